Source: an optimization exercise on an open RTL-to-GDS flow (aim: a short achievable clock period and few clock cycles per item). Production flows keep margins and buffers that such runs may drop. In this exercise RTL edits were held to simulation tests only and were not proved equivalent to the original. Runs are listed by start time; runs that overlapped did not see each other's results, and the first one shown may already differ from the original design. Not every run is shown, and edits may drop behaviour that the tests do not exercise. Power is estimated from default activity; no workload was simulated.

--- flow/run.sh ---
#!/bin/bash
# synth_recipe.tcl (not shown) runs the flow's synth.tcl, then flattens the netlist and writes it again
# the make line also repeats each setting of config.mk as NAME=value (left out here)
make -C /OpenROAD-flow-scripts/flow DESIGN_CONFIG=/design/flow/config.mk WORK_HOME=/design/flow/orfs CLKGATE_MAP_FILE= SYNTH_SCRIPT=/design/flow/synth_recipe.tcl finish
--- flow/config.mk ---
export PLATFORM = sky130hd
export DESIGN_NAME = dma_read_top
export DESIGN_NICKNAME = dma_read_top
export VERILOG_FILES = /design/flow/design.v
export SDC_FILE = /design/flow/constraint.sdc
export NUM_CORES = 4
export LEC_CHECK = 0
export CAP_MARGIN = 20
export CORE_MARGIN = 2
export CORE_UTILIZATION = 40
export SLEW_MARGIN = 20
--- flow/constraint.sdc ---
create_clock -name core_clock -period 5.0 [get_ports {i_clk}]
set_input_delay 1.0000 -clock core_clock [delete_from_list [all_inputs] [get_ports {i_clk}]]
set_output_delay 1.0000 -clock core_clock [all_outputs]
set_load 0.01 [all_outputs]
--- flow/design.v ---
package dma_read_pkg;
   localparam int TAG_W       = 4;
   localparam int ENG_TAG_W   = 4;
   localparam int ADDR_W      = 48;
   localparam int CHUNK_BYTES = 128;
   localparam int MAX_CHUNKS  = 4;
   localparam int BEAT_W      = $clog2(MAX_CHUNKS);
   typedef logic [TAG_W-1:0]     tag_t;
   typedef logic [ENG_TAG_W-1:0] eng_tag_t;
   typedef logic [ADDR_W-1:0]    addr_t;
   typedef logic [2:0]           len_t;
   typedef struct packed {
      eng_tag_t eng_tag;
      len_t     len;
   } ctx_t;
   typedef struct packed {
      tag_t tag;
      len_t cnt;
      logic err;
   } done_t;
endpackage
`timescale 1ns/100ps
module sync_fifo #(
   parameter int  DEPTH = 16,
   parameter int  W     = 1
) (
   input  logic i_clk,
   input  logic i_rst_n,
   input  logic i_push,
   input  logic [W-1:0] i_din,
   output logic o_full,
   output logic o_v,
   input  logic i_pop,
   output logic [W-1:0] o_dout
);
   localparam int PTR_W = (DEPTH > 1) ? $clog2(DEPTH) : 1;
   logic [W-1:0]   mem [DEPTH];
   logic [PTR_W-1:0] wr_ptr;
   logic [PTR_W-1:0] rd_ptr;
   logic [PTR_W:0]   count;
   logic             do_push;
   logic             do_pop;
   assign o_full  = (count == (PTR_W+1)'(DEPTH));
   assign o_v     = (count != '0);
   assign o_dout  = mem[rd_ptr];
   assign do_push = i_push & ~o_full;
   assign do_pop  = i_pop & o_v;
   always_ff @(posedge i_clk)
   begin
      if (!i_rst_n)
      begin
         wr_ptr <= '0;
         rd_ptr <= '0;
         count  <= '0;
      end
      else
      begin
         if (do_push)
            wr_ptr <= (wr_ptr == PTR_W'(DEPTH-1)) ? '0 : wr_ptr + PTR_W'(1);
         if (do_pop)
            rd_ptr <= (rd_ptr == PTR_W'(DEPTH-1)) ? '0 : rd_ptr + PTR_W'(1);
         if (do_push && !do_pop)
            count <= count + (PTR_W+1)'(1);
         else if (do_pop && !do_push)
            count <= count - (PTR_W+1)'(1);
      end
   end
   always_ff @(posedge i_clk)
   begin
      if (do_push)
         mem[wr_ptr] <= i_din;
   end
endmodule
`timescale 1ns/100ps
module tag_free_list #(
   parameter int NUM_TAGS = 16
) (
   input  logic               i_clk,
   input  logic               i_rst_n,
   output logic               o_tag_v,
   input  logic               i_tag_r,
   output dma_read_pkg::tag_t o_tag,
   input  logic               i_free_v,
   input  dma_read_pkg::tag_t i_free_tag
);
   logic [dma_read_pkg::TAG_W:0] init_cnt;
   logic           init_done;
   logic           push;
   dma_read_pkg::tag_t           push_tag;
   logic           fifo_v;
   assign init_done = (init_cnt == (dma_read_pkg::TAG_W+1)'(NUM_TAGS));
   assign push      = ~init_done | i_free_v;
   assign push_tag  = init_done ? i_free_tag : init_cnt[dma_read_pkg::TAG_W-1:0];
   assign o_tag_v   = init_done & fifo_v;
   always_ff @(posedge i_clk)
   begin
      if (!i_rst_n)
         init_cnt <= '0;
      else if (!init_done)
         init_cnt <= init_cnt + (dma_read_pkg::TAG_W+1)'(1);
   end
   sync_fifo #(
      .DEPTH (NUM_TAGS),
      .W     (dma_read_pkg::TAG_W)
   ) tag_fifo_inst (
      .i_clk   (i_clk),
      .i_rst_n (i_rst_n),
      .i_push  (push),
      .i_din   (push_tag),
      .o_full  (),
      .o_v     (fifo_v),
      .i_pop   (o_tag_v & i_tag_r),
      .o_dout  (o_tag)
   );
endmodule
`timescale 1ns/100ps
module req_issue #(
   parameter int NUM_TAGS = 16
) (
   input  logic                   i_clk,
   input  logic                   i_rst_n,
   input  logic                   i_req_v,
   output logic                   o_req_r,
   input  dma_read_pkg::eng_tag_t i_req_eng_tag,
   input  dma_read_pkg::addr_t    i_req_addr,
   input  dma_read_pkg::len_t     i_req_len,
   input  logic                   i_tag_v,
   output logic                   o_tag_r,
   input  dma_read_pkg::tag_t     i_tag,
   output logic                   o_cmd_v,
   input  logic                   i_cmd_r,
   output dma_read_pkg::tag_t     o_cmd_tag,
   output dma_read_pkg::addr_t    o_cmd_addr,
   output dma_read_pkg::len_t     o_cmd_len,
   input  dma_read_pkg::tag_t     i_ctx_ra,
   output dma_read_pkg::ctx_t     o_ctx_rd
);
   localparam int LO_SHORT = $clog2(dma_read_pkg::CHUNK_BYTES);
   localparam int LO_LONG  = $clog2(dma_read_pkg::CHUNK_BYTES * dma_read_pkg::MAX_CHUNKS);
   logic [dma_read_pkg::ENG_TAG_W+3-1:0] ctx_mem [NUM_TAGS];
   logic issue;
   assign o_cmd_v = i_req_v & i_tag_v;
   assign o_req_r = i_tag_v & i_cmd_r;
   assign o_tag_r = i_req_v & i_cmd_r;
   assign issue   = i_req_v & i_tag_v & i_cmd_r;
   assign o_cmd_tag  = i_tag;
   assign o_cmd_len  = i_req_len;
   assign o_cmd_addr = (i_req_len == dma_read_pkg::len_t'(1)) ?
                       {i_req_addr[dma_read_pkg::ADDR_W-1:LO_SHORT], {LO_SHORT{1'b0}}} :
                       {i_req_addr[dma_read_pkg::ADDR_W-1:LO_LONG], {LO_LONG{1'b0}}};
   always_ff @(posedge i_clk)
   begin
      if (issue)
      begin
         ctx_mem[i_tag] <= {i_req_eng_tag, i_req_len};
      end
      o_ctx_rd <= ctx_mem[i_ctx_ra];
   end
endmodule
`timescale 1ns/100ps
module cpl_collect #(
   parameter int NUM_TAGS = 16,
   parameter int DATA_W   = 64
) (
   input  logic                  i_clk,
   input  logic                  i_rst_n,
   input  logic                  i_cpl_v,
   input  dma_read_pkg::tag_t    i_cpl_tag,
   input  logic [DATA_W-1:0]     i_cpl_data,
   input  logic                  i_cpl_last,
   input  logic                  i_cpl_err,
   output logic                  o_done_v,
   input  logic                  i_done_r,
   output dma_read_pkg::done_t   o_done,
   input  logic [dma_read_pkg::TAG_W+dma_read_pkg::BEAT_W-1:0] i_buf_ra,
   output logic [DATA_W-1:0]     o_buf_rd
);
   logic [dma_read_pkg::BEAT_W-1:0]   cnt_q [NUM_TAGS];
   logic [NUM_TAGS-1:0] err_q;
   logic [dma_read_pkg::BEAT_W-1:0]   cur_cnt;
   logic                cur_err;
   logic [DATA_W-1:0]   buf_mem [NUM_TAGS*dma_read_pkg::MAX_CHUNKS];
   dma_read_pkg::done_t               done_in;
   assign cur_cnt = cnt_q[i_cpl_tag];
   assign cur_err = err_q[i_cpl_tag] | i_cpl_err;
   assign done_in.tag = i_cpl_tag;
   assign done_in.cnt = dma_read_pkg::len_t'(cur_cnt) + dma_read_pkg::len_t'(1);
   assign done_in.err = cur_err;
   always_ff @(posedge i_clk)
   begin
      if (!i_rst_n)
      begin
         err_q <= '0;
         for (int t = 0; t < NUM_TAGS; t++)
         begin
            cnt_q[t] <= '0;
         end
      end
      else if (i_cpl_v)
      begin
         if (i_cpl_last)
         begin
            cnt_q[i_cpl_tag] <= '0;
            err_q[i_cpl_tag] <= 1'b0;
         end
         else
         begin
            cnt_q[i_cpl_tag] <= cur_cnt + dma_read_pkg::BEAT_W'(1);
            err_q[i_cpl_tag] <= cur_err;
         end
      end
   end
   always_ff @(posedge i_clk)
   begin
      if (i_cpl_v)
         buf_mem[{i_cpl_tag, cur_cnt}] <= i_cpl_data;
      o_buf_rd <= buf_mem[i_buf_ra];
   end
   sync_fifo #(
      .DEPTH (NUM_TAGS),
      .W     (dma_read_pkg::TAG_W + 3 + 1)   
   ) done_fifo_inst (
      .i_clk   (i_clk),
      .i_rst_n (i_rst_n),
      .i_push  (i_cpl_v & i_cpl_last),
      .i_din   (done_in),
      .o_full  (),
      .o_v     (o_done_v),
      .i_pop   (i_done_r),
      .o_dout  (o_done)
   );
endmodule
`timescale 1ns/100ps
module rsp_return #(
   parameter int NUM_TAGS = 16,
   parameter int DATA_W   = 64
) (
   input  logic                   i_clk,
   input  logic                   i_rst_n,
   input  logic                   i_done_v,
   output logic                   o_done_r,
   input  dma_read_pkg::done_t    i_done,
   output dma_read_pkg::tag_t     o_ctx_ra,
   input  dma_read_pkg::ctx_t     i_ctx_rd,
   output logic [dma_read_pkg::TAG_W+dma_read_pkg::BEAT_W-1:0] o_buf_ra,
   input  logic [DATA_W-1:0]      i_buf_rd,
   output logic                   o_rsp_v,
   output dma_read_pkg::eng_tag_t o_rsp_eng_tag,
   output logic [dma_read_pkg::BEAT_W-1:0] o_rsp_beat,
   output logic [DATA_W-1:0]      o_rsp_data,
   output logic                   o_rsp_last,
   output logic                   o_rsp_err,
   input  logic                   i_rsp_r,
   output logic                   o_free_v,
   output dma_read_pkg::tag_t     o_free_tag
);
   typedef enum logic [1:0] {
      ST_IDLE,
      ST_FETCH,
      ST_SEND
   } state_t;
   state_t            state_q;
   dma_read_pkg::tag_t              cur_tag;
   dma_read_pkg::len_t              cur_cnt;
   logic              cur_err;
   logic [dma_read_pkg::BEAT_W-1:0] beat_q;
   logic [dma_read_pkg::BEAT_W-1:0] rd_beat;
   logic              last_beat;
   logic              len_err;
   assign o_done_r = (state_q == ST_IDLE);
   assign o_ctx_ra = (state_q == ST_IDLE) ? i_done.tag : cur_tag;
   assign rd_beat  = (state_q == ST_SEND) ? beat_q + dma_read_pkg::BEAT_W'(1) : beat_q;
   assign o_buf_ra = {o_ctx_ra, rd_beat};
   assign last_beat = (dma_read_pkg::len_t'(beat_q) == i_ctx_rd.len - dma_read_pkg::len_t'(1));
   assign len_err   = (cur_cnt != i_ctx_rd.len);
   assign o_free_tag = cur_tag;
   always_ff @(posedge i_clk)
   begin
      if (!i_rst_n)
      begin
         state_q  <= ST_IDLE;
         beat_q   <= '0;
         o_rsp_v  <= 1'b0;
         o_free_v <= 1'b0;
      end
      else
      begin
         o_free_v <= 1'b0;
         case (state_q)
            ST_IDLE:
            begin
               if (i_done_v)
                  state_q <= ST_FETCH;
            end
            ST_FETCH:
            begin
               o_rsp_v <= 1'b1;
               state_q <= ST_SEND;
            end
            ST_SEND:
            begin
               if (i_rsp_r)
               begin
                  o_rsp_v <= 1'b0;
                  if (o_rsp_last)
                  begin
                     beat_q   <= '0;
                     o_free_v <= 1'b1;
                     state_q  <= ST_IDLE;
                  end
                  else
                  begin
                     beat_q  <= beat_q + dma_read_pkg::BEAT_W'(1);
                     state_q <= ST_FETCH;
                  end
               end
            end
            default:
            begin
               state_q <= ST_IDLE;
            end
         endcase
      end
   end
   always_ff @(posedge i_clk)
   begin
      if (state_q == ST_IDLE && i_done_v)
      begin
         cur_tag <= i_done.tag;
         cur_cnt <= i_done.cnt;
         cur_err <= i_done.err;
      end
      if (state_q == ST_FETCH)
      begin
         o_rsp_eng_tag <= i_ctx_rd.eng_tag;
         o_rsp_beat    <= beat_q;
         o_rsp_data    <= i_buf_rd;
         o_rsp_last    <= last_beat;
         o_rsp_err     <= last_beat & (cur_err | len_err);
      end
   end
endmodule
`timescale 1ns/100ps
module dma_read_top #(
   parameter int NUM_TAGS = 16,
   parameter int DATA_W   = 64
) (
   input  logic                   i_clk,
   input  logic                   i_rst_n,
   input  logic                   i_req_v,
   output logic                   o_req_r,
   input  dma_read_pkg::eng_tag_t i_req_eng_tag,
   input  dma_read_pkg::addr_t    i_req_addr,
   input  dma_read_pkg::len_t     i_req_len,
   output logic                   o_cmd_v,
   input  logic                   i_cmd_r,
   output dma_read_pkg::tag_t     o_cmd_tag,
   output dma_read_pkg::addr_t    o_cmd_addr,
   output dma_read_pkg::len_t     o_cmd_len,
   input  logic                   i_cpl_v,
   input  dma_read_pkg::tag_t     i_cpl_tag,
   input  logic [DATA_W-1:0]      i_cpl_data,
   input  logic                   i_cpl_last,
   input  logic                   i_cpl_err,
   output logic                   o_rsp_v,
   output dma_read_pkg::eng_tag_t o_rsp_eng_tag,
   output logic [dma_read_pkg::BEAT_W-1:0] o_rsp_beat,
   output logic [DATA_W-1:0]      o_rsp_data,
   output logic                   o_rsp_last,
   output logic                   o_rsp_err,
   input  logic                   i_rsp_r
);
   logic                    tag_v;
   logic                    tag_r;
   dma_read_pkg::tag_t                    tag;
   logic                    free_v;
   dma_read_pkg::tag_t                    free_tag;
   dma_read_pkg::tag_t                    ctx_ra;
   dma_read_pkg::ctx_t                    ctx_rd;
   logic                    done_v;
   logic                    done_r;
   dma_read_pkg::done_t                   done;
   logic [dma_read_pkg::TAG_W+dma_read_pkg::BEAT_W-1:0] buf_ra;
   logic [DATA_W-1:0]       buf_rd;
   tag_free_list #(
      .NUM_TAGS (NUM_TAGS)
   ) tag_free_list_inst (
      .i_clk      (i_clk),
      .i_rst_n    (i_rst_n),
      .o_tag_v    (tag_v),
      .i_tag_r    (tag_r),
      .o_tag      (tag),
      .i_free_v   (free_v),
      .i_free_tag (free_tag)
   );
   req_issue #(
      .NUM_TAGS (NUM_TAGS)
   ) req_issue_inst (
      .i_clk         (i_clk),
      .i_rst_n       (i_rst_n),
      .i_req_v       (i_req_v),
      .o_req_r       (o_req_r),
      .i_req_eng_tag (i_req_eng_tag),
      .i_req_addr    (i_req_addr),
      .i_req_len     (i_req_len),
      .i_tag_v       (tag_v),
      .o_tag_r       (tag_r),
      .i_tag         (tag),
      .o_cmd_v       (o_cmd_v),
      .i_cmd_r       (i_cmd_r),
      .o_cmd_tag     (o_cmd_tag),
      .o_cmd_addr    (o_cmd_addr),
      .o_cmd_len     (o_cmd_len),
      .i_ctx_ra      (ctx_ra),
      .o_ctx_rd      (ctx_rd)
   );
   cpl_collect #(
      .NUM_TAGS (NUM_TAGS),
      .DATA_W   (DATA_W)
   ) cpl_collect_inst (
      .i_clk      (i_clk),
      .i_rst_n    (i_rst_n),
      .i_cpl_v    (i_cpl_v),
      .i_cpl_tag  (i_cpl_tag),
      .i_cpl_data (i_cpl_data),
      .i_cpl_last (i_cpl_last),
      .i_cpl_err  (i_cpl_err),
      .o_done_v   (done_v),
      .i_done_r   (done_r),
      .o_done     (done),
      .i_buf_ra   (buf_ra),
      .o_buf_rd   (buf_rd)
   );
   rsp_return #(
      .NUM_TAGS (NUM_TAGS),
      .DATA_W   (DATA_W)
   ) rsp_return_inst (
      .i_clk         (i_clk),
      .i_rst_n       (i_rst_n),
      .i_done_v      (done_v),
      .o_done_r      (done_r),
      .i_done        (done),
      .o_ctx_ra      (ctx_ra),
      .i_ctx_rd      (ctx_rd),
      .o_buf_ra      (buf_ra),
      .i_buf_rd      (buf_rd),
      .o_rsp_v       (o_rsp_v),
      .o_rsp_eng_tag (o_rsp_eng_tag),
      .o_rsp_beat    (o_rsp_beat),
      .o_rsp_data    (o_rsp_data),
      .o_rsp_last    (o_rsp_last),
      .o_rsp_err     (o_rsp_err),
      .i_rsp_r       (i_rsp_r),
      .o_free_v      (free_v),
      .o_free_tag    (free_tag)
   );
endmodule
==> flow_metrics.env, run 1 <==
export IMPL_hold_viol=0
export IMPL_cp_start_kind="register"
export IMPL_timing_critical_path_fanout_max=16
export IMPL_antenna_violating_nets_post_route=0
export IMPL_cts_htree_levels=5
export IMPL_routedWlPerCell_um=30.8
export IMPL_core_area_um2=438000
export IMPL_layout_drive_gt1_share_pct=26.4
export IMPL_post_synth_top_area_share_pct=76.8
export IMPL_min_path_type="register to register"
export IMPL_hold_path_startpoint="cpl_collect_inst.o_buf_rd[59]"
export IMPL_layout_area_overhead_vs_synth_pct=15.7
export IMPL_worst_setup_path_end_kind="primary output"
export IMPL_vias_cell=5.68
export IMPL_overall_track_demand_over_capacity_in_global_routing_pct=20.0
export IMPL_synth_largest_area_cell="sky130_fd_sc_hd__edfxtp_1"
export IMPL_post_synth_num_cell_types=68
export IMPL_critPathRequiredTime_ns=4.00
export IMPL_synth_most_common_cell="sky130_fd_sc_hd__edfxtp_1"
export IMPL_numPlacedInstances=13700
export IMPL_synthCells=7735
export IMPL_drv_slew=0
export IMPL_synth_yosys_warnings=6
export IMPL_grt_remaining_overflow=0
export IMPL_half_perimeter_wire_length_after_detailed_placement_um=258000
export IMPL_clock_tree_buffer_depth=4
export IMPL_floorplan_initialDensity_pct=40.2
export IMPL_final_wirelength_um=451000
export IMPL_final_area_um2=204000
export IMPL_maxCapViolations=0
export IMPL_num_io_pins=261
export IMPL_filler_cell_count=35800
export IMPL_sequential_area_share_after_synthesis_pct=78.3
export IMPL_outcome="complete, no violations"
export IMPL_dr_first_iter_drc_count=9175
export IMPL_dpl_instance_area_um2=189000
export IMPL_total_leakage_power_nw=65.9
export IMPL_number_of_global_route_vias_before_repair=85500
export IMPL_ys_ff_latch=4644
export IMPL_totalNegativeSetupSlack_ns=0
export IMPL_syn_mean_instance_area_um2=22.8
export IMPL_count_of_clock_tree_sinks=4644
export IMPL_synthArstFlopShare_pct=0
export IMPL_layout_min_cycle_time_ns=4.39
export IMPL_die_y_um=668
export IMPL_gp_congestion=0.786
export IMPL_cts_repair_resized=0
export IMPL_setup_viols_final=0
export IMPL_rsz0062_at_grt="false"
export IMPL_synth_cell_area_um2=176000
export IMPL_grt_start_max_net_pins=80
export IMPL_timing_setup_critical_path_class="register to primary output"
export IMPL_maxSlewHeadroom_pct=22.4
export IMPL_std_cell_rows=243
export IMPL_transition_time_of_the_tightest_slew_check_pin_ns=1.16
export IMPL_numPortBuffers=168
export IMPL_remaining_drc_errors=0
export IMPL_cts_hold_bufs=0
export IMPL_cts_post_setup_buffers_inserted=0
export IMPL_clk_pin_slew_ns=0.07
export IMPL_whs_ns=0.388
export IMPL_grt_pass1_wl_um=639000
export IMPL_synth_edff_count=4512
export IMPL_max_clock_freq_ghz=0.228
export IMPL_cts_root_buf="sky130_fd_sc_hd__clkbuf_16"
export IMPL_die_width_um=668
export IMPL_tritoncts="done"
export IMPL_drt_pre_antenna_iters=6
export IMPL_clock_insertion_delay_worst_skew_ns=1.03
export IMPL_net_count_final=8492
export IMPL_synth_top_flop_cell="sky130_fd_sc_hd__edfxtp_1"
export IMPL_power_density_nw_per_um2=502
export IMPL_worst_r2r_startpoint="rsp_return_inst.state_q[1]"
export IMPL_min_period_over_period_pct=87.9
export IMPL_report_power_total_w=0.103
export IMPL_floorplan_die_area_um2=446000
export IMPL_synth_common_cells="sky130_fd_sc_hd__edfxtp_1 (4512), sky130_fd_sc_hd__mux4_2 (1088), sky130_fd_sc_hd__mux2i_1 (541)"
export IMPL_numCtsBuffers=464
export IMPL_vias=83000
export IMPL_vdd_drop_max_uv=391
export IMPL_most_area_consuming_cells_after_synthesis="sky130_fd_sc_hd__edfxtp_1 (77%), sky130_fd_sc_hd__mux4_2 (14%), sky130_fd_sc_hd__mux2i_1 (3.1%)"
export IMPL_grt_antenna_before_repair=36
export IMPL_clock_skew_ns=0.0807
export IMPL_finalNonFillerCells=14600
export IMPL_cp_arrival_ns=3.39
[logic make-up (layout without fill, tap and decap cells)]
kind of cell | Yosys count | after routing | share of synthesized area [%]
AO/OA/AOI/OAI | 407 | 407 | 1.51
XOR/XNOR | 28 | 28 | 0.143
adder cells (fa/ha/maj) | 29 | 29 | 0.214
buffers and inverters | 472 | 1464 | 1.26
flip-flops | 4644 | 4644 | 78.3
multiplexers | 1638 | 1638 | 17.0
other | 1 | 18 | 0.00213
AND/OR/NAND/NOR | 516 | 516 | 1.53
[path summary, 6_finish.rpt]
check / depth (start not counted) / slack (ns) / end
hold / removal: 0 / 0.39 / rsp_return_inst.o_rsp_data[59]
hold reg to reg: 0 / 0.39 / rsp_return_inst.o_rsp_data[59]
setup reg to reg: 10 / 0.66 / cpl_collect_inst.o_buf_rd[35]
setup / recovery: 3 / 0.61 / o_cmd_tag[1]
[flip-flops by register name (all words and copies together) (netlist names), 5 cells and up, named ones only]
signal                                  cells
cpl_collect_inst.buf_mem                 4096
cpl_collect_inst.done_fifo_inst.count       5
cpl_collect_inst.err_q                     16
tag_free_list_inst.tag_fifo_inst.count      5
req_issue_inst.o_ctx_rd                     7
req_issue_inst.ctx_mem                    112
cpl_collect_inst.cnt_q                     32
cpl_collect_inst.done_fifo_inst.mem       128
cpl_collect_inst.o_buf_rd                  64
rsp_return_inst.o_rsp_data                 64
tag_free_list_inst.tag_fifo_inst.mem       64
tag_free_list_inst.init_cnt                 5
[critical path, stage by stage, from the launching register on]
cell	delay, ns
sky130_fd_sc_hd__dfxtp_1	0.82
sky130_fd_sc_hd__mux4_2	0.44
sky130_fd_sc_hd__mux4_2	0.61
sky130_fd_sc_hd__clkdlybuf4s50_1	0.53
[power breakdown]
| part | internal (W) | switching, W |
|---|---|---|
| combinational | 0.00982 | 0.0136 |
| clock | 0.0198 | 0.0149 |
| sequential | 0.0438 | 0.000613 |
| total | 0.0735 | 0.0291 |
[through the flow]
stage	utilization (%)	setup WS (ns)
4_1_cts	46.5	0.517
3_3_place_gp	43.0	0.253
5_1_grt	46.6	0.490
2_1_floorplan	-	-0.882
6_report	46.6	0.606
3_5_place_dp	43.0	0.283
[placed cells by master (no fill, tap or decap), types with 116 or more instances in the layout]
| cell type | Yosys | layout |
|---|---|---|
| sky130_fd_sc_hd__buf_12 | 0 | 168 |
| sky130_fd_sc_hd__nand2_1 | 119 | 116 |
| sky130_fd_sc_hd__buf_4 | 61 | 258 |
| sky130_fd_sc_hd__clkbuf_16 | 0 | 465 |
| sky130_fd_sc_hd__mux2i_1 | 541 | 541 |
| sky130_fd_sc_hd__edfxtp_1 | 4512 | 4512 |
| sky130_fd_sc_hd__o22ai_1 | 256 | 256 |
| sky130_fd_sc_hd__clkbuf_1 | 152 | 134 |
| sky130_fd_sc_hd__mux4_2 | 1088 | 1088 |
| sky130_fd_sc_hd__dfxtp_1 | 132 | 132 |
[per-layer routing]
layer | track usage, % | part of all wire, % | vias up
met2 | 33.2 | 49 | 3069
met5 | 0 | 0.020 | -
met3 | 3.02 | 6.9 | 690
met4 | 5.78 | 3.1 | 14
met1 | 27.5 | 41 | 45300
li1 | - | - | 34000
[area by class of cell]
class | instances | area (um2) | share of cell area (%)
multi-input cells | 2625 | 36700 | 18.0
clock buffers | 625 | 12500 | 6.12
well taps | 5880 | 7360 | 3.60
diodes | 11 | 27.5 | 0.0135
clock inverters | 242 | 2780 | 1.36
repair buffers | 567 | 6610 | 3.24
flip-flops and latches | 4644 | 138000 | 67.7
inverters | 30 | 113 | 0.0552
Testbench counts, summed over its fixed seeds: cycles 19,993, beats 8,016.
==> run 2: changes to the inputs <==
==> flow/design.v (replaced) <==
package dma_read_pkg;
   localparam int TAG_W       = 4;
   localparam int ENG_TAG_W   = 4;
   localparam int ADDR_W      = 48;
   localparam int CHUNK_BYTES = 128;
   localparam int MAX_CHUNKS  = 4;
   localparam int BEAT_W      = $clog2(MAX_CHUNKS);
   typedef logic [TAG_W-1:0]     tag_t;
   typedef logic [ENG_TAG_W-1:0] eng_tag_t;
   typedef logic [ADDR_W-1:0]    addr_t;
   typedef logic [2:0]           len_t;
   typedef struct packed {
      eng_tag_t eng_tag;
      len_t     len;
   } ctx_t;
   typedef struct packed {
      tag_t tag;
      len_t cnt;
      logic err;
   } done_t;
endpackage
`timescale 1ns/100ps
module sync_fifo #(
   parameter int  DEPTH = 16,
   parameter int  W     = 1
) (
   input  logic i_clk,
   input  logic i_rst_n,
   input  logic i_push,
   input  logic [W-1:0] i_din,
   output logic o_v,
   input  logic i_pop,
   output logic [W-1:0] o_dout
);
   localparam int MD    = DEPTH - 1;
   localparam int PTR_W = (MD > 1) ? $clog2(MD) : 1;
   logic [W-1:0]     mem [MD];
   logic [PTR_W-1:0] wr_ptr;
   logic [PTR_W-1:0] rd_ptr;
   logic             mem_v;    
   logic [PTR_W:0]   count;
   logic             head_free;
   logic             to_head;
   logic             from_mem;
   assign head_free = ~o_v | i_pop;
   assign from_mem  = head_free & mem_v;
   assign to_head   = head_free & ~mem_v & i_push;
   assign mem_v     = (count != '0);
   always_ff @(posedge i_clk)
   begin
      if (!i_rst_n)
      begin
         o_v    <= 1'b0;
         wr_ptr <= '0;
         rd_ptr <= '0;
         count  <= '0;
      end
      else
      begin
         if (head_free)
            o_v <= mem_v | i_push;
         if (i_push & ~to_head)
            wr_ptr <= (wr_ptr == PTR_W'(MD-1)) ? '0 : wr_ptr + PTR_W'(1);
         if (from_mem)
            rd_ptr <= (rd_ptr == PTR_W'(MD-1)) ? '0 : rd_ptr + PTR_W'(1);
         if ((i_push & ~to_head) && !from_mem)
            count <= count + (PTR_W+1)'(1);
         else if (from_mem && !(i_push & ~to_head))
            count <= count - (PTR_W+1)'(1);
      end
   end
   always_ff @(posedge i_clk)
   begin
      if (i_push & ~to_head)
         mem[wr_ptr] <= i_din;
      if (from_mem)
         o_dout <= mem[rd_ptr];
      else if (to_head)
         o_dout <= i_din;
   end
endmodule
`timescale 1ns/100ps
module tag_free_list #(
   parameter int NUM_TAGS = 16
) (
   input  logic               i_clk,
   input  logic               i_rst_n,
   output logic               o_tag_v,
   input  logic               i_tag_r,
   output dma_read_pkg::tag_t o_tag,
   input  logic               i_free_v,
   input  dma_read_pkg::tag_t i_free_tag
);
   logic [NUM_TAGS-1:0] free_q;
   assign o_tag_v = |free_q;
   always_comb
   begin
      o_tag = '0;
      for (int t = NUM_TAGS-1; t >= 0; t--)
         if (free_q[t])
            o_tag = dma_read_pkg::tag_t'(t);
   end
   always_ff @(posedge i_clk)
   begin
      if (!i_rst_n)
         free_q <= '1;
      else
      begin
         for (int t = 0; t < NUM_TAGS; t++)
         begin
            if (i_free_v && i_free_tag == dma_read_pkg::tag_t'(t))
               free_q[t] <= 1'b1;
            else if (i_tag_r && o_tag_v && o_tag == dma_read_pkg::tag_t'(t))
               free_q[t] <= 1'b0;
         end
      end
   end
endmodule
`timescale 1ns/100ps
module req_issue #(
   parameter int NUM_TAGS = 16
) (
   input  logic                   i_clk,
   input  logic                   i_rst_n,
   input  logic                   i_req_v,
   output logic                   o_req_r,
   input  dma_read_pkg::eng_tag_t i_req_eng_tag,
   input  dma_read_pkg::addr_t    i_req_addr,
   input  dma_read_pkg::len_t     i_req_len,
   input  logic                   i_tag_v,
   output logic                   o_tag_r,
   input  dma_read_pkg::tag_t     i_tag,
   output logic                   o_cmd_v,
   input  logic                   i_cmd_r,
   output dma_read_pkg::tag_t     o_cmd_tag,
   output dma_read_pkg::addr_t    o_cmd_addr,
   output dma_read_pkg::len_t     o_cmd_len,
   output logic [NUM_TAGS*dma_read_pkg::ENG_TAG_W-1:0] o_ctx_eng,
   output logic [NUM_TAGS*2-1:0]  o_ctx_lm1
);
   localparam int LO_SHORT = $clog2(dma_read_pkg::CHUNK_BYTES);
   localparam int LO_LONG  = $clog2(dma_read_pkg::CHUNK_BYTES * dma_read_pkg::MAX_CHUNKS);
   localparam int AW       = dma_read_pkg::ADDR_W - LO_SHORT;
   logic                   s_v;
   logic [AW-1:0]          s_addr;
   dma_read_pkg::len_t     s_len;
   dma_read_pkg::eng_tag_t s_eng;
   logic [AW-1:0]          c_addr;
   dma_read_pkg::eng_tag_t c_eng;
   logic                   acc;
   logic                   c_free;
   logic                   c_load;
   logic [AW-1:0]          in_addr;
   logic                   s_next;
   assign in_addr = (i_req_len == dma_read_pkg::len_t'(1)) ?
                    i_req_addr[dma_read_pkg::ADDR_W-1:LO_SHORT] :
                    {i_req_addr[dma_read_pkg::ADDR_W-1:LO_LONG], {(LO_LONG-LO_SHORT){1'b0}}};
   assign acc    = i_req_v & o_req_r;
   assign c_free = ~o_cmd_v | i_cmd_r;
   assign c_load = c_free & i_tag_v & (s_v | acc);
   assign o_tag_r = c_load;
   assign s_next = s_v ? ~c_load : (acc & ~c_load);
   assign o_cmd_addr = {c_addr, {LO_SHORT{1'b0}}};
   always_ff @(posedge i_clk)
   begin
      if (!i_rst_n)
      begin
         s_v     <= 1'b0;
         o_req_r <= 1'b1;
         o_cmd_v <= 1'b0;
      end
      else
      begin
         s_v     <= s_next;
         o_req_r <= ~s_next;
         if (c_free)
            o_cmd_v <= c_load;
      end
   end
   always_ff @(posedge i_clk)
   begin
      if (acc & ~s_v)
      begin
         s_addr <= in_addr;
         s_len  <= i_req_len;
         s_eng  <= i_req_eng_tag;
      end
      if (c_load)
      begin
         o_cmd_tag <= i_tag;
         c_addr    <= s_v ? s_addr : in_addr;
         o_cmd_len <= s_v ? s_len : i_req_len;
         c_eng     <= s_v ? s_eng : i_req_eng_tag;
      end
   end
   always_ff @(posedge i_clk)
   begin
      for (int t = 0; t < NUM_TAGS; t++)
      begin
         if (o_cmd_v && o_cmd_tag == dma_read_pkg::tag_t'(t))
         begin
            o_ctx_eng[t*dma_read_pkg::ENG_TAG_W +: dma_read_pkg::ENG_TAG_W] <= c_eng;
            o_ctx_lm1[t*2 +: 2] <= 2'(o_cmd_len - dma_read_pkg::len_t'(1));
         end
      end
   end
endmodule
`timescale 1ns/100ps
module cpl_collect #(
   parameter int NUM_TAGS = 16,
   parameter int DATA_W   = 64
) (
   input  logic                   i_clk,
   input  logic                   i_rst_n,
   input  logic                   i_cpl_v,
   input  dma_read_pkg::tag_t     i_cpl_tag,
   input  logic [DATA_W-1:0]      i_cpl_data,
   input  logic                   i_cpl_last,
   input  logic                   i_cpl_err,
   input  logic [NUM_TAGS*dma_read_pkg::ENG_TAG_W-1:0] i_ctx_eng,
   input  logic [NUM_TAGS*2-1:0]  i_ctx_lm1,
   output logic                   o_done_v,
   output dma_read_pkg::tag_t     o_done_tag,
   output logic [1:0]             o_done_lm1,
   output dma_read_pkg::eng_tag_t o_done_eng,
   output logic                   o_done_err,
   output logic [NUM_TAGS*dma_read_pkg::MAX_CHUNKS*DATA_W-1:0] o_buf
);
   logic                   v1;
   dma_read_pkg::tag_t     tag1;
   logic [DATA_W-1:0]      data1;
   logic                   last1;
   logic                   err1;
   logic [1:0]             cnt_q [NUM_TAGS];
   logic [NUM_TAGS-1:0]    err_q;
   always_ff @(posedge i_clk)
   begin
      if (!i_rst_n)
         v1 <= 1'b0;
      else
         v1 <= i_cpl_v;
      tag1  <= i_cpl_tag;
      data1 <= i_cpl_data;
      last1 <= i_cpl_last;
      err1  <= i_cpl_err;
   end
   always_ff @(posedge i_clk)
   begin
      if (!i_rst_n)
      begin
         err_q <= '0;
         for (int t = 0; t < NUM_TAGS; t++)
            cnt_q[t] <= '0;
      end
      else
      begin
         for (int t = 0; t < NUM_TAGS; t++)
         begin
            if (v1 && tag1 == dma_read_pkg::tag_t'(t))
            begin
               cnt_q[t] <= last1 ? 2'd0 : cnt_q[t] + 2'd1;
               err_q[t] <= last1 ? 1'b0 : (err_q[t] | err1);
            end
         end
      end
   end
   for (genvar t = 0; t < NUM_TAGS; t++)
   begin : g_tag
      for (genvar c = 0; c < dma_read_pkg::MAX_CHUNKS; c++)
      begin : g_chunk
         always_ff @(posedge i_clk)
         begin
            if (v1 && tag1 == dma_read_pkg::tag_t'(t) && cnt_q[t] == 2'(c))
               o_buf[(t*dma_read_pkg::MAX_CHUNKS+c)*DATA_W +: DATA_W] <= data1;
         end
      end
   end
   always_ff @(posedge i_clk)
   begin
      if (!i_rst_n)
         o_done_v <= 1'b0;
      else
         o_done_v <= v1 & last1;
      o_done_tag <= tag1;
      o_done_lm1 <= i_ctx_lm1[tag1*2 +: 2];
      o_done_eng <= i_ctx_eng[tag1*dma_read_pkg::ENG_TAG_W +: dma_read_pkg::ENG_TAG_W];
      o_done_err <= err_q[tag1] | err1 | (cnt_q[tag1] != i_ctx_lm1[tag1*2 +: 2]);
   end
endmodule
`timescale 1ns/100ps
module rsp_return #(
   parameter int NUM_TAGS = 16,
   parameter int DATA_W   = 64
) (
   input  logic                   i_clk,
   input  logic                   i_rst_n,
   input  logic                   i_done_v,
   input  dma_read_pkg::tag_t     i_done_tag,
   input  logic [1:0]             i_done_lm1,
   input  dma_read_pkg::eng_tag_t i_done_eng,
   input  logic                   i_done_err,
   input  logic [NUM_TAGS*dma_read_pkg::MAX_CHUNKS*DATA_W-1:0] i_buf,
   output logic                   o_rsp_v,
   output dma_read_pkg::eng_tag_t o_rsp_eng_tag,
   output logic [dma_read_pkg::BEAT_W-1:0] o_rsp_beat,
   output logic [DATA_W-1:0]      o_rsp_data,
   output logic                   o_rsp_last,
   output logic                   o_rsp_err,
   input  logic                   i_rsp_r,
   output logic                   o_free_v,
   output dma_read_pkg::tag_t     o_free_tag
);
   localparam int MC = dma_read_pkg::MAX_CHUNKS;
   localparam int DW = dma_read_pkg::TAG_W + 2 + dma_read_pkg::ENG_TAG_W + 1;
   logic                   h_v;
   logic [DW-1:0]          h_q;
   dma_read_pkg::tag_t     h_tag;
   logic [1:0]             h_lm1;
   dma_read_pkg::eng_tag_t h_eng;
   logic                   h_err;
   logic                   r_v;
   logic [DATA_W-1:0]      r_data [MC];
   logic [1:0]             r_beat;
   logic [1:0]             r_lm1;
   logic                   r_last;
   dma_read_pkg::eng_tag_t r_eng;
   logic                   r_err;
   logic                   k_v;
   dma_read_pkg::eng_tag_t k_eng;
   logic [1:0]             k_beat;
   logic [DATA_W-1:0]      k_data;
   logic                   k_last;
   logic                   k_err;
   logic                   emit;
   logic                   r_load;
   logic                   pop;
   logic [DATA_W-1:0]      e_data;
   sync_fifo #(
      .DEPTH (NUM_TAGS),
      .W     (DW)
   ) done_fifo_inst (
      .i_clk   (i_clk),
      .i_rst_n (i_rst_n),
      .i_push  (i_done_v),
      .i_din   ({i_done_tag, i_done_lm1, i_done_eng, i_done_err}),
      .o_v     (h_v),
      .i_pop   (r_load),
      .o_dout  (h_q)
   );
   assign {h_tag, h_lm1, h_eng, h_err} = h_q;
   assign emit   = r_v & ~k_v;
   assign r_load = h_v & (~r_v | (emit & r_last));
   assign pop    = o_rsp_v & i_rsp_r;
   assign e_data = r_data[r_beat];
   assign o_free_v   = r_load;
   assign o_free_tag = h_tag;
   always_ff @(posedge i_clk)
   begin
      if (!i_rst_n)
      begin
         r_v     <= 1'b0;
         k_v     <= 1'b0;
         o_rsp_v <= 1'b0;
      end
      else
      begin
         if (r_load)
            r_v <= 1'b1;
         else if (emit & r_last)
            r_v <= 1'b0;
         if (k_v)
         begin
            if (pop)
               k_v <= 1'b0;
         end
         else if (o_rsp_v & ~pop & emit)
            k_v <= 1'b1;
         if (~o_rsp_v | pop)
            o_rsp_v <= k_v | emit;
      end
   end
   always_ff @(posedge i_clk)
   begin
      if (r_load)
      begin
         for (int c = 0; c < MC; c++)
            r_data[c] <= i_buf[(h_tag*MC+c)*DATA_W +: DATA_W];
         r_beat <= '0;
         r_lm1  <= h_lm1;
         r_last <= (h_lm1 == 2'd0);
         r_eng  <= h_eng;
         r_err  <= h_err;
      end
      else if (emit)
      begin
         r_beat <= r_beat + 2'd1;
         r_last <= (r_beat + 2'd1 == r_lm1);
      end
      if (~k_v & o_rsp_v & ~pop & emit)
      begin
         k_eng  <= r_eng;
         k_beat <= r_beat;
         k_data <= e_data;
         k_last <= r_last;
         k_err  <= r_last & r_err;
      end
      if (~o_rsp_v | pop)
      begin
         if (k_v)
         begin
            o_rsp_eng_tag <= k_eng;
            o_rsp_beat    <= k_beat;
            o_rsp_data    <= k_data;
            o_rsp_last    <= k_last;
            o_rsp_err     <= k_err;
         end
         else
         begin
            o_rsp_eng_tag <= r_eng;
            o_rsp_beat    <= r_beat;
            o_rsp_data    <= e_data;
            o_rsp_last    <= r_last;
            o_rsp_err     <= r_last & r_err;
         end
      end
   end
endmodule
`timescale 1ns/100ps
module dma_read_top #(
   parameter int NUM_TAGS = 16,
   parameter int DATA_W   = 64
) (
   input  logic                   i_clk,
   input  logic                   i_rst_n,
   input  logic                   i_req_v,
   output logic                   o_req_r,
   input  dma_read_pkg::eng_tag_t i_req_eng_tag,
   input  dma_read_pkg::addr_t    i_req_addr,
   input  dma_read_pkg::len_t     i_req_len,
   output logic                   o_cmd_v,
   input  logic                   i_cmd_r,
   output dma_read_pkg::tag_t     o_cmd_tag,
   output dma_read_pkg::addr_t    o_cmd_addr,
   output dma_read_pkg::len_t     o_cmd_len,
   input  logic                   i_cpl_v,
   input  dma_read_pkg::tag_t     i_cpl_tag,
   input  logic [DATA_W-1:0]      i_cpl_data,
   input  logic                   i_cpl_last,
   input  logic                   i_cpl_err,
   output logic                   o_rsp_v,
   output dma_read_pkg::eng_tag_t o_rsp_eng_tag,
   output logic [dma_read_pkg::BEAT_W-1:0] o_rsp_beat,
   output logic [DATA_W-1:0]      o_rsp_data,
   output logic                   o_rsp_last,
   output logic                   o_rsp_err,
   input  logic                   i_rsp_r
);
   logic                    tag_v;
   logic                    tag_r;
   dma_read_pkg::tag_t      tag;
   logic                    free_v;
   dma_read_pkg::tag_t      free_tag;
   logic [NUM_TAGS*dma_read_pkg::ENG_TAG_W-1:0] ctx_eng;
   logic [NUM_TAGS*2-1:0]   ctx_lm1;
   logic                    done_v;
   dma_read_pkg::tag_t      done_tag;
   logic [1:0]              done_lm1;
   dma_read_pkg::eng_tag_t  done_eng;
   logic                    done_err;
   logic [NUM_TAGS*dma_read_pkg::MAX_CHUNKS*DATA_W-1:0] buf_q;
   tag_free_list #(
      .NUM_TAGS (NUM_TAGS)
   ) tag_free_list_inst (
      .i_clk      (i_clk),
      .i_rst_n    (i_rst_n),
      .o_tag_v    (tag_v),
      .i_tag_r    (tag_r),
      .o_tag      (tag),
      .i_free_v   (free_v),
      .i_free_tag (free_tag)
   );
   req_issue #(
      .NUM_TAGS (NUM_TAGS)
   ) req_issue_inst (
      .i_clk         (i_clk),
      .i_rst_n       (i_rst_n),
      .i_req_v       (i_req_v),
      .o_req_r       (o_req_r),
      .i_req_eng_tag (i_req_eng_tag),
      .i_req_addr    (i_req_addr),
      .i_req_len     (i_req_len),
      .i_tag_v       (tag_v),
      .o_tag_r       (tag_r),
      .i_tag         (tag),
      .o_cmd_v       (o_cmd_v),
      .i_cmd_r       (i_cmd_r),
      .o_cmd_tag     (o_cmd_tag),
      .o_cmd_addr    (o_cmd_addr),
      .o_cmd_len     (o_cmd_len),
      .o_ctx_eng     (ctx_eng),
      .o_ctx_lm1     (ctx_lm1)
   );
   cpl_collect #(
      .NUM_TAGS (NUM_TAGS),
      .DATA_W   (DATA_W)
   ) cpl_collect_inst (
      .i_clk      (i_clk),
      .i_rst_n    (i_rst_n),
      .i_cpl_v    (i_cpl_v),
      .i_cpl_tag  (i_cpl_tag),
      .i_cpl_data (i_cpl_data),
      .i_cpl_last (i_cpl_last),
      .i_cpl_err  (i_cpl_err),
      .i_ctx_eng  (ctx_eng),
      .i_ctx_lm1  (ctx_lm1),
      .o_done_v   (done_v),
      .o_done_tag (done_tag),
      .o_done_lm1 (done_lm1),
      .o_done_eng (done_eng),
      .o_done_err (done_err),
      .o_buf      (buf_q)
   );
   rsp_return #(
      .NUM_TAGS (NUM_TAGS),
      .DATA_W   (DATA_W)
   ) rsp_return_inst (
      .i_clk         (i_clk),
      .i_rst_n       (i_rst_n),
      .i_done_v      (done_v),
      .i_done_tag    (done_tag),
      .i_done_lm1    (done_lm1),
      .i_done_eng    (done_eng),
      .i_done_err    (done_err),
      .i_buf         (buf_q),
      .o_rsp_v       (o_rsp_v),
      .o_rsp_eng_tag (o_rsp_eng_tag),
      .o_rsp_beat    (o_rsp_beat),
      .o_rsp_data    (o_rsp_data),
      .o_rsp_last    (o_rsp_last),
      .o_rsp_err     (o_rsp_err),
      .i_rsp_r       (i_rsp_r),
      .o_free_v      (free_v),
      .o_free_tag    (free_tag)
   );
endmodule
==> run 2 against run 1 <==
Compared with the run above:
- critical path depth rose by 3
- via count is 6.2% higher
- setup slack better by 0.56 ns
- cell count rose by 3.4%
- register-to-register slack improved by 0.51 ns
- synthesized area increased by 7.6%
- clock skew down 0.017 ns
- critical endpoint is now cpl_collect_inst.o_buf[2332]
==> flow_metrics.env, run 2 <==
export IMPL_floorplan_initialDensity_pct=40.2
export IMPL_clk_pin_slew_ns=0.08
export IMPL_half_perimeter_wire_length_after_detailed_placement_um=267000
export IMPL_cts_repair_resized=0
export IMPL_die_width_um=693
export IMPL_sequential_area_share_after_synthesis_pct=79.0
export IMPL_synth_most_common_cell="sky130_fd_sc_hd__edfxtp_1"
export IMPL_die_y_um=693
export IMPL_core_area_um2=472000
export IMPL_clock_insertion_delay_worst_skew_ns=1.06
export IMPL_vias=88200
export IMPL_post_synth_num_cell_types=65
export IMPL_worstHoldPathCells=1
export IMPL_most_area_consuming_cells_after_synthesis="sky130_fd_sc_hd__edfxtp_1 (77%), sky130_fd_sc_hd__mux4_2 (16%), sky130_fd_sc_hd__dfxtp_1 (1.8%)"
export IMPL_transition_time_of_the_tightest_slew_check_pin_ns=1.15
export IMPL_largest_register="cpl_collect_inst.o_buf"
export IMPL_synthCells=7800
export IMPL_synth_common_cells="sky130_fd_sc_hd__edfxtp_1 (4876), sky130_fd_sc_hd__mux4_2 (1357), sky130_fd_sc_hd__clkbuf_1 (190)"
export IMPL_detailedPlace_worstSlack_ns=1.27
export IMPL_numPortBuffers=246
export IMPL_grtUsageMet2_pct=32.9
export IMPL_cp_start_kind="register"
export IMPL_synth_edff_count=4876
export IMPL_mostFrequentLayoutCell="sky130_fd_sc_hd__edfxtp_1"
export IMPL_worst_r2r_cell_count=6
export IMPL_hold_viol=0
export IMPL_final_worst_path_setup_slack_ns=1.17
export IMPL_dr_first_iter_drc_count=11700
export IMPL_numCtsBuffers=519
export IMPL_maxCapViolations=0
export IMPL_setup_viols_final=0
export IMPL_grt_start_max_net_pins=102
export IMPL_syn_mean_instance_area_um2=24.3
export IMPL_min_path_type="primary input to register"
export IMPL_cts_post_setup_buffers_inserted=0
export IMPL_final_wirelength_um=494000
export IMPL_number_of_global_route_vias_before_repair=89500
export IMPL_cts_hold_bufs=0
export IMPL_seq_power_share_pct=44.5
export IMPL_grt_remaining_overflow=0
export IMPL_grt_util_met3_pct=3.63
export IMPL_worst_r2r_startpoint="cpl_collect_inst.tag1[3]"
export IMPL_count_of_clock_tree_sinks=5049
export IMPL_mostFrequentLayoutCells="sky130_fd_sc_hd__edfxtp_1 (4876), sky130_fd_sc_hd__mux4_2 (1357), sky130_fd_sc_hd__clkbuf_16 (536)"
export IMPL_groute_layer_met1_usage_pct=28.5
export IMPL_power_switching_w=0.0309
export IMPL_slack_of_the_worst_reg_to_reg_path_ns=1.17
export IMPL_hold_path_startpoint="i_cpl_data[29]"
export IMPL_layer_with_the_highest_usage="met2"
export IMPL_post_synth_top_area_share_pct=77.2
export IMPL_synth_top_flop_cell="sky130_fd_sc_hd__edfxtp_1"
export IMPL_timing_setup_critical_path_class="register to register"
export IMPL_synth_yosys_warnings=7
export IMPL_layout_drive_gt1_share_pct=29.6
export IMPL_min_period_over_period_pct=76.6
export IMPL_p_comb_share_pct=23.0
export IMPL_rsz0062_at_grt="false"
export IMPL_timing_critical_path_fanout_max=26
export IMPL_floorplan_die_area_um2=480000
export IMPL_report_power_total_w=0.115
export IMPL_clock_skew_ns=0.0632
export IMPL_grt_pass1_wl_um=688000
export IMPL_cts_root_buf="sky130_fd_sc_hd__clkbuf_16"
export IMPL_num_io_pins=261
export IMPL_drv_slew=0
export IMPL_p_int_w=0.0840
export IMPL_clock_tree_buffer_depth=4
export IMPL_overall_track_demand_over_capacity_in_global_routing_pct=20.2
export IMPL_tritoncts="done"
export IMPL_cp_arrival_ns=4.52
export IMPL_finalCoreUtilization_pct=46.4
export IMPL_timing_hold_worst_endpoint="cpl_collect_inst.data1[29]"
export IMPL_remaining_drc_errors=0
export IMPL_max_clock_freq_ghz=0.261
export IMPL_timing_rr_end="cpl_collect_inst.o_buf[2332]"
export IMPL_vdd_drop_max_uv=469
export IMPL_drt_pre_antenna_iters=8
export IMPL_worst_setup_path_end_kind="register"
export IMPL_power_density_nw_per_um2=525
export IMPL_maxSlewHeadroom_pct=21.4
export IMPL_finalNonFillerCells=15100
export IMPL_layout_area_overhead_vs_synth_pct=15.3
export IMPL_antenna_violating_nets_post_route=0
export IMPL_outcome="complete, no violations"
export IMPL_std_cell_rows=252
export IMPL_synth_largest_area_cell="sky130_fd_sc_hd__edfxtp_1"
export IMPL_power_frac_clock_pct=32.5
export IMPL_critPathRequiredTime_ns=5.69
export IMPL_synth_cell_area_um2=190000
export IMPL_vias_cell=5.83
export IMPL_gp_congestion=0.792
export IMPL_switching_share_pct=26.9
export IMPL_ys_ff_latch=5049
export IMPL_net_count_final=8676
export IMPL_grt_antenna_before_repair=23
export IMPL_layout_min_cycle_time_ns=3.83
export IMPL_largest_register_ff_count=4096
export IMPL_synthArstFlopShare_pct=0
export IMPL_cts_htree_levels=6
export IMPL_numPlacedInstances=14200
export IMPL_routedWlPerCell_um=32.7
export IMPL_total_leakage_power_nw=68.3
-- run 2: worst max path at each step --
stage | from | endpoint | slack [ns]
detailed placement | cpl_collect_inst.tag1[3] | cpl_collect_inst.o_buf[2332] | 1.27
floorplan | rsp_return_inst.k_v | tag_free_list_inst.free_q[12] | -0.30
finish | cpl_collect_inst.tag1[3] | cpl_collect_inst.o_buf[2332] | 1.17
CTS | cpl_collect_inst.tag1[3] | cpl_collect_inst.o_buf[2329] | 1.33
global route | cpl_collect_inst.tag1[3] | cpl_collect_inst.o_buf[2227] | 1.17
global placement | cpl_collect_inst.tag1[3] | cpl_collect_inst.o_buf[2223] | 1.39
-- run 2: cells by family (layout without fill, tap and decap cells) --
logic type                 count (synthesis)  in the layout  synth area share, %
buffers and inverters                    511           1595                 1.28
other                                      1             10              0.00198
and+or+nand+nor                          346            346                0.965
AOI/OAI and AO/OA                        237            237                0.910
DFF                                     5049           5049                 79.0
adders and majority gates                 72             72                0.479
muxes                                   1575           1575                 17.3
xor gates and xnor gates                   9              9               0.0415
-- run 2: cell type report --
cell class                 count  area, um2
timing repair buffer         542       6400
tap                         6223       7790
clock inverter               271       2280
sequential                  5049     150000
fill                       38100     253000
antenna                        3       7.51
multi-input combinational   2246      37900
inverter                     115        437
clock buffer                 667      14000
-- run 2: metal layers --
metal  routed length (um)  part of all wire, %
met1               200000                   40
met2               240000                   49
met3                42200                  8.6
met4                11600                  2.3
met5                   57                0.012
-- run 2: power groups by stage --
stage	clock, W	combinational (W)	sequential (W)
finish	0.0373	0.0264	0.0511
global route	0.0395	0.0280	0.0513
CTS	0.0380	0.0269	0.0512
detailed placement	0	0.0268	0.0521
global placement	0	0.0265	0.0521
floorplan	0	0.0186	0.0512
-- run 2: through the flow --
step / hold slack, ns / TNS (ns) / instance area [um2]
after floorplan: 0.326 / -20.82 / 190000
after global placement: 0.410 / 0 / 202000
after detailed placement: 0.405 / 0 / 202000
after CTS: 0.302 / 0 / 219000
after global routing: 0.353 / 0 / 219000
final: 0.387 / 0 / 219000
-- run 2: critical path, stage by stage (launching register included) --
cell,delay (ns)
sky130_fd_sc_hd__dfxtp_1,1.04
sky130_fd_sc_hd__buf_4,0.36
sky130_fd_sc_hd__nor2b_1,0.22
sky130_fd_sc_hd__nand2_1,0.19
sky130_fd_sc_hd__nor2_1,0.56
sky130_fd_sc_hd__and2_4,0.67
sky130_fd_sc_hd__buf_12,0.29
Testbench counts for the RTL of run 2, summed over its fixed seeds: cycles 9,466, beats 8,016.
==> run 3: changes to the inputs <==
--- a/flow/design.v
+++ b/flow/design.v
@@ -22,30 +22,44 @@
 `timescale 1ns/100ps
 module sync_fifo #(
    parameter int  DEPTH = 16,
-   parameter int  W     = 1
+   parameter int  W     = 1,
+   parameter int  MC    = 4
 ) (
    input  logic i_clk,
    input  logic i_rst_n,
    input  logic i_push,
    input  logic [W-1:0] i_din,
+   input  logic [1:0]   i_din_lm1,
+   input  logic i_din_err,
    output logic o_v,
    input  logic i_pop,
-   output logic [W-1:0] o_dout
+   output logic [W-1:0] o_dout,
+   output logic [1:0]   o_dout_lm1,
+   output logic o_dout_err,
+   output logic [MC*(1<<W)-1:0] o_sel
 );
-   localparam int MD    = DEPTH - 1;
-   localparam int PTR_W = (MD > 1) ? $clog2(MD) : 1;
-   logic [W-1:0]     mem [MD];
-   logic [PTR_W-1:0] wr_ptr;
-   logic [PTR_W-1:0] rd_ptr;
-   logic             mem_v;    
-   logic [PTR_W:0]   count;
+   localparam int MD    = DEPTH;
+   localparam int PTR_W = $clog2(MD);
+   localparam int EW    = W + 3;
+   logic [EW-1:0]    mem [MD];
+   logic [PTR_W:0]   wr_ptr;
+   logic [PTR_W:0]   rd_ptr;
+   logic             mem_v;
    logic             head_free;
    logic             to_head;
    logic             from_mem;
+   logic             to_mem;
+   logic [EW-1:0]    head_in;
+   logic [W-1:0]     in_tag;
+   logic [1:0]       in_lm1;
    assign head_free = ~o_v | i_pop;
+   assign mem_v     = (wr_ptr != rd_ptr);
    assign from_mem  = head_free & mem_v;
    assign to_head   = head_free & ~mem_v & i_push;
-   assign mem_v     = (count != '0);
+   assign to_mem    = i_push & ~to_head;
+   assign head_in   = mem_v ? mem[rd_ptr[PTR_W-1:0]] : {i_din, i_din_lm1, i_din_err};
+   assign in_tag    = head_in[EW-1:3];
+   assign in_lm1    = head_in[2:1];
    always_ff @(posedge i_clk)
    begin
       if (!i_rst_n)
@@ -53,30 +67,28 @@
          o_v    <= 1'b0;
          wr_ptr <= '0;
          rd_ptr <= '0;
-         count  <= '0;
       end
       else
       begin
          if (head_free)
             o_v <= mem_v | i_push;
-         if (i_push & ~to_head)
-            wr_ptr <= (wr_ptr == PTR_W'(MD-1)) ? '0 : wr_ptr + PTR_W'(1);
+         if (to_mem)
+            wr_ptr <= wr_ptr + (PTR_W+1)'(1);
          if (from_mem)
-            rd_ptr <= (rd_ptr == PTR_W'(MD-1)) ? '0 : rd_ptr + PTR_W'(1);
-         if ((i_push & ~to_head) && !from_mem)
-            count <= count + (PTR_W+1)'(1);
-         else if (from_mem && !(i_push & ~to_head))
-            count <= count - (PTR_W+1)'(1);
+            rd_ptr <= rd_ptr + (PTR_W+1)'(1);
       end
    end
    always_ff @(posedge i_clk)
    begin
-      if (i_push & ~to_head)
-         mem[wr_ptr] <= i_din;
-      if (from_mem)
-         o_dout <= mem[rd_ptr];
-      else if (to_head)
-         o_dout <= i_din;
+      if (to_mem)
+         mem[wr_ptr[PTR_W-1:0]] <= {i_din, i_din_lm1, i_din_err};
+      if (head_free)
+      begin
+         {o_dout, o_dout_lm1, o_dout_err} <= head_in;
+         for (int c = 0; c < MC; c++)
+            for (int t = 0; t < (1<<W); t++)
+               o_sel[c*(1<<W)+t] <= (in_tag == W'(t)) && (in_lm1 >= 2'(c));
+      end
    end
 endmodule
 `timescale 1ns/100ps
@@ -185,13 +197,23 @@
          s_len  <= i_req_len;
          s_eng  <= i_req_eng_tag;
       end
-      if (c_load)
+   end
+   always_ff @(posedge i_clk)
+   begin
+      if (!i_rst_n)
+      begin
+         o_cmd_tag <= '0;
+         c_addr    <= '0;
+         o_cmd_len <= '0;
+      end
+      else if (c_load)
       begin
          o_cmd_tag <= i_tag;
          c_addr    <= s_v ? s_addr : in_addr;
          o_cmd_len <= s_v ? s_len : i_req_len;
-         c_eng     <= s_v ? s_eng : i_req_eng_tag;
       end
+      if (c_load)
+         c_eng     <= s_v ? s_eng : i_req_eng_tag;
    end
    always_ff @(posedge i_clk)
    begin
@@ -217,32 +239,21 @@
    input  logic [DATA_W-1:0]      i_cpl_data,
    input  logic                   i_cpl_last,
    input  logic                   i_cpl_err,
-   input  logic [NUM_TAGS*dma_read_pkg::ENG_TAG_W-1:0] i_ctx_eng,
    input  logic [NUM_TAGS*2-1:0]  i_ctx_lm1,
    output logic                   o_done_v,
    output dma_read_pkg::tag_t     o_done_tag,
    output logic [1:0]             o_done_lm1,
-   output dma_read_pkg::eng_tag_t o_done_eng,
    output logic                   o_done_err,
    output logic [NUM_TAGS*dma_read_pkg::MAX_CHUNKS*DATA_W-1:0] o_buf
 );
-   logic                   v1;
-   dma_read_pkg::tag_t     tag1;
-   logic [DATA_W-1:0]      data1;
-   logic                   last1;
-   logic                   err1;
+   localparam int MC = dma_read_pkg::MAX_CHUNKS;
    logic [1:0]             cnt_q [NUM_TAGS];
    logic [NUM_TAGS-1:0]    err_q;
-   always_ff @(posedge i_clk)
+   logic [NUM_TAGS-1:0]    hit;
+   always_comb
    begin
-      if (!i_rst_n)
-         v1 <= 1'b0;
-      else
-         v1 <= i_cpl_v;
-      tag1  <= i_cpl_tag;
-      data1 <= i_cpl_data;
-      last1 <= i_cpl_last;
-      err1  <= i_cpl_err;
+      for (int t = 0; t < NUM_TAGS; t++)
+         hit[t] = i_cpl_v & (i_cpl_tag == dma_read_pkg::tag_t'(t));
    end
    always_ff @(posedge i_clk)
    begin
@@ -256,36 +267,30 @@
       begin
          for (int t = 0; t < NUM_TAGS; t++)
          begin
-            if (v1 && tag1 == dma_read_pkg::tag_t'(t))
+            if (hit[t])
             begin
-               cnt_q[t] <= last1 ? 2'd0 : cnt_q[t] + 2'd1;
-               err_q[t] <= last1 ? 1'b0 : (err_q[t] | err1);
+               cnt_q[t] <= i_cpl_last ? 2'd0 : cnt_q[t] + 2'd1;
+               err_q[t] <= i_cpl_last ? 1'b0 : (err_q[t] | i_cpl_err);
             end
          end
       end
    end
    for (genvar t = 0; t < NUM_TAGS; t++)
    begin : g_tag
-      for (genvar c = 0; c < dma_read_pkg::MAX_CHUNKS; c++)
+      for (genvar c = 0; c < MC; c++)
       begin : g_chunk
          always_ff @(posedge i_clk)
          begin
-            if (v1 && tag1 == dma_read_pkg::tag_t'(t) && cnt_q[t] == 2'(c))
-               o_buf[(t*dma_read_pkg::MAX_CHUNKS+c)*DATA_W +: DATA_W] <= data1;
+            if (hit[t] && cnt_q[t] == 2'(c))
+               o_buf[(t*MC+c)*DATA_W +: DATA_W] <= i_cpl_data;
          end
       end
    end
-   always_ff @(posedge i_clk)
-   begin
-      if (!i_rst_n)
-         o_done_v <= 1'b0;
-      else
-         o_done_v <= v1 & last1;
-      o_done_tag <= tag1;
-      o_done_lm1 <= i_ctx_lm1[tag1*2 +: 2];
-      o_done_eng <= i_ctx_eng[tag1*dma_read_pkg::ENG_TAG_W +: dma_read_pkg::ENG_TAG_W];
-      o_done_err <= err_q[tag1] | err1 | (cnt_q[tag1] != i_ctx_lm1[tag1*2 +: 2]);
-   end
+   assign o_done_v   = i_cpl_v & i_cpl_last;
+   assign o_done_tag = i_cpl_tag;
+   assign o_done_lm1 = i_ctx_lm1[i_cpl_tag*2 +: 2];
+   assign o_done_err = err_q[i_cpl_tag] | i_cpl_err |
+                       (cnt_q[i_cpl_tag] != i_ctx_lm1[i_cpl_tag*2 +: 2]);
 endmodule
 `timescale 1ns/100ps
 module rsp_return #(
@@ -297,8 +302,8 @@
    input  logic                   i_done_v,
    input  dma_read_pkg::tag_t     i_done_tag,
    input  logic [1:0]             i_done_lm1,
-   input  dma_read_pkg::eng_tag_t i_done_eng,
    input  logic                   i_done_err,
+   input  logic [NUM_TAGS*dma_read_pkg::ENG_TAG_W-1:0] i_ctx_eng,
    input  logic [NUM_TAGS*dma_read_pkg::MAX_CHUNKS*DATA_W-1:0] i_buf,
    output logic                   o_rsp_v,
    output dma_read_pkg::eng_tag_t o_rsp_eng_tag,
@@ -311,47 +316,68 @@
    output dma_read_pkg::tag_t     o_free_tag
 );
    localparam int MC = dma_read_pkg::MAX_CHUNKS;
-   localparam int DW = dma_read_pkg::TAG_W + 2 + dma_read_pkg::ENG_TAG_W + 1;
    logic                   h_v;
-   logic [DW-1:0]          h_q;
    dma_read_pkg::tag_t     h_tag;
+   logic [MC*NUM_TAGS-1:0] h_sel;
    logic [1:0]             h_lm1;
    dma_read_pkg::eng_tag_t h_eng;
    logic                   h_err;
    logic                   r_v;
    logic [DATA_W-1:0]      r_data [MC];
    logic [1:0]             r_beat;
+   logic [MC-1:0]          r_boh;
+   logic [DATA_W-1:0]      h_data [MC];
    logic [1:0]             r_lm1;
    logic                   r_last;
    dma_read_pkg::eng_tag_t r_eng;
    logic                   r_err;
-   logic                   k_v;
-   dma_read_pkg::eng_tag_t k_eng;
-   logic [1:0]             k_beat;
-   logic [DATA_W-1:0]      k_data;
-   logic                   k_last;
-   logic                   k_err;
    logic                   emit;
    logic                   r_load;
    logic                   pop;
    logic [DATA_W-1:0]      e_data;
    sync_fifo #(
       .DEPTH (NUM_TAGS),
-      .W     (DW)
+      .W     (dma_read_pkg::TAG_W),
+      .MC    (MC)
    ) done_fifo_inst (
-      .i_clk   (i_clk),
-      .i_rst_n (i_rst_n),
-      .i_push  (i_done_v),
-      .i_din   ({i_done_tag, i_done_lm1, i_done_eng, i_done_err}),
-      .o_v     (h_v),
-      .i_pop   (r_load),
-      .o_dout  (h_q)
+      .i_clk      (i_clk),
+      .i_rst_n    (i_rst_n),
+      .i_push     (i_done_v),
+      .i_din      (i_done_tag),
+      .i_din_lm1  (i_done_lm1),
+      .i_din_err  (i_done_err),
+      .o_v        (h_v),
+      .i_pop      (r_load),
+      .o_dout     (h_tag),
+      .o_dout_lm1 (h_lm1),
+      .o_dout_err (h_err),
+      .o_sel      (h_sel)
    );
-   assign {h_tag, h_lm1, h_eng, h_err} = h_q;
-   assign emit   = r_v & ~k_v;
+   always_comb
+   begin
+      h_eng = '0;
+      for (int t = 0; t < NUM_TAGS; t++)
+         h_eng = h_eng | ({dma_read_pkg::ENG_TAG_W{h_sel[t]}} &
+                          i_ctx_eng[t*dma_read_pkg::ENG_TAG_W +: dma_read_pkg::ENG_TAG_W]);
+   end
+   always_comb
+   begin
+      for (int c = 0; c < MC; c++)
+      begin
+         h_data[c] = '0;
+         for (int t = 0; t < NUM_TAGS; t++)
+            h_data[c] = h_data[c] | ({DATA_W{h_sel[c*NUM_TAGS+t]}} & i_buf[(t*MC+c)*DATA_W +: DATA_W]);
+      end
+   end
+   always_comb
+   begin
+      e_data = '0;
+      for (int c = 0; c < MC; c++)
+         e_data = e_data | ({DATA_W{r_boh[c]}} & r_data[c]);
+   end
+   assign emit   = r_v & (~o_rsp_v | i_rsp_r);
    assign r_load = h_v & (~r_v | (emit & r_last));
    assign pop    = o_rsp_v & i_rsp_r;
-   assign e_data = r_data[r_beat];
    assign o_free_v   = r_load;
    assign o_free_tag = h_tag;
    always_ff @(posedge i_clk)
@@ -359,7 +385,6 @@
       if (!i_rst_n)
       begin
          r_v     <= 1'b0;
-         k_v     <= 1'b0;
          o_rsp_v <= 1'b0;
       end
       else
@@ -368,15 +393,27 @@
             r_v <= 1'b1;
          else if (emit & r_last)
             r_v <= 1'b0;
-         if (k_v)
-         begin
-            if (pop)
-               k_v <= 1'b0;
-         end
-         else if (o_rsp_v & ~pop & emit)
-            k_v <= 1'b1;
          if (~o_rsp_v | pop)
-            o_rsp_v <= k_v | emit;
+            o_rsp_v <= emit;
+      end
+   end
+   always_ff @(posedge i_clk)
+   begin
+      if (!i_rst_n)
+      begin
+         o_rsp_eng_tag <= '0;
+         o_rsp_beat    <= '0;
+         o_rsp_data    <= '0;
+         o_rsp_last    <= 1'b0;
+         o_rsp_err     <= 1'b0;
+      end
+      else if (~o_rsp_v | pop)
+      begin
+         o_rsp_eng_tag <= r_eng;
+         o_rsp_beat    <= r_beat;
+         o_rsp_data    <= e_data;
+         o_rsp_last    <= r_last;
+         o_rsp_err     <= r_last & r_err;
       end
    end
    always_ff @(posedge i_clk)
@@ -384,8 +421,9 @@
       if (r_load)
       begin
          for (int c = 0; c < MC; c++)
-            r_data[c] <= i_buf[(h_tag*MC+c)*DATA_W +: DATA_W];
+            r_data[c] <= h_data[c];
          r_beat <= '0;
+         r_boh  <= MC'(1);
          r_lm1  <= h_lm1;
          r_last <= (h_lm1 == 2'd0);
          r_eng  <= h_eng;
@@ -394,35 +432,9 @@
       else if (emit)
       begin
          r_beat <= r_beat + 2'd1;
+         r_boh  <= {r_boh[MC-2:0], r_boh[MC-1]};
          r_last <= (r_beat + 2'd1 == r_lm1);
       end
-      if (~k_v & o_rsp_v & ~pop & emit)
-      begin
-         k_eng  <= r_eng;
-         k_beat <= r_beat;
-         k_data <= e_data;
-         k_last <= r_last;
-         k_err  <= r_last & r_err;
-      end
-      if (~o_rsp_v | pop)
-      begin
-         if (k_v)
-         begin
-            o_rsp_eng_tag <= k_eng;
-            o_rsp_beat    <= k_beat;
-            o_rsp_data    <= k_data;
-            o_rsp_last    <= k_last;
-            o_rsp_err     <= k_err;
-         end
-         else
-         begin
-            o_rsp_eng_tag <= r_eng;
-            o_rsp_beat    <= r_beat;
-            o_rsp_data    <= e_data;
-            o_rsp_last    <= r_last;
-            o_rsp_err     <= r_last & r_err;
-         end
-      end
    end
 endmodule
 `timescale 1ns/100ps
@@ -465,7 +477,6 @@
    logic                    done_v;
    dma_read_pkg::tag_t      done_tag;
    logic [1:0]              done_lm1;
-   dma_read_pkg::eng_tag_t  done_eng;
    logic                    done_err;
    logic [NUM_TAGS*dma_read_pkg::MAX_CHUNKS*DATA_W-1:0] buf_q;
    tag_free_list #(
@@ -511,12 +522,10 @@
       .i_cpl_data (i_cpl_data),
       .i_cpl_last (i_cpl_last),
       .i_cpl_err  (i_cpl_err),
-      .i_ctx_eng  (ctx_eng),
       .i_ctx_lm1  (ctx_lm1),
       .o_done_v   (done_v),
       .o_done_tag (done_tag),
       .o_done_lm1 (done_lm1),
-      .o_done_eng (done_eng),
       .o_done_err (done_err),
       .o_buf      (buf_q)
    );
@@ -529,8 +538,8 @@
       .i_done_v      (done_v),
       .i_done_tag    (done_tag),
       .i_done_lm1    (done_lm1),
-      .i_done_eng    (done_eng),
       .i_done_err    (done_err),
+      .i_ctx_eng     (ctx_eng),
       .i_buf         (buf_q),
       .o_rsp_v       (o_rsp_v),
       .o_rsp_eng_tag (o_rsp_eng_tag),
--- a/flow/config.mk
+++ b/flow/config.mk
@@ -5,7 +5,13 @@
 export SDC_FILE = /design/flow/constraint.sdc
 export NUM_CORES = 4
 export LEC_CHECK = 0
+export ABC_CLOCK_PERIOD_IN_PS = 2000
 export CAP_MARGIN = 20
 export CORE_MARGIN = 2
-export CORE_UTILIZATION = 40
+export CORE_UTILIZATION = 75
+export CTS_CLUSTER_DIAMETER = 80
+export CTS_CLUSTER_SIZE = 25
+export PLACE_DENSITY = 0.8
+export SETUP_SLACK_MARGIN = 2.7
 export SLEW_MARGIN = 20
+export TNS_END_PERCENT = 100
==> run 3 against run 2 <==
Compared with the run above:
- total power is 20% lower
- non-clock buffer count is 349 higher
- via count is 19% higher
- critical endpoint is now rsp_return_inst.done_fifo_inst.o_sel[31]
- largest cell class unchanged
- highest routed layer unchanged
==> flow_metrics.env, run 3 <==
export IMPL_outcome="complete, no violations"
export IMPL_cts_root_buf="sky130_fd_sc_hd__clkbuf_16"
export IMPL_layout_drive_gt1_share_pct=16.3
export IMPL_numCtsBuffers=216
export IMPL_most_area_consuming_cells_after_synthesis="sky130_fd_sc_hd__edfxtp_1 (80%), sky130_fd_sc_hd__a22o_1 (5.2%), sky130_fd_sc_hd__a221oi_1 (5.2%)"
export IMPL_hold_path_startpoint="rsp_return_inst.done_fifo_inst.o_dout_err"
export IMPL_post_synth_top_area_share_pct=80.2
export IMPL_min_path_type="register to register"
export IMPL_core_area_um2=233000
export IMPL_slack_of_the_worst_reg_to_reg_path_ns=2.32
export IMPL_cts_hold_bufs=0
export IMPL_layout_min_cycle_time_ns=2.68
export IMPL_number_of_global_route_vias_before_repair=99800
export IMPL_post_synth_num_cell_types=62
export IMPL_sequential_area_share_after_synthesis_pct=82.6
export IMPL_largest_register_ff_count=4096
export IMPL_vdd_drop_max_uv=496
export IMPL_final_wirelength_um=549000
export IMPL_final_worst_path_setup_slack_ns=2.32
export IMPL_floorplan_die_area_um2=238000
export IMPL_tritoncts="done"
export IMPL_std_cell_rows=177
export IMPL_num_io_pins=261
export IMPL_syn_mean_instance_area_um2=19.4
export IMPL_whs_ns=0.485
export IMPL_synth_most_common_cell="sky130_fd_sc_hd__edfxtp_1"
export IMPL_clk_pin_slew_ns=0.10
export IMPL_timing_setup_critical_path_class="register to register"
export IMPL_synth_yosys_warnings=8
export IMPL_grt_pass1_wl_um=746000
export IMPL_routedWlPerCell_um=42.7
export IMPL_vias_cell=8.13
export IMPL_cp_start_kind="register"
export IMPL_min_period_over_period_pct=53.7
export IMPL_rsz0062_at_grt="true"
export IMPL_mostFrequentLayoutCell="sky130_fd_sc_hd__edfxtp_1"
export IMPL_total_leakage_power_nw=61.4
export IMPL_drt_pre_antenna_iters=9
export IMPL_remaining_drc_errors=0
export IMPL_synthArstFlopShare_pct=0
export IMPL_timing_critical_path_fanout_max=8
export IMPL_synth_common_cells="sky130_fd_sc_hd__edfxtp_1 (4691), sky130_fd_sc_hd__a22o_1 (1041), sky130_fd_sc_hd__a221oi_1 (1040)"
export IMPL_count_of_clock_tree_sinks=4901
export IMPL_grt_start_max_net_pins=99
export IMPL_timing_rr_end="rsp_return_inst.done_fifo_inst.o_sel[31]"
export IMPL_clock_tree_buffer_depth=3
export IMPL_synth_edff_count=4691
export IMPL_die_width_um=488
export IMPL_half_perimeter_wire_length_after_detailed_placement_um=290000
export IMPL_numPortBuffers=246
export IMPL_synth_top_flop_cell="sky130_fd_sc_hd__edfxtp_1"
export IMPL_maxCapViolations=0
export IMPL_overall_track_demand_over_capacity_in_global_routing_pct=45.5
export IMPL_ys_ff_latch=4901
export IMPL_numPlacedInstances=12200
export IMPL_drv_slew=0
export IMPL_synth_largest_area_cell="sky130_fd_sc_hd__edfxtp_1"
export IMPL_setup_viols_final=0
export IMPL_die_y_um=488
export IMPL_power_density_nw_per_um2=468
export IMPL_max_clock_freq_ghz=0.373
export IMPL_transition_time_of_the_tightest_slew_check_pin_ns=1.17
export IMPL_synthCells=9036
export IMPL_worst_setup_path_end_kind="register"
export IMPL_maxSlewHeadroom_pct=21.3
export IMPL_gp_congestion=0.923
export IMPL_net_count_final=9802
export IMPL_largest_register="cpl_collect_inst.o_buf"
export IMPL_cp_arrival_ns=3.36
export IMPL_layout_area_overhead_vs_synth_pct=11.1
export IMPL_grt_remaining_overflow=0
export IMPL_report_power_total_w=0.0914
export IMPL_clock_skew_ns=0.0336
export IMPL_finalCoreUtilization_pct=83.8
export IMPL_vias=105000
export IMPL_crit_path_end="rsp_return_inst.done_fifo_inst.o_sel[31]"
export IMPL_synth_cell_area_um2=176000
export IMPL_mostFrequentLayoutCells="sky130_fd_sc_hd__edfxtp_1 (4691), sky130_fd_sc_hd__a22o_1 (1041), sky130_fd_sc_hd__a221oi_1 (1035)"
export IMPL_worst_r2r_cell_count=6
export IMPL_dr_first_iter_drc_count=21000
export IMPL_grt_antenna_before_repair=64
export IMPL_antenna_violating_nets_post_route=0
export IMPL_floorplan_initialDensity_pct=75.4
export IMPL_finalNonFillerCells=12900
export IMPL_cts_htree_levels=4
export IMPL_clock_insertion_delay_worst_skew_ns=0.92
export IMPL_critPathRequiredTime_ns=5.68
export IMPL_hold_viol=0
export IMPL_detailedPlace_worstSlack_ns=0.740
run 3: cell types whose count changed after synthesis, moves of 100 or more:
| cell | change |
|---|---|
| sky130_fd_sc_hd__a22o_1 | +1041 |
| sky130_fd_sc_hd__buf_1 | +123 |
| sky130_fd_sc_hd__nand4_1 | +256 |
| sky130_fd_sc_hd__nor2_1 | +100 |
| sky130_fd_sc_hd__mux4_2 | -1308 |
| sky130_fd_sc_hd__a221oi_1 | +1038 |
| sky130_fd_sc_hd__edfxtp_1 | -185 |
| sky130_fd_sc_hd__a22oi_1 | +131 |
| sky130_fd_sc_hd__clkbuf_1 | +193 |
| sky130_fd_sc_hd__mux2_2 | -117 |
run 3: stage by stage:
| stage | TNS (ns) | area [um2] |
|---|---|---|
| final | 0 | 195000 |
| after CTS | 0 | 193000 |
| after detailed placement | 0 | 184000 |
| after global routing | 0 | 195000 |
| after global placement | 0 | 184000 |
| after floorplan | -144.72 | 176000 |
run 3: final cells by class:
class / count / area, um2
antenna: 23 / 57.6
clock buffer: 301 / 5880
clock inverter: 16 / 236
fill: 9640 / 37600
inverter: 62 / 290
multi-input combinational: 3525 / 29500
sequential: 4901 / 145000
tap: 3132 / 3920
timing repair buffer: 891 / 9810
timing repair inverter: 5 / 61.3
run 3: worst max-delay path, cell delays in order (launching register included):
cell and delay, ns:
sky130_fd_sc_hd__dfxtp_4 0.44, sky130_fd_sc_hd__buf_4 0.14, sky130_fd_sc_hd__mux4_2 0.55, sky130_fd_sc_hd__mux4_2 0.64
sky130_fd_sc_hd__a31oi_4 0.37, sky130_fd_sc_hd__nand2b_4 0.24, sky130_fd_sc_hd__nor2_1 0.06
run 3: metal layers:
layer	GRT usage (%)	part of all wire (%)
met5	0.184	0.098
met4	28.3	8.4
met3	14.7	18
met2	68.2	44
met1	58.8	29
run 3: worst min-delay path by stage:
stage                                            end  slack (ns)  cells after the start
floorplan                      rsp_return_inst.r_err        0.40                      0
global placement    rsp_return_inst.o_rsp_eng_tag[3]        0.45                      2
detailed placement  rsp_return_inst.o_rsp_eng_tag[1]        0.45                      2
CTS                     tag_free_list_inst.free_q[6]        0.46                      2
global route                   rsp_return_inst.r_err        0.48                      0
finish                         rsp_return_inst.r_err        0.49                      0
run 3: cell families after synthesis:
logic type / Yosys count / synth area share (%)
xor gates and xnor gates: 19 / 0.0948
AOI/OAI and AO/OA: 2549 / 12.1
buffers and inverters: 656 / 1.45
and+or+nand+nor: 729 / 2.20
DFF: 4901 / 82.6
other: 1 / 0.00214
muxes: 112 / 0.995
adders and majority gates: 69 / 0.492
run 3: where the power goes:
part | internal, W | switching, W
Clock | 0.00836 | 0.0120
Combinational | 0.00721 | 0.0136
Sequential | 0.0479 | 0.00232
run 3: what timing repair did:
action,4_1_cts,5_1_grt
setup endpoints to repair,4954,1327
setup buffers,171,73
pin swaps,94,33
gates resized for setup,1029,162
gates cloned,41,17
Testbench counts for the RTL of run 3, summed over its fixed seeds: cycles 9,443, beats 8,016.
==> run 4: changes to the inputs <==
--- a/flow/design.v
+++ b/flow/design.v
@@ -38,57 +38,38 @@
    output logic o_dout_err,
    output logic [MC*(1<<W)-1:0] o_sel
 );
-   localparam int MD    = DEPTH;
-   localparam int PTR_W = $clog2(MD);
-   localparam int EW    = W + 3;
-   logic [EW-1:0]    mem [MD];
-   logic [PTR_W:0]   wr_ptr;
-   logic [PTR_W:0]   rd_ptr;
-   logic             mem_v;
-   logic             head_free;
-   logic             to_head;
-   logic             from_mem;
-   logic             to_mem;
-   logic [EW-1:0]    head_in;
-   logic [W-1:0]     in_tag;
-   logic [1:0]       in_lm1;
-   assign head_free = ~o_v | i_pop;
-   assign mem_v     = (wr_ptr != rd_ptr);
-   assign from_mem  = head_free & mem_v;
-   assign to_head   = head_free & ~mem_v & i_push;
-   assign to_mem    = i_push & ~to_head;
-   assign head_in   = mem_v ? mem[rd_ptr[PTR_W-1:0]] : {i_din, i_din_lm1, i_din_err};
-   assign in_tag    = head_in[EW-1:3];
-   assign in_lm1    = head_in[2:1];
+   localparam int EW = W + 3;
+   logic [EW-1:0]    q [DEPTH];
+   logic [DEPTH-1:0] v;
+   logic             pop;
+   logic [EW-1:0]    din;
+   logic [EW-1:0]    head_nxt;
+   assign pop = i_pop & v[0];
+   assign din = {i_din, i_din_lm1, i_din_err};
+   assign o_v = v[0];
+   assign {o_dout, o_dout_lm1, o_dout_err} = q[0];
+   assign head_nxt = pop ? (v[1] ? q[1] : din) : (v[0] ? q[0] : din);
    always_ff @(posedge i_clk)
    begin
       if (!i_rst_n)
-      begin
-         o_v    <= 1'b0;
-         wr_ptr <= '0;
-         rd_ptr <= '0;
-      end
-      else
-      begin
-         if (head_free)
-            o_v <= mem_v | i_push;
-         if (to_mem)
-            wr_ptr <= wr_ptr + (PTR_W+1)'(1);
-         if (from_mem)
-            rd_ptr <= rd_ptr + (PTR_W+1)'(1);
-      end
+         v <= '0;
+      else if (pop & ~i_push)
+         v <= {1'b0, v[DEPTH-1:1]};
+      else if (i_push & ~pop)
+         v <= {v[DEPTH-2:0], 1'b1};
    end
    always_ff @(posedge i_clk)
    begin
-      if (to_mem)
-         mem[wr_ptr[PTR_W-1:0]] <= {i_din, i_din_lm1, i_din_err};
-      if (head_free)
+      for (int i = 0; i < DEPTH; i++)
       begin
-         {o_dout, o_dout_lm1, o_dout_err} <= head_in;
-         for (int c = 0; c < MC; c++)
-            for (int t = 0; t < (1<<W); t++)
-               o_sel[c*(1<<W)+t] <= (in_tag == W'(t)) && (in_lm1 >= 2'(c));
+         if (pop)
+            q[i] <= (i < DEPTH-1 && v[(i+1) % DEPTH]) ? q[(i+1) % DEPTH] : din;
+         else if (!v[i])
+            q[i] <= din;
       end
+      for (int c = 0; c < MC; c++)
+         for (int t = 0; t < (1<<W); t++)
+            o_sel[c*(1<<W)+t] <= (head_nxt[EW-1:3] == W'(t)) && (head_nxt[2:1] >= 2'(c));
    end
 endmodule
 `timescale 1ns/100ps
==> run 4 against run 3 <==
Compared with the run above:
- core utilization decreased by 0.40 points
- clock power about the same
- via count increased by 0.41%
- largest cell class unchanged
==> flow_metrics.env, run 4 <==
export IMPL_remaining_drc_errors=0
export IMPL_synthAdderAreaFrac_pct=0.472
export IMPL_layout_area_overhead_vs_synth_pct=10.8
export IMPL_drt_pre_antenna_iters=14
export IMPL_p_int_w=0.0572
export IMPL_num_io_pins=261
export IMPL_power_frac_clock_pct=26.5
export IMPL_power_switching_w=0.0190
export IMPL_synth_cell_area_um2=175000
export IMPL_largest_register="cpl_collect_inst.o_buf"
export IMPL_grt_pass1_wl_um=754000
export IMPL_clock_insertion_delay_worst_skew_ns=0.92
export IMPL_vias=105000
export IMPL_max_clock_freq_ghz=0.368
export IMPL_maxSlewHeadroom_pct=16.9
export IMPL_grt_antenna_before_repair=91
export IMPL_setup_viols_final=0
export IMPL_synth_comb_area_leader="compound AO/OA/AOI/OAI gates"
export IMPL_syn_mean_instance_area_um2=18.8
export IMPL_worst_setup_path_end_kind="register"
export IMPL_power_density_nw_per_um2=393
export IMPL_clock_skew_ns=0.0354
export IMPL_cp_arrival_ns=3.52
export IMPL_grt_start_max_net_pins=113
export IMPL_gp_congestion=0.952
export IMPL_groute_layer_met1_usage_pct=59.6
export IMPL_timing_setup_critical_path_class="primary input to register"
export IMPL_yosys_mux_area_fraction_pct=1.11
export IMPL_final_area_um2=194000
export IMPL_drv_slew=0
export IMPL_maxCapViolations=0
export IMPL_grtUsageMet2_pct=68.6
export IMPL_grt_remaining_overflow=0
export IMPL_numPortBuffers=246
export IMPL_antenna_violating_nets_post_route=0
export IMPL_overall_track_demand_over_capacity_in_global_routing_pct=46.1
export IMPL_mostFrequentLayoutCell="sky130_fd_sc_hd__edfxtp_1"
export IMPL_post_synth_top_area_share_pct=77.4
export IMPL_total_leakage_power_nw=61.9
export IMPL_transition_time_of_the_tightest_slew_check_pin_ns=1.25
export IMPL_min_period_over_period_pct=54.3
export IMPL_rsz0062_at_grt="true"
export IMPL_cts_root_buf="sky130_fd_sc_hd__clkbuf_16"
export IMPL_layout_drive_gt1_share_pct=15.0
export IMPL_numCtsBuffers=214
export IMPL_floorplan_die_area_um2=237000
export IMPL_clk_pin_slew_ns=0.10
export IMPL_routedWlPerCell_um=42.4
export IMPL_vias_cell=8.06
export IMPL_vdd_drop_max_uv=428
export IMPL_std_cell_rows=177
export IMPL_outcome="complete, no violations"
export IMPL_count_of_clock_tree_sinks=4895
export IMPL_seq_power_share_pct=63.3
export IMPL_layout_min_cycle_time_ns=2.72
export IMPL_cp_start_kind="primary input"
export IMPL_half_perimeter_wire_length_after_detailed_placement_um=292000
export IMPL_grt_util_met3_pct=14.2
export IMPL_hold_viol=0
export IMPL_dpl_instance_area_um2=183000
export IMPL_post_synth_and_or_nand_nor_area_fraction_pct=2.44
export IMPL_most_area_consuming_cells_after_synthesis="sky130_fd_sc_hd__edfxtp_1 (77%), sky130_fd_sc_hd__a221oi_1 (5.2%), sky130_fd_sc_hd__a22o_1 (5.2%)"
export IMPL_synth_yosys_warnings=9
export IMPL_core_area_um2=232000
export IMPL_report_power_total_w=0.0762
export IMPL_dr_first_iter_drc_count=20800
export IMPL_finalCoreUtilization_pct=83.4
export IMPL_timing_critical_path_fanout_max=8
export IMPL_totalNegativeSetupSlack_ns=0
export IMPL_mostFrequentLayoutCells="sky130_fd_sc_hd__edfxtp_1 (4509), sky130_fd_sc_hd__a22o_1 (1040), sky130_fd_sc_hd__a221oi_1 (1040)"
export IMPL_post_synth_num_cell_types=62
export IMPL_switching_share_pct=24.9
export IMPL_worst_setup_path_startpoint="i_cpl_tag[1]"
export IMPL_clock_tree_buffer_depth=3
export IMPL_synth_top_flop_cell="sky130_fd_sc_hd__edfxtp_1"
export IMPL_number_of_global_route_vias_before_repair=99700
export IMPL_cts_htree_levels=4
export IMPL_sequential_area_share_after_synthesis_pct=81.8
export IMPL_critPathRequiredTime_ns=5.80
export IMPL_synth_common_cells="sky130_fd_sc_hd__edfxtp_1 (4509), sky130_fd_sc_hd__a221oi_1 (1040), sky130_fd_sc_hd__a22o_1 (1040)"
export IMPL_worst_r2r_startpoint="req_issue_inst.o_ctx_lm1[12]"
export IMPL_die_y_um=487
export IMPL_synth_largest_area_cell="sky130_fd_sc_hd__edfxtp_1"
export IMPL_tritoncts="done"
export IMPL_p_comb_share_pct=10.2
export IMPL_finalNonFillerCells=13000
export IMPL_largest_register_ff_count=4096
export IMPL_synthCells=9316
export IMPL_synth_compound_area_share_pct=12.6
export IMPL_final_wirelength_um=552000
export IMPL_ys_ff_latch=4895
export IMPL_floorplan_initialDensity_pct=75.3
export IMPL_synth_most_common_cell="sky130_fd_sc_hd__edfxtp_1"
export IMPL_min_path_type="primary input to register"
export IMPL_die_width_um=487
export IMPL_hold_path_startpoint="i_cpl_data[24]"
export IMPL_numPlacedInstances=12300
export IMPL_net_count_final=10000
export IMPL_synthArstFlopShare_pct=0
export IMPL_synth_edff_count=4509
export IMPL_layer_with_the_highest_usage="met2"
export IMPL_synth_xor_area_share_pct=0.0250
## run 4: cell types whose count changed in the layout (fill, tap and decap cells not counted), sizes merged, moves of 52 or more
cell,previous run,this run
a211oi,63,3
o211a,0,59
mux2i,53,119
edfxtp,4691,4509
nor2,190,138
dfxtp,210,386
o22ai,4,65
nand2,83,207
## run 4: worst max-delay path, stage by stage
cell                      delay, ns
sky130_fd_sc_hd__buf_2         0.23
sky130_fd_sc_hd__buf_4         0.22
sky130_fd_sc_hd__mux4_2        0.32
sky130_fd_sc_hd__mux4_2        0.61
sky130_fd_sc_hd__xor2_2        0.17
sky130_fd_sc_hd__buf_6         0.15
sky130_fd_sc_hd__nand4_4       0.19
sky130_fd_sc_hd__mux2_4        0.35
sky130_fd_sc_hd__mux2_2        0.26
## run 4: logic make-up after synthesis
| family | Yosys count |
|---|---|
| buf+inv | 692 |
| fa+ha+maj | 66 |
| simple gates | 822 |
| compound gates | 2664 |
| mux | 171 |
| xor+xnor | 5 |
| flops | 4895 |
| other cells | 1 |
## run 4: area by class of cell
type	count	area (um2)
flip-flops and latches	4895	144000
inverters	71	322
repair inverters	4	32.5
well taps	3043	3810
repair buffers	847	9340
clock inverters	14	168
fillers	9908	38500
multi-input cells	3773	30500
diodes	58	145
clock buffers	329	5850
## run 4: power by group through the flow
stage | clock, W | sequential (W) | combinational, W
5_1_grt | 0.0211 | 0.0482 | 0.00795
2_1_floorplan | 0 | 0.0476 | 0.00381
3_3_place_gp | 0 | 0.0488 | 0.00650
6_report | 0.0202 | 0.0483 | 0.00777
4_1_cts | 0.0198 | 0.0480 | 0.00716
3_5_place_dp | 0 | 0.0488 | 0.00673
## run 4: layer usage
layer | up-vias | wire length (um)
li1 | 40200 | -
met1 | 51500 | 165000
met2 | 11100 | 246000
met3 | 2141 | 96100
met4 | 34 | 45300
met5 | - | 228
## run 4: what timing repair did
action | 4_1_cts | 5_1_grt
resized for setup | 996 | 99
hold buffers | 0 | 0
setup buffers | 221 | 46
setup endpoints to repair | 4734 | 1369
gates cloned | 55 | 3
pin swaps | 69 | 18
## run 4: final timing paths
| check | end | slack, ns | cells past startpoint |
|---|---|---|---|
| max | rsp_return_inst.done_fifo_inst.q[12][0] | 2.28 | 9 |
| min | cpl_collect_inst.o_buf[216] | 0.43 | 1 |
| max reg2reg | rsp_return_inst.done_fifo_inst.q[12][0] | 2.29 | 7 |
| min reg2reg | rsp_return_inst.r_err | 0.46 | 0 |
## run 4: through the flow
step / setup slack, ns / hold WS (ns)
floorplan: 1.58 / 0.400
global placement: 0.519 / 0.426
detailed placement: 0.515 / 0.431
CTS: 2.31 / 0.408
global route: 2.26 / 0.436
finish: 2.28 / 0.434
Testbench counts for the RTL of run 4, summed over its fixed seeds: cycles 9,443, beats 8,016.
==> run 5: changes to the inputs <==
--- a/flow/design.v
+++ b/flow/design.v
@@ -145,6 +145,11 @@
    logic                   c_load;
    logic [AW-1:0]          in_addr;
    logic                   s_next;
+   dma_read_pkg::tag_t     p_tag;
+   logic [AW-1:0]          p_addr;
+   dma_read_pkg::len_t     p_len;
+   logic [AW-1:0]          n_addr;
+   dma_read_pkg::len_t     n_len;
    assign in_addr = (i_req_len == dma_read_pkg::len_t'(1)) ?
                     i_req_addr[dma_read_pkg::ADDR_W-1:LO_SHORT] :
                     {i_req_addr[dma_read_pkg::ADDR_W-1:LO_LONG], {(LO_LONG-LO_SHORT){1'b0}}};
@@ -179,6 +184,18 @@
          s_eng  <= i_req_eng_tag;
       end
    end
+   assign n_addr = s_v ? s_addr : in_addr;
+   assign n_len  = s_v ? s_len : i_req_len;
+   always_ff @(posedge i_clk)
+   begin
+      if (c_load)
+      begin
+         p_tag  <= i_tag;
+         p_addr <= n_addr;
+         p_len  <= n_len;
+         c_eng  <= s_v ? s_eng : i_req_eng_tag;
+      end
+   end
    always_ff @(posedge i_clk)
    begin
       if (!i_rst_n)
@@ -190,20 +207,24 @@
       else if (c_load)
       begin
          o_cmd_tag <= i_tag;
-         c_addr    <= s_v ? s_addr : in_addr;
-         o_cmd_len <= s_v ? s_len : i_req_len;
+         c_addr    <= n_addr;
+         o_cmd_len <= n_len;
+      end
+      else
+      begin
+         o_cmd_tag <= p_tag;
+         c_addr    <= p_addr;
+         o_cmd_len <= p_len;
       end
-      if (c_load)
-         c_eng     <= s_v ? s_eng : i_req_eng_tag;
    end
    always_ff @(posedge i_clk)
    begin
       for (int t = 0; t < NUM_TAGS; t++)
       begin
-         if (o_cmd_v && o_cmd_tag == dma_read_pkg::tag_t'(t))
+         if (o_cmd_v && p_tag == dma_read_pkg::tag_t'(t))
          begin
             o_ctx_eng[t*dma_read_pkg::ENG_TAG_W +: dma_read_pkg::ENG_TAG_W] <= c_eng;
-            o_ctx_lm1[t*2 +: 2] <= 2'(o_cmd_len - dma_read_pkg::len_t'(1));
+            o_ctx_lm1[t*2 +: 2] <= 2'(p_len - dma_read_pkg::len_t'(1));
          end
       end
    end
@@ -231,6 +252,8 @@
    logic [1:0]             cnt_q [NUM_TAGS];
    logic [NUM_TAGS-1:0]    err_q;
    logic [NUM_TAGS-1:0]    hit;
+   logic [NUM_TAGS-1:0]    bad;
+   logic [1:0]             done_lm1;
    always_comb
    begin
       for (int t = 0; t < NUM_TAGS; t++)
@@ -269,9 +292,17 @@
    end
    assign o_done_v   = i_cpl_v & i_cpl_last;
    assign o_done_tag = i_cpl_tag;
-   assign o_done_lm1 = i_ctx_lm1[i_cpl_tag*2 +: 2];
-   assign o_done_err = err_q[i_cpl_tag] | i_cpl_err |
-                       (cnt_q[i_cpl_tag] != i_ctx_lm1[i_cpl_tag*2 +: 2]);
+   always_comb
+   begin
+      done_lm1 = '0;
+      for (int t = 0; t < NUM_TAGS; t++)
+      begin
+         bad[t]   = err_q[t] | (cnt_q[t] != i_ctx_lm1[t*2 +: 2]);
+         done_lm1 = done_lm1 | ({2{hit[t]}} & i_ctx_lm1[t*2 +: 2]);
+      end
+   end
+   assign o_done_lm1 = done_lm1;
+   assign o_done_err = |(hit & bad) | i_cpl_err;
 endmodule
 `timescale 1ns/100ps
 module rsp_return #(
@@ -315,6 +346,12 @@
    logic                   emit;
    logic                   r_load;
    logic                   pop;
+   logic                   o_load;
+   dma_read_pkg::eng_tag_t p_eng;
+   logic [1:0]             p_beat;
+   logic [DATA_W-1:0]      p_data;
+   logic                   p_last;
+   logic                   p_err;
    logic [DATA_W-1:0]      e_data;
    sync_fifo #(
       .DEPTH (NUM_TAGS),
@@ -359,6 +396,7 @@
    assign emit   = r_v & (~o_rsp_v | i_rsp_r);
    assign r_load = h_v & (~r_v | (emit & r_last));
    assign pop    = o_rsp_v & i_rsp_r;
+   assign o_load = ~o_rsp_v | i_rsp_r;
    assign o_free_v   = r_load;
    assign o_free_tag = h_tag;
    always_ff @(posedge i_clk)
@@ -380,6 +418,17 @@
    end
    always_ff @(posedge i_clk)
    begin
+      if (o_load)
+      begin
+         p_eng  <= r_eng;
+         p_beat <= r_beat;
+         p_data <= e_data;
+         p_last <= r_last;
+         p_err  <= r_last & r_err;
+      end
+   end
+   always_ff @(posedge i_clk)
+   begin
       if (!i_rst_n)
       begin
          o_rsp_eng_tag <= '0;
@@ -388,7 +437,7 @@
          o_rsp_last    <= 1'b0;
          o_rsp_err     <= 1'b0;
       end
-      else if (~o_rsp_v | pop)
+      else if (o_load)
       begin
          o_rsp_eng_tag <= r_eng;
          o_rsp_beat    <= r_beat;
@@ -396,6 +445,14 @@
          o_rsp_last    <= r_last;
          o_rsp_err     <= r_last & r_err;
       end
+      else
+      begin
+         o_rsp_eng_tag <= p_eng;
+         o_rsp_beat    <= p_beat;
+         o_rsp_data    <= p_data;
+         o_rsp_last    <= p_last;
+         o_rsp_err     <= p_err;
+      end
    end
    always_ff @(posedge i_clk)
    begin
==> run 5 against run 4 <==
Compared with the run above:
- cell count is 2.5% higher
- clock-buffer cell count stayed put
- highest routed layer unchanged
- synthesized cell count is 2.7% higher
- clock skew is 0.011 ns higher
- total power is 2.8% higher
- global-route usage is 0.39 points higher
- critical path depth is 1 higher
- setup slack better by 0.12 ns
- clock power is 3% higher
- combinational power is 11% higher
- sequential share of layout area hardly changed
- critical path type is now register to register
- worst hold slack worse by 0.086 ns
==> flow_metrics.env, run 5 <==
export IMPL_outcome="complete, no violations"
export IMPL_clock_tree_buffer_depth=3
export IMPL_worst_r2r_startpoint="tag_free_list_inst.free_q[14]"
export IMPL_numPortBuffers=246
export IMPL_setup_viols_final=0
export IMPL_largest_register="cpl_collect_inst.o_buf"
export IMPL_synth_cell_area_um2=178000
export IMPL_largest_register_ff_count=4096
export IMPL_synth_largest_area_cell="sky130_fd_sc_hd__edfxtp_1"
export IMPL_worst_setup_path_startpoint="tag_free_list_inst.free_q[14]"
export IMPL_totalNegativeSetupSlack_ns=0
export IMPL_min_period_over_period_pct=51.9
export IMPL_grt_remaining_overflow=0
export IMPL_count_of_clock_tree_sinks=5015
export IMPL_remaining_drc_errors=0
export IMPL_most_area_consuming_cells_after_synthesis="sky130_fd_sc_hd__edfxtp_1 (76%), sky130_fd_sc_hd__dfxtp_1 (5.7%), sky130_fd_sc_hd__a22o_1 (5.1%)"
export IMPL_gp_congestion=0.937
export IMPL_route_met3_wl_um=105000
export IMPL_crit_path_cell_trace="or4_4 > o41ai_4 > nand2b_4 > buf_12 > buf_6 > buf_12 > buf_12 > buf_16 > o21ai_2 > and2_1"
export IMPL_slack_of_the_worst_reg_to_reg_path_ns=2.40
export IMPL_rsz0062_at_grt="true"
export IMPL_grt_antenna_before_repair=59
export IMPL_crit_slowest_cell="sky130_fd_sc_hd__or4_4"
export IMPL_layout_min_cycle_time_ns=2.60
export IMPL_vias=108000
export IMPL_maxCapViolations=0
export IMPL_worst_path_most_repeated_cell="sky130_fd_sc_hd__buf_12"
export IMPL_maxSlewHeadroom_pct=17.4
export IMPL_half_perimeter_wire_length_after_detailed_placement_um=306000
export IMPL_cts_htree_levels=4
export IMPL_cp_slowest_stage_delay_ns=0.58
export IMPL_timing_critical_path_fanout_max=6
export IMPL_number_of_global_route_vias_before_repair=102000
export IMPL_dr_first_iter_drc_count=21700
export IMPL_layout_area_overhead_vs_synth_pct=10.8
export IMPL_min_path_type="primary input to register"
export IMPL_cts_root_buf="sky130_fd_sc_hd__clkbuf_16"
export IMPL_detailedPlace_worstSlack_ns=0.613
export IMPL_die_width_um=491
export IMPL_drv_slew=0
export IMPL_vdd_drop_max_uv=516
export IMPL_synth_yosys_warnings=9
export IMPL_synth_top_flop_cell="sky130_fd_sc_hd__edfxtp_1"
export IMPL_mostFrequentLayoutCells="sky130_fd_sc_hd__edfxtp_1 (4509), sky130_fd_sc_hd__a22o_1 (1040), sky130_fd_sc_hd__a221oi_1 (1032)"
export IMPL_floorplan_die_area_um2=241000
export IMPL_drt_pre_antenna_iters=9
export IMPL_grt_start_max_net_pins=102
export IMPL_route_layer_met1_wl_um=172000
export IMPL_grt_pass1_wl_um=774000
export IMPL_critPathRequiredTime_ns=5.79
export IMPL_routed_top_layer="met5"
export IMPL_cp_start_kind="register"
export IMPL_max_clock_freq_ghz=0.385
export IMPL_routedWlPerCell_um=43.3
export IMPL_num_io_pins=261
export IMPL_overall_track_demand_over_capacity_in_global_routing_pct=46.5
export IMPL_multiInputGateArea_um2=31100
export IMPL_vias_cell=8.12
export IMPL_die_y_um=491
export IMPL_ys_ff_latch=5015
export IMPL_critPathBufInv=5
export IMPL_synthCells=9568
export IMPL_syn_mean_instance_area_um2=18.6
export IMPL_filler_cell_count=10200
export IMPL_core_area_um2=235000
export IMPL_finalCoreUtilization_pct=83.6
export IMPL_cts_hold_bufs=0
export IMPL_mostFrequentLayoutCell="sky130_fd_sc_hd__edfxtp_1"
export IMPL_total_leakage_power_nw=63.0
export IMPL_final_wirelength_um=579000
export IMPL_post_synth_num_cell_types=61
export IMPL_clk_pin_slew_ns=0.10
export IMPL_clock_skew_ns=0.0462
export IMPL_worst_path_stages=10
export IMPL_clock_insertion_delay_worst_skew_ns=0.93
export IMPL_whs_ns=0.347
export IMPL_ff_latch_area_um2=146000
export IMPL_worst_setup_path_end_kind="register"
export IMPL_synth_common_cells="sky130_fd_sc_hd__edfxtp_1 (4509), sky130_fd_sc_hd__a22o_1 (1041), sky130_fd_sc_hd__a221oi_1 (1040)"
export IMPL_synthArstFlopShare_pct=0
export IMPL_transition_time_of_the_tightest_slew_check_pin_ns=1.23
export IMPL_net_count_final=10200
export IMPL_synth_edff_count=4509
export IMPL_post_synth_top_area_share_pct=76.2
export IMPL_cp_top_family="simple AND/OR/NAND/NOR gates"
export IMPL_layout_drive_gt1_share_pct=14.6
export IMPL_std_cell_rows=178
export IMPL_timing_rr_end="req_issue_inst.c_addr[16]"
export IMPL_numCtsBuffers=221
export IMPL_antenna_violating_nets_post_route=0
export IMPL_timing_setup_critical_path_class="register to register"
export IMPL_worst_r2r_cell_count=10
export IMPL_cp_arrival_ns=3.38
export IMPL_hold_viol=0
export IMPL_crit_path_end="req_issue_inst.c_addr[16]"
export IMPL_power_density_nw_per_um2=398
export IMPL_final_worst_path_setup_slack_ns=2.40
export IMPL_wl_met2_um=251000
export IMPL_tritoncts="done"
export IMPL_synth_most_common_cell="sky130_fd_sc_hd__edfxtp_1"
export IMPL_sequential_area_share_after_synthesis_pct=81.9
export IMPL_floorplan_initialDensity_pct=75.5
run 5: changes by cell type after synthesis, sizes merged, moves of 21 or more:
cell,previous run,this run
dfxtp,386,506
and3,1,65
nor2,138,186
o211a,59,14
and2,90,133
xor2,4,35
nand2,207,178
o21ai,101,73
mux2i,119,92
mux2,38,12
nand3,24,49
nor3,26,49
a211oi,3,24
run 5: kinds of logic after synthesis:
family	synth area share [%]
other	0.00211
adders and majority gates	0.465
and+or+nand+nor	2.93
AOI/OAI and AO/OA	12.4
buffers and inverters	1.56
DFF	81.9
muxes	0.594
xor gates and xnor gates	0.177
run 5: worst min path at each step:
stage | to | start | cells after the start
2_1_floorplan | rsp_return_inst.r_err | rsp_return_inst.done_fifo_inst.q[0][0] | 0
3_3_place_gp | rsp_return_inst.r_err | rsp_return_inst.done_fifo_inst.q[0][0] | 0
3_5_place_dp | rsp_return_inst.r_err | rsp_return_inst.done_fifo_inst.q[0][0] | 0
4_1_cts | cpl_collect_inst.o_buf[2346] | i_cpl_data[42] | 1
5_1_grt | cpl_collect_inst.o_buf[2346] | i_cpl_data[42] | 1
6_report | cpl_collect_inst.o_buf[2346] | i_cpl_data[42] | 1
run 5: final cells by class:
class                   instances  area share, %
diodes                         57         0.0724
clock buffers                 329           3.07
clock inverters                22          0.138
inverters                      83          0.180
multi-input cells            3883           15.8
flip-flops and latches       5015           74.1
well taps                    3150           2.00
repair buffers                814           4.64
repair inverters                1        0.00826
run 5: metrics by stage:
step / area (um2) / instances / total power (W)
after floorplan: 178000 / 9574 / 0.0523
after global placement: 186000 / 12700 / 0.0565
after detailed placement: 186000 / 12700 / 0.0567
after CTS: 195000 / 13200 / 0.0769
after global routing: 197000 / 13300 / 0.0794
final: 197000 / 13400 / 0.0783
run 5: where the power goes:
| group | internal, W | switching (W) |
|---|---|---|
| Clock | 0.00846 | 0.0123 |
| Combinational | 0.00271 | 0.00594 |
| Sequential | 0.0474 | 0.00146 |
| Total | 0.0586 | 0.0197 |
run 5: what timing repair did:
action                                   CTS  global route
endpoints found under the setup margin  4857          1194
resized for setup                        843           260
setup buffers                            138            67
cloned                                    43             7
pin swaps                                 82            50
run 5: worst reg2reg max path, delay by kind of cell (launching register included):
| family | cells | cell delay [ns] |
|---|---|---|
| flip-flops | 1 | 0.34 |
| AO/OA/AOI/OAI | 2 | 0.50 |
| AND/OR/NAND/NOR | 3 | 0.98 |
| buffers and inverters | 5 | 0.67 |
run 5: metal layers:
| layer | up-vias | GRT usage (%) |
|---|---|---|
| li1 | 41000 | - |
| met5 | - | 0 |
| met1 | 53200 | 60.2 |
| met3 | 2443 | 15.8 |
| met4 | 24 | 30.3 |
| met2 | 11800 | 68.1 |
Testbench counts for the RTL of run 5, summed over its fixed seeds: cycles 9,443, beats 8,016.
==> run 6: changes to the inputs <==
--- a/flow/design.v
+++ b/flow/design.v
@@ -85,27 +85,31 @@
    input  dma_read_pkg::tag_t i_free_tag
 );
    logic [NUM_TAGS-1:0] free_q;
-   assign o_tag_v = |free_q;
+   logic [NUM_TAGS-1:0] free_nxt;
+   dma_read_pkg::tag_t  pick;
    always_comb
    begin
-      o_tag = '0;
+      for (int t = 0; t < NUM_TAGS; t++)
+         free_nxt[t] = (free_q[t] & ~(i_tag_r & o_tag_v & (o_tag == dma_read_pkg::tag_t'(t))))
+                     | (i_free_v & (i_free_tag == dma_read_pkg::tag_t'(t)));
+      pick = '0;
       for (int t = NUM_TAGS-1; t >= 0; t--)
-         if (free_q[t])
-            o_tag = dma_read_pkg::tag_t'(t);
+         if (free_nxt[t])
+            pick = dma_read_pkg::tag_t'(t);
    end
    always_ff @(posedge i_clk)
    begin
       if (!i_rst_n)
-         free_q <= '1;
+      begin
+         free_q  <= '1;
+         o_tag_v <= 1'b1;
+         o_tag   <= '0;
+      end
       else
       begin
-         for (int t = 0; t < NUM_TAGS; t++)
-         begin
-            if (i_free_v && i_free_tag == dma_read_pkg::tag_t'(t))
-               free_q[t] <= 1'b1;
-            else if (i_tag_r && o_tag_v && o_tag == dma_read_pkg::tag_t'(t))
-               free_q[t] <= 1'b0;
-         end
+         free_q  <= free_nxt;
+         o_tag_v <= |free_nxt;
+         o_tag   <= pick;
       end
    end
 endmodule
--- a/flow/config.mk
+++ b/flow/config.mk
@@ -6,12 +6,12 @@
 export NUM_CORES = 4
 export LEC_CHECK = 0
 export ABC_CLOCK_PERIOD_IN_PS = 2000
-export CAP_MARGIN = 20
+export CAP_MARGIN = 40
 export CORE_MARGIN = 2
 export CORE_UTILIZATION = 75
 export CTS_CLUSTER_DIAMETER = 80
 export CTS_CLUSTER_SIZE = 25
 export PLACE_DENSITY = 0.8
 export SETUP_SLACK_MARGIN = 2.7
-export SLEW_MARGIN = 20
+export SLEW_MARGIN = 70
 export TNS_END_PERCENT = 100
==> run 6 against run 5 <==
Compared with the run above:
- worst hold slack worse by 0.028 ns
- non-clock buffer count up 284
- combinational power up 68%
- clock skew is 0.015 ns higher
- sequential share of layout area down 2.7 points
- highest routed layer unchanged
==> flow_metrics.env, run 6 <==
export IMPL_synth_top_flop_cell="sky130_fd_sc_hd__edfxtp_1"
export IMPL_largest_register_ff_count=4096
export IMPL_num_io_pins=261
export IMPL_numPlacedInstances=13100
export IMPL_critPathRequiredTime_ns=4.00
export IMPL_final_wirelength_um=575000
export IMPL_synthCells=9704
export IMPL_die_width_um=491
export IMPL_total_leakage_power_nw=66.5
export IMPL_clock_skew_ns=0.0610
export IMPL_cp_arrival_ns=1.68
export IMPL_floorplan_die_area_um2=242000
export IMPL_min_period_over_period_pct=53.6
export IMPL_synth_most_common_cell="sky130_fd_sc_hd__edfxtp_1"
export IMPL_max_clock_freq_ghz=0.373
export IMPL_finalNonFillerCells=13700
export IMPL_cts_root_buf="sky130_fd_sc_hd__clkbuf_16"
export IMPL_rsz0062_at_grt="true"
export IMPL_drv_slew=0
export IMPL_worst_setup_path_end_kind="primary output"
export IMPL_timing_setup_critical_path_class="register to primary output"
export IMPL_totalNegativeSetupSlack_ns=0
export IMPL_setup_viols_final=0
export IMPL_layout_min_cycle_time_ns=2.68
export IMPL_multiInputGateArea_um2=31600
export IMPL_mostFrequentLayoutCells="sky130_fd_sc_hd__edfxtp_1 (4509), sky130_fd_sc_hd__a22o_1 (1040), sky130_fd_sc_hd__a221oi_1 (993)"
export IMPL_maxCapViolations=0
export IMPL_numPortBuffers=246
export IMPL_transition_time_of_the_tightest_slew_check_pin_ns=0.652
export IMPL_ys_ff_latch=5020
export IMPL_synth_edff_count=4509
export IMPL_largest_register="cpl_collect_inst.o_buf"
export IMPL_power_frac_clock_pct=24.4
export IMPL_power_switching_w=0.0243
export IMPL_post_synth_top_area_share_pct=76.0
export IMPL_layout_area_overhead_vs_synth_pct=14.8
export IMPL_p_int_w=0.0626
export IMPL_crit_slowest_cell="sky130_fd_sc_hd__dfxtp_4"
export IMPL_numCtsBuffers=221
export IMPL_clock_insertion_delay_worst_skew_ns=0.97
export IMPL_grt_remaining_overflow=0
export IMPL_post_synth_num_cell_types=66
export IMPL_synth_largest_area_cell="sky130_fd_sc_hd__edfxtp_1"
export IMPL_vias_cell=8.14
export IMPL_clock_tree_buffer_depth=3
export IMPL_half_perimeter_wire_length_after_detailed_placement_um=326000
export IMPL_cp_slowest_stage_delay_ns=0.55
export IMPL_most_area_consuming_cells_after_synthesis="sky130_fd_sc_hd__edfxtp_1 (76%), sky130_fd_sc_hd__dfxtp_1 (5.7%), sky130_fd_sc_hd__a22o_1 (5.1%)"
export IMPL_floorplan_initialDensity_pct=75.6
export IMPL_die_y_um=491
export IMPL_min_path_type="primary input to register"
export IMPL_routedWlPerCell_um=42.0
export IMPL_grt_start_max_net_pins=65
export IMPL_net_count_final=10600
export IMPL_switching_share_pct=27.9
export IMPL_dpl_instance_area_um2=194000
export IMPL_outcome="complete, no violations"
export IMPL_synth_cell_area_um2=178000
export IMPL_finalCoreUtilization_pct=86.8
export IMPL_synth_yosys_warnings=9
export IMPL_gp_congestion=0.919
export IMPL_cp_top_family="flip-flops"
export IMPL_grt_antenna_before_repair=58
export IMPL_filler_cell_count=8637
export IMPL_power_density_nw_per_um2=425
export IMPL_vias=112000
export IMPL_count_of_clock_tree_sinks=5020
export IMPL_tritoncts="done"
export IMPL_cts_htree_levels=4
export IMPL_grt_pass1_wl_um=769000
export IMPL_timing_critical_path_fanout_max=1
export IMPL_ff_latch_area_um2=146000
export IMPL_core_area_um2=236000
export IMPL_vdd_drop_max_uv=447
export IMPL_number_of_global_route_vias_before_repair=106000
export IMPL_remaining_drc_errors=0
export IMPL_final_area_um2=205000
export IMPL_crit_path_cell_trace="buf_6"
export IMPL_p_comb_share_pct=16.6
export IMPL_clk_pin_slew_ns=0.10
export IMPL_syn_mean_instance_area_um2=18.4
export IMPL_synthArstFlopShare_pct=0
export IMPL_std_cell_rows=178
export IMPL_synth_common_cells="sky130_fd_sc_hd__edfxtp_1 (4509), sky130_fd_sc_hd__a22o_1 (1045), sky130_fd_sc_hd__a221oi_1 (1040)"
export IMPL_seq_power_share_pct=59.0
export IMPL_overall_track_demand_over_capacity_in_global_routing_pct=45.3
export IMPL_hold_viol=0
export IMPL_mostFrequentLayoutCell="sky130_fd_sc_hd__edfxtp_1"
export IMPL_slack_of_the_worst_reg_to_reg_path_ns=2.41
export IMPL_drt_pre_antenna_iters=7
export IMPL_layout_drive_gt1_share_pct=16.7
export IMPL_sequential_area_share_after_synthesis_pct=81.7
export IMPL_whs_ns=0.319
export IMPL_dr_first_iter_drc_count=22800
export IMPL_critPathBufInv=1
export IMPL_maxSlewHeadroom_pct=56.5
export IMPL_cp_start_kind="register"
export IMPL_antenna_violating_nets_post_route=0
==> run 6: cell families after synthesis <==
| logic type | share of synthesized area (%) |
|---|---|
| fa+ha+maj | 0.463 |
| mux | 0.604 |
| other cells | 0.00210 |
| buf+inv | 1.55 |
| simple gates | 3.46 |
| compound gates | 12.0 |
| xor+xnor | 0.177 |
| flops | 81.7 |
==> run 6: power by group through the flow <==
stage               combinational, W  clock [W]  sequential (W)
floorplan                    0.00573          0          0.0504
global placement             0.00976          0          0.0522
detailed placement            0.0120          0          0.0517
CTS                           0.0128     0.0206          0.0509
global route                  0.0146     0.0221          0.0512
finish                        0.0145     0.0212          0.0513
==> run 6: worst paths after layout <==
check	cells after the start	from	endpoint
worst max-delay path	1	rsp_return_inst.o_rsp_data[12]	o_rsp_data[12]
worst min-delay path	1	i_cpl_data[9]	cpl_collect_inst.o_buf[2121]
worst max register to register	6	rsp_return_inst.done_fifo_inst.o_sel[36]	rsp_return_inst.r_data[2][54]
worst min register to register	2	rsp_return_inst.p_beat[0]	rsp_return_inst.p_beat[0]
==> run 6: what timing repair did <==
action,in CTS,in global routing
gates cloned,18,12
gates resized for setup,821,232
hold buffers,0,0
endpoints found under the setup margin,4615,601
pin swaps,25,60
setup buffers,53,65
==> run 6: layer usage <==
layer | GRT usage, % | part of all wire, % | up-vias
li1 | - | - | 41700
met1 | 58.7 | 29 | 54100
met2 | 69.0 | 45 | 12900
met3 | 14.2 | 18 | 2779
met4 | 26.1 | 7.4 | 44
met5 | 0.317 | 0.052 | -
==> run 6: final cells by class <==
type | instances | share of cell area (%)
diodes | 16 | 0.0196
repair inverters | 3 | 0.0128
clock inverters | 22 | 0.139
repair buffers | 1098 | 8.00
multi-input cells | 3986 | 15.4
well taps | 3150 | 1.93
inverters | 78 | 0.160
flip-flops and latches | 5020 | 71.4
clock buffers | 327 | 2.94
==> run 6: per-stage QoR <==
stage | power (W) | worst slack [ns]
after floorplan | 0.0561 | 2.18
after global placement | 0.0620 | 0.432
after detailed placement | 0.0637 | 0.704
after CTS | 0.0843 | 2.42
after global routing | 0.0879 | 2.33
final | 0.0869 | 2.32
Testbench counts for the RTL of run 6, summed over its fixed seeds: cycles 9,443, beats 8,016.
==> run 7: changes to the inputs <==
--- a/flow/design.v
+++ b/flow/design.v
@@ -85,31 +85,27 @@
    input  dma_read_pkg::tag_t i_free_tag
 );
    logic [NUM_TAGS-1:0] free_q;
-   logic [NUM_TAGS-1:0] free_nxt;
-   dma_read_pkg::tag_t  pick;
+   assign o_tag_v = |free_q;
    always_comb
    begin
-      for (int t = 0; t < NUM_TAGS; t++)
-         free_nxt[t] = (free_q[t] & ~(i_tag_r & o_tag_v & (o_tag == dma_read_pkg::tag_t'(t))))
-                     | (i_free_v & (i_free_tag == dma_read_pkg::tag_t'(t)));
-      pick = '0;
+      o_tag = '0;
       for (int t = NUM_TAGS-1; t >= 0; t--)
-         if (free_nxt[t])
-            pick = dma_read_pkg::tag_t'(t);
+         if (free_q[t])
+            o_tag = dma_read_pkg::tag_t'(t);
    end
    always_ff @(posedge i_clk)
    begin
       if (!i_rst_n)
-      begin
-         free_q  <= '1;
-         o_tag_v <= 1'b1;
-         o_tag   <= '0;
-      end
+         free_q <= '1;
       else
       begin
-         free_q  <= free_nxt;
-         o_tag_v <= |free_nxt;
-         o_tag   <= pick;
+         for (int t = 0; t < NUM_TAGS; t++)
+         begin
+            if (i_free_v && i_free_tag == dma_read_pkg::tag_t'(t))
+               free_q[t] <= 1'b1;
+            else if (i_tag_r && o_tag_v && o_tag == dma_read_pkg::tag_t'(t))
+               free_q[t] <= 1'b0;
+         end
       end
    end
 endmodule
==> run 7 against run 6 <==
Compared with the run above:
- final area barely moved
- die area fell by 0.32%
- critical path depth rose by 5
- largest power group unchanged
- highest routed layer unchanged
==> flow_metrics.env, run 7 <==
export IMPL_route_layer_met1_wl_um=172000
export IMPL_mostFrequentLayoutCell="sky130_fd_sc_hd__edfxtp_1"
export IMPL_layout_drive_gt1_share_pct=17.8
export IMPL_worstHoldPathCells=1
export IMPL_core_area_um2=235000
export IMPL_cp_start_kind="register"
export IMPL_numCtsBuffers=221
export IMPL_syn_mean_instance_area_um2=18.6
export IMPL_hold_viol=0
export IMPL_totalNegativeSetupSlack_ns=0
export IMPL_layout_min_cycle_time_ns=2.54
export IMPL_synthCells=9568
export IMPL_layout_area_overhead_vs_synth_pct=15.2
export IMPL_finalNonFillerCells=13600
export IMPL_gp_congestion=0.937
export IMPL_max_clock_freq_ghz=0.393
export IMPL_synth_cell_area_um2=178000
export IMPL_final_wirelength_um=595000
export IMPL_clock_insertion_delay_worst_skew_ns=0.98
export IMPL_min_period_over_period_pct=50.8
export IMPL_grt_start_max_net_pins=71
export IMPL_largest_register_ff_count=4096
export IMPL_floorplan_die_area_um2=241000
export IMPL_vdd_drop_max_uv=442
export IMPL_post_synth_num_cell_types=61
export IMPL_grt_remaining_overflow=0
export IMPL_std_cell_rows=178
export IMPL_setup_viols_final=0
export IMPL_filler_cell_count=8534
export IMPL_numPlacedInstances=13000
export IMPL_cts_htree_levels=4
export IMPL_route_met3_wl_um=106000
export IMPL_numPortBuffers=246
export IMPL_drv_slew=0
export IMPL_floorplan_initialDensity_pct=75.5
export IMPL_half_perimeter_wire_length_after_detailed_placement_um=344000
export IMPL_die_width_um=491
export IMPL_cp_arrival_ns=3.25
export IMPL_cts_root_buf="sky130_fd_sc_hd__clkbuf_16"
export IMPL_synth_largest_area_cell="sky130_fd_sc_hd__edfxtp_1"
export IMPL_maxSlewHeadroom_pct=55.7
export IMPL_maxCapViolations=0
export IMPL_worst_r2r_cell_count=6
export IMPL_critPathRequiredTime_ns=5.70
export IMPL_sequential_area_share_after_synthesis_pct=81.9
export IMPL_total_leakage_power_nw=66.2
export IMPL_synth_top_flop_cell="sky130_fd_sc_hd__edfxtp_1"
export IMPL_dr_first_iter_drc_count=23600
export IMPL_rsz0062_at_grt="true"
export IMPL_drt_pre_antenna_iters=10
export IMPL_clock_skew_ns=0.0543
export IMPL_routedWlPerCell_um=43.6
export IMPL_largest_register="cpl_collect_inst.o_buf"
export IMPL_mostFrequentLayoutCells="sky130_fd_sc_hd__edfxtp_1 (4509), sky130_fd_sc_hd__a22o_1 (1039), sky130_fd_sc_hd__a221oi_1 (1013)"
export IMPL_timing_setup_critical_path_class="register to register"
export IMPL_die_y_um=491
export IMPL_multiInputGateArea_um2=31600
export IMPL_clock_tree_buffer_depth=3
export IMPL_remaining_drc_errors=0
export IMPL_grt_antenna_before_repair=69
export IMPL_post_synth_top_area_share_pct=76.2
export IMPL_transition_time_of_the_tightest_slew_check_pin_ns=0.665
export IMPL_wl_met2_um=265000
export IMPL_count_of_clock_tree_sinks=5015
export IMPL_synth_edff_count=4509
export IMPL_timing_critical_path_fanout_max=22
export IMPL_vias_cell=8.19
export IMPL_vias=112000
export IMPL_cts_hold_bufs=0
export IMPL_antenna_violating_nets_post_route=0
export IMPL_tritoncts="done"
export IMPL_grt_pass1_wl_um=793000
export IMPL_overall_track_demand_over_capacity_in_global_routing_pct=47.3
export IMPL_routed_top_layer="met5"
export IMPL_num_io_pins=261
export IMPL_synth_yosys_warnings=9
export IMPL_outcome="complete, no violations"
export IMPL_most_area_consuming_cells_after_synthesis="sky130_fd_sc_hd__edfxtp_1 (76%), sky130_fd_sc_hd__dfxtp_1 (5.7%), sky130_fd_sc_hd__a22o_1 (5.1%)"
export IMPL_ff_latch_area_um2=146000
export IMPL_synth_common_cells="sky130_fd_sc_hd__edfxtp_1 (4509), sky130_fd_sc_hd__a22o_1 (1041), sky130_fd_sc_hd__a221oi_1 (1040)"
export IMPL_power_density_nw_per_um2=391
export IMPL_number_of_global_route_vias_before_repair=106000
export IMPL_synth_most_common_cell="sky130_fd_sc_hd__edfxtp_1"
export IMPL_clk_pin_slew_ns=0.10
export IMPL_net_count_final=10500
export IMPL_synthArstFlopShare_pct=0
export IMPL_ys_ff_latch=5015
export IMPL_min_path_type="primary input to register"
export IMPL_report_power_total_w=0.0800
export IMPL_worst_setup_path_end_kind="register"
run 7: cell types whose count changed in the layout (fill, tap and decap cells not counted), moves of 32 or more:
cell | previous run | this run
sky130_fd_sc_hd__nand2_1 | 225 | 115
sky130_fd_sc_hd__buf_4 | 213 | 249
sky130_fd_sc_hd__nor2_1 | 247 | 164
sky130_fd_sc_hd__o21ai_0 | 59 | 24
sky130_fd_sc_hd__a21oi_1 | 41 | 115
sky130_fd_sc_hd__and2_1 | 137 | 105
run 7: worst paths after layout:
path | from | endpoint | slack (ns)
setup / recovery | rsp_return_inst.done_fifo_inst.o_sel[63] | rsp_return_inst.r_data[3][47] | 2.46
hold / removal | i_cpl_data[42] | cpl_collect_inst.o_buf[2346] | 0.37
setup reg to reg | rsp_return_inst.done_fifo_inst.o_sel[63] | rsp_return_inst.r_data[3][47] | 2.46
hold reg to reg | rsp_return_inst.done_fifo_inst.q[0][0] | rsp_return_inst.r_err | 0.44
run 7: through the flow:
| step | hold WS [ns] | instance area (um2) | setup WS [ns] | util [%] |
|---|---|---|---|---|
| 2_1_floorplan | 0.400 | 178000 | 2.03 | - |
| 3_3_place_gp | 0.407 | 186000 | 0.616 | 78.9 |
| 3_5_place_dp | 0.411 | 194000 | 0.755 | 82.2 |
| 4_1_cts | 0.341 | 201000 | 2.51 | 85.6 |
| 5_1_grt | 0.351 | 205000 | 2.42 | 86.9 |
| 6_report | 0.373 | 205000 | 2.46 | 86.9 |
run 7: report_power, final:
group	internal, W	switching (W)
Combinational	0.00353	0.00653
Clock	0.00854	0.0128
Sequential	0.0474	0.00119
run 7: kinds of logic after synthesis:
group	count (synthesis)	share of synthesized area (%)
DFF	5015	81.9
AOI/OAI and AO/OA	2652	12.4
and+or+nand+nor	985	2.93
buffers and inverters	709	1.56
muxes	104	0.594
adders and majority gates	66	0.465
xor gates and xnor gates	36	0.177
other	1	0.00211
run 7: critical path: stages (launching register included):
cell and delay, ns:
sky130_fd_sc_hd__dfxtp_4 0.40, sky130_fd_sc_hd__buf_16 0.18, sky130_fd_sc_hd__buf_16 0.18, sky130_fd_sc_hd__buf_4 0.28, sky130_fd_sc_hd__a221oi_1 0.38, sky130_fd_sc_hd__nand4_1 0.51, sky130_fd_sc_hd__buf_6 0.34
run 7: routing by layer:
metal / up-vias / track usage, %
li1: 41500 / -
met2: 13100 / 70.5
met4: 48 / 31.2
met1: 54200 / 60.4
met3: 2912 / 15.6
met5: - / 0
run 7: layout make-up:
| cell class | instances | area share, % |
|---|---|---|
| antenna | 33 | 0.0403 |
| clock buffer | 351 | 2.98 |
| clock inverter | 21 | 0.138 |
| inverter | 83 | 0.175 |
| multi-input combinational | 3851 | 15.4 |
| sequential | 5015 | 71.3 |
| tap | 3150 | 1.93 |
| timing repair buffer | 1142 | 7.97 |
| timing repair inverter | 2 | 0.0159 |
run 7: repair_timing:
| item | 4_1_cts | 5_1_grt |
|---|---|---|
| resized for setup | 776 | 303 |
| setup endpoints to repair | 4651 | 491 |
| gates cloned | 20 | 4 |
| pin swaps | 41 | 66 |
| setup buffers | 73 | 40 |
Testbench counts for the RTL of run 7, summed over its fixed seeds: cycles 9,443, beats 8,016.

re-timing with driven ports:
No port has a modelled driver above. Below, the same layouts with a new extraction and two added sets of constraints. Step 1: set_driving_cell puts a clkbuf_16 on i_clk and a buf_2 on each other input, an assumption about the parent block. Step 2 times the ports against the registers' clock, not the clock port: input delays grow and output delays shrink by t, the midpoint of the rising clock arrivals with the driver on. Three values: no drivers, after step 1, after step 2; two values: the first two.
| run | t, ns | setup WS [ns] | cell pins on the clock port's net |
|---|---|---|---|
| run 1 | 1.099 | 0.606 / 0.498 / 0.178 | 1 |
| run 2 | 1.134 | 1.169 / 1.169 / 1.169 | 1 |
| run 3 | 1.010 | 2.317 / 2.270 / 1.343 | 1 |
| run 4 | 1.014 | 2.283 / 2.118 / 1.105 | 1 |
| run 5 | 1.012 | 2.404 / 2.404 / 1.519 | 1 |
| run 6 | 1.042 | 2.319 / 2.216 / 1.519 | 1 |
| run 7 | 1.058 | 2.458 / 2.350 / 1.477 | 1 |
After both steps every run listed still meets setup and hold. For run 4, which loses most, drivers alone change the setup slack by -0.165 ns; drivers and shift together by -1.178 ns.
